What follows belongs to an exercise in optimizing a design on an open flow for small area and a short achievable clock period; a production flow would make more cautious choices. Only simulation tests tie the RTL to the original design; equivalence was not proved. The runs stand in the order in which they began. Some may have run side by side, so a run need not build on the results above it, and the first need not be the original design. Some runs may be left out. An edit can pass the tests and still lose a function that they never use. The flow treats the clock pin as an ideal source, which a real chip does not have. Power is estimated from default activity; no workload was simulated.

**flow/config.mk**
```make
export PLATFORM = sky130hd
export DESIGN_NAME = tc_timer_bank
export DESIGN_NICKNAME = tc_timer_bank
export VERILOG_FILES = /design/flow/design.v
export SDC_FILE = /design/flow/constraint.sdc
export NUM_CORES = 4
export LEC_CHECK = 0
export CAP_MARGIN = 20
export CORE_MARGIN = 2
export CORE_UTILIZATION = 40
export SLEW_MARGIN = 20
```
**flow/constraint.sdc**
```tcl
create_clock -name core_clock -period 5.0 [get_ports {clk}]
set_input_delay 1.0000 -clock core_clock [delete_from_list [all_inputs] [get_ports {clk}]]
set_output_delay 1.0000 -clock core_clock [all_outputs]
set_load 0.01 [all_outputs]
```
**flow/design.v**
```verilog
module tc_timer_bank #(
   parameter int               WIDTH      = 64,
   parameter int               CHANNELS   = 4,
   parameter int               PRESCALE_W = 8,
   parameter logic [WIDTH-1:0] START_TIME = '0,
   parameter int               CH_W       = (CHANNELS > 1) ? $clog2(CHANNELS) : 1
) (
   input  logic                  clk,
   input  logic                  rst,
   input  logic                  en,
   input  logic [PRESCALE_W-1:0] prescale,
   input  logic                  time_wr,
   output logic [WIDTH-1:0]      time_out,
   input  logic                  wr_en,
   input  logic [CH_W-1:0]       wr_ch,
   input  logic [1:0]            wr_addr,
   input  logic [WIDTH-1:0]      wr_data,
   input  logic [CH_W-1:0]       rd_ch,
   input  logic [1:0]            rd_addr,
   output logic [WIDTH-1:0]      rd_data,
   output logic [CHANNELS-1:0]   expire,
   output logic [CHANNELS-1:0]   irq
);
   localparam logic [1:0] A_CTRL   = 2'd0;
   localparam logic [1:0] A_RELOAD = 2'd1;
   localparam logic [1:0] A_COUNT  = 2'd2;
   localparam logic [1:0] A_STATUS = 2'd3;
   logic [PRESCALE_W-1:0] pre_q, pre_d;
   logic [WIDTH-1:0]      tbase_q, tbase_d;
   logic                  tick;
   logic [CHANNELS-1:0]   run_q, run_d;
   logic [CHANNELS-1:0]   per_q, per_d;
   logic [CHANNELS-1:0]   irq_q, irq_d;
   logic [CHANNELS-1:0]   exp_q, exp_d;
   logic [WIDTH-1:0]      reload_q [CHANNELS];
   logic [WIDTH-1:0]      reload_d [CHANNELS];
   logic [WIDTH-1:0]      count_q  [CHANNELS];
   logic [WIDTH-1:0]      count_d  [CHANNELS];
   logic [CHANNELS-1:0]   wr_sel;
   logic [WIDTH-1:0]      rd_q, rd_d;
   always_ff @(posedge clk or posedge rst) begin
      if (rst) begin
         pre_q   <= '0;
         tbase_q <= START_TIME;
         run_q   <= '0;
         per_q   <= '0;
         irq_q   <= '0;
         exp_q   <= '0;
         rd_q    <= '0;
         for (int c = 0; c < CHANNELS; c++) begin
            reload_q[c] <= '0;
            count_q[c]  <= '0;
         end
      end else begin
         pre_q    <= pre_d;
         tbase_q  <= tbase_d;
         run_q    <= run_d;
         per_q    <= per_d;
         irq_q    <= irq_d;
         exp_q    <= exp_d;
         rd_q     <= rd_d;
         for (int c = 0; c < CHANNELS; c++) begin
            reload_q[c] <= reload_d[c];
            count_q[c]  <= count_d[c];
         end
      end
   end
   always_comb begin
      tick    = en && (pre_q >= prescale);
      pre_d   = pre_q;
      if (en) pre_d = tick ? '0 : pre_q + PRESCALE_W'(1);
      tbase_d = tick ? tbase_q + WIDTH'(1) : tbase_q;
      if (time_wr) tbase_d = wr_data;
   end
   always_comb begin
      wr_sel = '0;
      for (int c = 0; c < CHANNELS; c++)
         wr_sel[c] = wr_en && (wr_ch == CH_W'(c));
   end
   always_comb begin
      run_d    = run_q;
      per_d    = per_q;
      irq_d    = irq_q;
      exp_d    = '0;
      for (int c = 0; c < CHANNELS; c++) begin
         reload_d[c] = reload_q[c];
         count_d[c]  = count_q[c];
      end
      for (int c = 0; c < CHANNELS; c++) begin
         if (tick && run_q[c] && !(wr_sel[c] && wr_addr != A_STATUS)) begin
            if (count_q[c] <= WIDTH'(1)) begin
               exp_d[c] = 1'b1;
               irq_d[c] = 1'b1;
               if (per_q[c]) begin
                  count_d[c] = reload_q[c];
               end else begin
                  count_d[c] = '0;
                  run_d[c]   = 1'b0;
               end
            end else begin
               count_d[c] = count_q[c] - WIDTH'(1);
            end
         end
         if (wr_sel[c]) begin
            case (wr_addr)
               A_CTRL: begin
                  run_d[c] = wr_data[0];
                  per_d[c] = wr_data[1];
                  if (!run_q[c] && wr_data[0]) count_d[c] = reload_q[c];
               end
               A_RELOAD: reload_d[c] = wr_data;
               A_COUNT:  count_d[c]  = wr_data;
               default:  if (wr_data[0] && !exp_d[c]) irq_d[c] = 1'b0;
            endcase
         end
      end
   end
   always_comb begin
      rd_d = '0;
      for (int c = 0; c < CHANNELS; c++) begin
         if (rd_ch == CH_W'(c)) begin
            case (rd_addr)
               A_CTRL:   rd_d = WIDTH'({per_q[c], run_q[c]});
               A_RELOAD: rd_d = reload_q[c];
               A_COUNT:  rd_d = count_q[c];
               default:  rd_d = WIDTH'(irq_q[c]);
            endcase
         end
      end
   end
   always_comb begin
      time_out = tbase_q;
      rd_data  = rd_q;
      expire   = exp_q;
      irq      = irq_q;
   end
endmodule
```
**flow/run.sh**
```bash
#!/bin/bash
# synth_recipe.tcl (not shown) runs the flow's synth.tcl, then flattens the netlist and writes it again
# the make line also repeats each setting of config.mk as NAME=value (left out here)
make -C /OpenROAD-flow-scripts/flow DESIGN_CONFIG=/design/flow/config.mk WORK_HOME=/design/flow/orfs CLKGATE_MAP_FILE= SYNTH_SCRIPT=/design/flow/synth_recipe.tcl finish
```
==> flow_metrics.py, run 1 <==
metrics = {
    "cts": {
        "cts-root-buf": "clkbuf_16",
        "htreeDepth": 3,
        "cts_tree": "done",
        "cts-hold-fix-buffers": 0,
        "cts.clk_slew.worst_paths_ns": 0.06,
        "postCtsSetupBuffers": 0,
        "clock_path_buffers": 3,
        "cts_resized": 0,
        "cts.sinks": 664,
        "clock_latency_ns": 0.71,
        "cts-buffers-inserted": 81,
    },
    "hold_path": {
        "hold_depth": 1,
        "min_path_type": "reg2reg",
    },
    "drt": {
        "num_vias": 49198,
        "routedWlPerCell_um": 37.7,
        "dr.pass1.iters": 6,
        "drc": 0,
        "drtAntennaViolNets": 0,
        "wirelength_mm": 255,
        "routed_via_density": 7.27,
        "drt_iter0_drc": 9187,
    },
    "sta": {
        "fin_crit_ns": 4.49,
        "worst_pin_slew_ns": 1.22,
        "setup_viol": 0,
        "slew_headroom_pct": 17.8,
        "finalSetupTns_ns": 0,
        "finalHoldViolations": 0,
        "fmax_mhz": 223,
        "rsz0062_at_grt": "no",
        "clock_skew_ns": 0.0285,
        "fin_crit_sh_pct": 89.7,
        "slew_viol_final": 0,
    },
    "logic_synthesis": {
        "synth_cell_types": 87,
        "ys_ff_latch": 664,
        "synth_top_area_share_pct": 38.7,
        "synth_compound_area_share_pct": 27.4,
        "syn_area_um2": 43000,
        "ys_warn_count": 5,
        "postSynthAreaPerCell_um2": 8.38,
        "ys_seq_area_share_pct": 38.7,
        "synth-edff-count": 0,
        "yosys.area_share.xor_xnor_pct": 1.37,
        "synthAdderAreaFrac_pct": 0.524,
        "synth_top_cell_by_area": "dfrtp_1",
        "ys.flop_type": "dfrtp_1",
        "synth_comb_area_leader": "compound AO/OA/AOI/OAI gates",
        "synth_simple_gate_area_share_pct": 19.2,
        "ys_top_cells_by_area": "dfrtp_1 39%, mux2_2 8.0%, a21oi_1 6.3%, o21ai_0 5.6%, nand2_1 5.0%",
        "async_reset_ff_share_pct": 100,
        "muxShareOfSynthArea_pct": 8.58,
        "syn_inst": 5129,
    },
    "placement": {
        "placed_area_um2": 48200,
        "port_buffers": 220,
        "gp_congestion": 1.10,
        "dp_hpwl_mm": 179,
        "place_inst": 6606,
    },
    "cells_and_area": {
        "area_growth_pct": 18.6,
        "stdcell_count": 6768,
        "layout.nets": 5389,
        "design_area_um2": 51000,
        "fillers": 10297,
        "drive_above_1_share_pct": 16.1,
    },
    "run_status": {
        "status": "finished clean",
    },
    "global_routing": {
        "grt-ovfl-total": 0,
        "grt_pass1_vias": 44610,
        "antenna_found_initial": 31,
        "grt_usage_pct": 44.8,
        "busiest_layer": "met2",
        "use_met3_pct": 17.6,
        "grt_max_degree": 99,
        "gr-usage-met2_pct": 61.7,
        "grt_pass1_wl_mm": 354,
        "globalRouteMet1Util_pct": 55.9,
    },
    "die": {
        "initial_core_util_pct": 40.3,
        "die_w_um": 332,
        "io-pin-count": 221,
        "row_count": 120,
        "coreArea_um2": 107000,
        "dieArea_um2": 110000,
        "die_h_um": 332,
    },
    "worst_setup_path": {
        "cp.arrival_ns": 5.09,
        "endpoint": "count_q[2][60]$_DFF_PP0_",
        "start_kind": "register",
        "critical_path_class": "reg2reg",
        "critPathRequiredTime_ns": 5.61,
        "timing.rr.end": "count_q[2][60]$_DFF_PP0_",
        "r2r_cells": 9,
        "crit_path_max_fanout": 13,
        "startpoint": "count_q[2][52]$_DFF_PP0_",
        "worstReg2RegStart": "count_q[2][52]$_DFF_PP0_",
        "end_kind": "register",
        "rrSetupSlack_ns": 0.51,
    },
    "flow_run": {
        "cap_violations": 0,
    },
    "pwr": {
        "p_leak_nw": 19.2,
        "power_density_nw_per_um2": 404,
        "ir_worst_vdd_v": 0.000318,
    },
}
## metal layers
layer / vias to the layer above / wire length (um)
met1: 23847 / 91800
met5: - / 93
li1: 19770 / -
met4: 16 / 25600
met3: 1205 / 37300
met2: 4360 / 100000
## logic make-up (layout without fill, tap and decap cells)
logic type	after synthesis	count (layout)
AOI/OAI and AO/OA	1878	1878
and+or+nand+nor	1704	1704
DFF	664	664
buffers and inverters	474	696
muxes	324	324
xor gates and xnor gates	67	67
adders and majority gates	18	18
other	0	14
## flip-flops by register name (all words and copies together), names as in the netlist
register	flops
count_q	256
rd_q	64
run_q	4
reload_q	256
exp_q	4
tbase_q	64
pre_q	8
per_q	4
irq_q	4
## cell usage in the layout (no fill, tap or decap), drive strengths merged, types with 41 or more instances in the layout
cell type and instances:
a21oi 542, nor2 323, nor3 167, a22oi 96, clkbuf 109, clkdlybuf4s50 217, a211oi 49, dfrtp 664
o22ai 94, a21o 41, a31oi 122, and3 66, nand3 211, buf 287, a32oi 78, nand4 61
nor4 72, mux2 305, nand2 570, o21ai 480, inv 43, a221oi 159
## worst max-delay path: stages (launching register included)
cell and delay, ns:
dfrtp_1 0.47, or4_1 0.65, nand2b_1 0.39, nor4_2 0.70, nand3_2 0.58, buf_4 0.40
nor2_1 0.68, a22o_1 0.27, a21oi_1 0.08, a32oi_1 0.16
## metrics by stage
step	total power [mW]	util, %	hold WS [ns]	setup slack, ns
floorplan	10.8	-	0.488	-5.08
global placement	13.7	45.1	0.521	0.696
detailed placement	13.8	45.1	0.530	0.723
CTS	20.1	47.7	0.546	0.923
global route	21.1	47.7	0.582	0.597
finish	20.6	47.8	0.553	0.515
## area by class of cell
class | instances | area [um^2] | share of cell area, %
multi-input cells | 3991 | 24800 | 48.6
flip-flops and latches | 664 | 16600 | 32.6
repair buffers | 504 | 4840 | 9.50
clock buffers | 109 | 2340 | 4.58
well taps | 1403 | 1760 | 3.44
clock inverters | 39 | 457 | 0.896
inverters | 44 | 169 | 0.331
diodes | 14 | 35.0 | 0.0687
## report_power, final
group | internal, mW | total (mW) | switching, mW
Clock | 3.75 | 6.44 | 2.69
Sequential | 6.47 | 8.31 | 1.84
Combinational | 2.19 | 5.82 | 3.63
Total | 12.4 | 20.6 | 8.17
## Yosys cell counts, drive strengths merged (15+ instances only)
master,number
dfrtp,664
xor2,40
o221ai,22
o211ai,24
o21ai,480
nand2,570
o22ai,94
nor2,323
a21boi,19
nand2b,24
and2,27
or2,40
a22oi,96
mux2,305
clkbuf,360
and3,66
nor3,167
o31ai,22
nor4,72
a21oi,542
xnor2,27
ha,18
a22o,15
or3,36
nor3b,17
a21o,41
inv,43
a32oi,78
buf,70
nand3,211
a311o,17
a211oi,49
o21a,18
or4,33
and4,20
nand4,61
a31oi,122
a221oi,159
## worst min-delay path by stage
stage	start	endpoint	slack, ns
after floorplan	reload_q[2][19]$_DFFE_PP0P_	count_q[2][19]$_DFF_PP0_	0.49
after global placement	reload_q[2][4]$_DFFE_PP0P_	count_q[2][4]$_DFF_PP0_	0.52
after detailed placement	reload_q[2][6]$_DFFE_PP0P_	count_q[2][6]$_DFF_PP0_	0.53
after CTS	reload_q[2][4]$_DFFE_PP0P_	count_q[2][4]$_DFF_PP0_	0.55
after global routing	per_q[3]$_DFFE_PP0P_	per_q[3]$_DFFE_PP0P_	0.58
final	reload_q[3][38]$_DFFE_PP0P_	reload_q[3][38]$_DFFE_PP0P_	0.55
==> inputs of run 2 (changes only) <==
==> flow/design.v (replaced) <==
module tc_timer_bank #(
   parameter int               WIDTH      = 64,
   parameter int               CHANNELS   = 4,
   parameter int               PRESCALE_W = 8,
   parameter logic [WIDTH-1:0] START_TIME = '0,
   parameter int               CH_W       = (CHANNELS > 1) ? $clog2(CHANNELS) : 1
) (
   input  logic                  clk,
   input  logic                  rst,
   input  logic                  en,
   input  logic [PRESCALE_W-1:0] prescale,
   input  logic                  time_wr,
   output logic [WIDTH-1:0]      time_out,
   input  logic                  wr_en,
   input  logic [CH_W-1:0]       wr_ch,
   input  logic [1:0]            wr_addr,
   input  logic [WIDTH-1:0]      wr_data,
   input  logic [CH_W-1:0]       rd_ch,
   input  logic [1:0]            rd_addr,
   output logic [WIDTH-1:0]      rd_data,
   output logic [CHANNELS-1:0]   expire,
   output logic [CHANNELS-1:0]   irq
);
   localparam logic [1:0] A_CTRL   = 2'd0;
   localparam logic [1:0] A_RELOAD = 2'd1;
   localparam logic [1:0] A_COUNT  = 2'd2;
   localparam logic [1:0] A_STATUS = 2'd3;
   logic [PRESCALE_W-1:0] pre_q, pre_d;
   logic [WIDTH-1:0]      tbase_q, tbase_d;
   logic                  tick;
   logic [CHANNELS-1:0]   run_q, run_d;
   logic [CHANNELS-1:0]   per_q, per_d;
   logic [CHANNELS-1:0]   irq_q, irq_d;
   logic [CHANNELS-1:0]   exp_q, exp_d;
   logic [CHANNELS-1:0]   rval_q, rval_d;    
   logic [CHANNELS-1:0]   cval_q, cval_d;    
   logic [WIDTH-1:0]      reload_q [CHANNELS];
   logic [WIDTH-1:0]      reload_d [CHANNELS];
   logic [WIDTH-1:0]      count_q  [CHANNELS];
   logic [WIDTH-1:0]      count_d  [CHANNELS];
   logic [WIDTH-1:0]      rd_q, rd_d;
   always_ff @(posedge clk or posedge rst) begin
      if (rst) begin
         pre_q   <= '0;
         tbase_q <= START_TIME;
         run_q   <= '0;
         per_q   <= '0;
         irq_q   <= '0;
         exp_q   <= '0;
         rval_q  <= '0;
         cval_q  <= '0;
         rd_q    <= '0;
      end else begin
         pre_q   <= pre_d;
         tbase_q <= tbase_d;
         run_q   <= run_d;
         per_q   <= per_d;
         irq_q   <= irq_d;
         exp_q   <= exp_d;
         rval_q  <= rval_d;
         cval_q  <= cval_d;
         rd_q    <= rd_d;
      end
   end
   always_ff @(posedge clk) begin
      for (int c = 0; c < CHANNELS; c++) begin
         reload_q[c] <= reload_d[c];
         count_q[c]  <= count_d[c];
      end
   end
   always_comb begin
      tick    = en && (pre_q >= prescale);
      pre_d   = pre_q;
      if (en) pre_d = tick ? '0 : pre_q + PRESCALE_W'(1);
      tbase_d = tick ? tbase_q + WIDTH'(1) : tbase_q;
      if (time_wr) tbase_d = wr_data;
   end
   always_comb begin
      for (int c = 0; c < CHANNELS; c++) begin
         logic sel, w_ctrl, w_rl, w_cnt, w_st, step, le1, ex, ld_rl;
         sel    = wr_en && (wr_ch == CH_W'(c));
         w_ctrl = sel && (wr_addr == A_CTRL);
         w_rl   = sel && (wr_addr == A_RELOAD);
         w_cnt  = sel && (wr_addr == A_COUNT);
         w_st   = sel && (wr_addr == A_STATUS);
         step   = tick && run_q[c] && !(sel && wr_addr != A_STATUS);
         le1    = !(|count_q[c][WIDTH-1:1]);
         ex     = step && le1;
         ld_rl  = (w_ctrl && !run_q[c] && wr_data[0]) || (ex && per_q[c]);
         exp_d[c]  = ex;
         irq_d[c]  = ex || (irq_q[c] && !(w_st && wr_data[0]));
         run_d[c]  = w_ctrl ? wr_data[0] : (run_q[c] && !(ex && !per_q[c]));
         per_d[c]  = w_ctrl ? wr_data[1] : per_q[c];
         rval_d[c] = rval_q[c] || w_rl;
         cval_d[c] = cval_q[c] || w_cnt || ld_rl;
         reload_d[c] = w_rl ? wr_data : reload_q[c];
         if (w_cnt)
            count_d[c] = wr_data;
         else if (ld_rl)
            count_d[c] = rval_q[c] ? reload_q[c] : '0;
         else if (ex)
            count_d[c] = '0;
         else if (step)
            count_d[c] = count_q[c] - WIDTH'(1);
         else
            count_d[c] = count_q[c];
      end
   end
   always_comb begin
      rd_d = '0;
      for (int c = 0; c < CHANNELS; c++) begin
         if (rd_ch == CH_W'(c)) begin
            case (rd_addr)
               A_CTRL:   rd_d = WIDTH'({per_q[c], run_q[c]});
               A_RELOAD: rd_d = rval_q[c] ? reload_q[c] : '0;
               A_COUNT:  rd_d = cval_q[c] ? count_q[c] : '0;
               default:  rd_d = WIDTH'(irq_q[c]);
            endcase
         end
      end
   end
   assign time_out = tbase_q;
   assign rd_data  = rd_q;
   assign expire   = exp_q;
   assign irq      = irq_q;
endmodule
==> flow_metrics.py, run 2 <==
metrics = {
    "die": {
        "row_count": 109,
        "coreArea_um2": 88600,
        "die_w_um": 304,
        "initial_core_util_pct": 40.5,
        "io-pin-count": 221,
        "dieArea_um2": 92100,
        "die_h_um": 304,
    },
    "global_routing": {
        "gr-usage-met2_pct": 40.2,
        "grt-ovfl-total": 0,
        "globalRouteMet1Util_pct": 43.0,
        "grt_usage_pct": 28.6,
        "grt_pass1_wl_mm": 196,
        "use_met3_pct": 8.68,
        "busiest_layer": "met1",
        "grt_pass1_vias": 28285,
        "grt_max_degree": 102,
        "antenna_found_initial": 7,
    },
    "hold_path": {
        "hold_path_end": "cval_q[2]$_DFF_PP0_",
        "min_path_type": "reg2reg",
        "min_from": "cval_q[2]$_DFF_PP0_",
        "hold_depth": 1,
    },
    "cells_and_area": {
        "top_regs": "count_q: 256 flops, reload_q: 256 flops",
        "design_area_um2": 42200,
        "drive_above_1_share_pct": 8.43,
        "final_common_cell": "edfxtp_1",
        "layout.nets": 3550,
        "final_cell_mix": "512 x edfxtp_1, 413 x a32oi_1, 307 x o21ai_0",
        "area_growth_pct": 17.7,
    },
    "sta": {
        "fmax_mhz": 250,
        "clock_skew_ns": 0.0272,
        "finalSetupTns_ns": 0,
        "hold_slack_ns": 0.491,
        "fin_crit_ns": 4.01,
        "rsz0062_at_grt": "no",
        "worst_pin_slew_ns": 1.07,
        "setup_viol": 0,
        "slew_viol_final": 0,
        "finalHoldViolations": 0,
        "fin_crit_sh_pct": 80.1,
        "slew_headroom_pct": 28.8,
    },
    "cts": {
        "cts.clk_slew.worst_paths_ns": 0.06,
        "postCtsSetupBuffers": 0,
        "cts_tree": "done",
        "cts.sinks": 672,
        "cts-hold-fix-buffers": 0,
        "cts-buffers-inserted": 78,
        "cts_resized": 0,
        "htreeDepth": 3,
        "clock_latency_ns": 0.65,
        "clock_path_buffers": 3,
        "cts-root-buf": "clkbuf_16",
    },
    "worst_setup_path": {
        "crit_path_max_fanout": 19,
        "critical_path_class": "reg2reg",
        "critPathRequiredTime_ns": 5.37,
        "rrSetupSlack_ns": 0.99,
        "slowest_delay_ns": 0.69,
        "cpMostUsedCell": "or4_1",
        "r2r_cells": 7,
        "start_kind": "register",
        "worstReg2RegStart": "count_q[2][50]$_DFFE_PP_",
        "path_cells": "or4_1, or4_1, nor4_1, o2111ai_1, and3_1, a32oi_1, nand2_1",
        "cp.arrival_ns": 4.38,
        "timing.rr.end": "count_q[2][27]$_DFFE_PP_",
        "end_kind": "register",
        "cpMaxStageDelayCell": "or4_1",
    },
    "logic_synthesis": {
        "synth_top_area_share_pct": 42.8,
        "ys_top_cells_by_area": "edfxtp_1 43%, dfrtp_1 11%, a32oi_1 10%, o21ai_0 4.3%, xnor2_1 4.2%",
        "ys_ff_latch": 672,
        "synth_top_cell_by_area": "edfxtp_1",
        "syn_inst": 3319,
        "ys_warn_count": 5,
        "syn_area_um2": 35900,
        "synth-edff-count": 512,
        "synth_common_cells": "512 x edfxtp_1, 413 x a32oi_1, 308 x o21ai_0",
        "ys_seq_area_share_pct": 54.0,
        "ys.flop_type": "edfxtp_1",
        "postSynthAreaPerCell_um2": 10.8,
        "synth_cell_types": 70,
        "yosys.cell_count.top_type": "edfxtp_1",
        "async_reset_ff_share_pct": 23.8,
    },
    "drt": {
        "wirelength_mm": 135,
        "routedWlPerCell_um": 28.8,
        "dr.pass1.iters": 6,
        "num_vias": 30533,
        "drc": 0,
        "routed_via_density": 6.52,
        "drt_iter0_drc": 4449,
        "drtAntennaViolNets": 0,
    },
    "pwr": {
        "pwr-share-comb_pct": 12.6,
        "power_frac_seq_pct": 46.1,
        "ir_worst_vdd_v": 0.000238,
        "power.share.clock_pct": 41.3,
        "p_leak_nw": 13.0,
        "intPower_mw": 10.6,
        "p_switching_mw": 3.94,
        "power_density_nw_per_um2": 344,
        "switching_share_pct": 27.2,
    },
    "placement": {
        "placed_area_um2": 39600,
        "port_buffers": 220,
        "dp_hpwl_mm": 94.1,
        "gp_congestion": 0.987,
    },
    "run_status": {
        "status": "finished clean",
    },
    "flow_run": {
        "cap_violations": 0,
    },
}
run 2: routing by layer:
| metal | wire length, um | up-vias |
|---|---|---|
| li1 | - | 13386 |
| met1 | 58100 | 15073 |
| met2 | 56200 | 1916 |
| met3 | 17700 | 154 |
| met4 | 2600 | 4 |
| met5 | 27 | - |
run 2: worst max path at each step:
stage                                   startpoint                       end  slack [ns]
after CTS                 count_q[0][14]$_DFFE_PP_  count_q[0][16]$_DFFE_PP_        1.06
after global placement                 prescale[7]   tbase_q[63]$_DFFE_PP0P_        0.52
after floorplan                           wr_ch[1]  reload_q[0][0]$_DFFE_PP_        0.20
after global routing      count_q[1][50]$_DFFE_PP_  count_q[1][20]$_DFFE_PP_        0.67
after detailed placement               prescale[7]   tbase_q[63]$_DFFE_PP0P_        0.48
final                     count_q[2][50]$_DFFE_PP_  count_q[2][27]$_DFFE_PP_        0.99
run 2: metrics by stage:
| step | setup slack [ns] | power [mW] | utilization (%) | cells |
|---|---|---|---|---|
| after floorplan | 0.196 | 7.60 | - | 3319 |
| after global placement | 0.523 | 8.55 | 44.6 | 4536 |
| after detailed placement | 0.478 | 8.56 | 44.7 | 4536 |
| after CTS | 1.06 | 14.5 | 47.7 | 4678 |
| after global routing | 0.667 | 15.0 | 47.7 | 4679 |
| final | 0.994 | 14.5 | 47.7 | 4680 |
run 2: final cells by class:
| cell class | instances | area, um^2 |
|---|---|---|
| Antenna cell | 2 | 5.00 |
| Clock buffer | 116 | 2330 |
| Clock inverter | 26 | 325 |
| Fill cell | 8179 | 46400 |
| Inverter | 36 | 139 |
| Multi-Input combinational cell | 2339 | 15400 |
| Sequential cell | 672 | 19400 |
| Tap cell | 1165 | 1460 |
| Timing Repair Buffer | 324 | 3160 |
run 2: power groups by stage:
stage / Clock, mW / Combinational (mW) / Sequential [mW]
finish: 6.00 / 1.83 / 6.69
global route: 6.30 / 1.94 / 6.73
CTS: 6.08 / 1.79 / 6.67
detailed placement: 0 / 1.78 / 6.78
global placement: 0 / 1.77 / 6.78
floorplan: 0 / 0.940 / 6.66
run 2: cells by family (layout without fill, tap and decap cells):
kind of cell | count (synthesis) | count (layout) | synth area share (%)
DFF | 672 | 672 | 54.0
AOI/OAI and AO/OA | 979 | 979 | 19.8
xor gates and xnor gates | 299 | 299 | 7.30
other | 0 | 2 | 0
and+or+nand+nor | 1030 | 1030 | 14.4
adders and majority gates | 14 | 14 | 0.488
muxes | 17 | 17 | 0.656
buffers and inverters | 308 | 502 | 3.31
run 2: critical path, delay by kind of cell (launching register included):
| kind | cells | cell delay (ns) |
|---|---|---|
| flops | 1 | 0.46 |
| compound gates | 2 | 0.72 |
| simple gates | 5 | 2.56 |
==> inputs of run 3 (changes only) <==
--- a/flow/config.mk
+++ b/flow/config.mk
@@ -9,3 +9,4 @@
 export CORE_MARGIN = 2
-export CORE_UTILIZATION = 40
+export CORE_UTILIZATION = 55
+export SETUP_SLACK_MARGIN = 2.6
 export SLEW_MARGIN = 20
==> flow_metrics.py, run 3 <==
metrics = {
    "worst_setup_path": {
        "cp.arrival_ns": 3.62,
        "timing.rr.end": "count_q[1][1]$_DFFE_PP_",
        "end_kind": "register",
        "slowest_delay_ns": 0.50,
        "worstReg2RegStart": "count_q[1][36]$_DFFE_PP_",
        "cp.buffers_inverters": 3,
        "crit_path_max_fanout": 8,
        "path_cells": "or3_1, or4_4, nor4_4, buf_4, and2_4, nand3_4, clkinvlp_4, buf_6, or3_4, o21ai_1",
        "cpMaxStageDelayCell": "or4_4",
        "startpoint": "count_q[1][36]$_DFFE_PP_",
        "critical_path_class": "reg2reg",
        "rrSetupSlack_ns": 1.74,
        "critical-path-top-delay-family": "simple AND/OR/NAND/NOR gates",
        "cp.depth": 10,
        "critPathRequiredTime_ns": 5.36,
        "r2r_cells": 10,
        "start_kind": "register",
    },
    "die": {
        "io-pin-count": 221,
        "die_h_um": 259,
        "row_count": 93,
        "coreArea_um2": 64500,
        "dieArea_um2": 67300,
        "initial_core_util_pct": 55.7,
        "die_w_um": 259,
    },
    "logic_synthesis": {
        "postSynthAreaPerCell_um2": 10.8,
        "synth-edff-count": 512,
        "ys_top_cells_by_area": "edfxtp_1 43%, dfrtp_1 11%, a32oi_1 10%, o21ai_0 4.3%, xnor2_1 4.2%",
        "ys.flop_type": "edfxtp_1",
        "ys_seq_area_share_pct": 54.0,
        "synth_top_cell_by_area": "edfxtp_1",
        "synth_cell_types": 70,
        "synth_top_area_share_pct": 42.8,
        "ys_ff_latch": 672,
        "async_reset_ff_share_pct": 23.8,
        "synth_common_cells": "512 x edfxtp_1, 413 x a32oi_1, 308 x o21ai_0",
        "yosys.cell_count.top_type": "edfxtp_1",
        "syn_area_um2": 35900,
        "syn_inst": 3319,
        "ys_warn_count": 5,
    },
    "pwr": {
        "ir_worst_vdd_v": 0.000249,
        "power_frac_seq_pct": 44.8,
        "power_density_nw_per_um2": 305,
        "p_switching_mw": 4.28,
        "pwr-share-comb_pct": 17.1,
        "intPower_mw": 10.7,
        "switching_share_pct": 28.7,
        "p_leak_nw": 16.7,
        "power.share.clock_pct": 38.1,
    },
    "cts": {
        "htreeDepth": 3,
        "cts-hold-fix-buffers": 0,
        "clock_path_buffers": 3,
        "cts-buffers-inserted": 75,
        "cts-root-buf": "clkbuf_16",
        "clock_latency_ns": 0.63,
        "cts.sinks": 672,
        "cts.clk_slew.worst_paths_ns": 0.06,
        "cts_tree": "done",
    },
    "run_status": {
        "status": "finished clean",
    },
    "global_routing": {
        "globalRouteMet1Util_pct": 60.6,
        "busiest_layer": "met2",
        "grt-ovfl-total": 0,
        "antenna_found_initial": 6,
        "grt_pass1_wl_mm": 221,
        "grt_usage_pct": 44.7,
        "use_met3_pct": 16.0,
        "grt_max_degree": 111,
        "gr-usage-met2_pct": 64.1,
        "grt_pass1_vias": 32660,
    },
    "drt": {
        "routed_via_density": 7.46,
        "wirelength_mm": 157,
        "num_vias": 35124,
        "drtAntennaViolNets": 0,
        "dr.pass1.iters": 7,
        "drt_iter0_drc": 6271,
        "routedWlPerCell_um": 33.4,
        "drc": 0,
    },
    "cells_and_area": {
        "top_regs": "count_q: 256 flops, reload_q: 256 flops",
        "layout.nets": 3893,
        "final_common_cell": "edfxtp_1",
        "area_growth_pct": 36.4,
        "final_cell_mix": "512 x edfxtp_1, 355 x a32oi_1, 278 x nand2_1",
        "drive_above_1_share_pct": 26.9,
    },
    "hold_path": {
        "min_path_type": "reg2reg",
        "hold_path_end": "cval_q[2]$_DFF_PP0_",
        "hold_depth": 1,
        "min_from": "cval_q[2]$_DFF_PP0_",
    },
    "sta": {
        "worst_pin_slew_ns": 1.08,
        "setup_viol": 0,
        "rsz0062_at_grt": "yes",
        "fin_crit_ns": 3.26,
        "hold_slack_ns": 0.511,
        "finalSetupTns_ns": 0,
        "finalHoldViolations": 0,
        "slew_headroom_pct": 28.1,
        "clock_skew_ns": 0.0228,
        "fmax_mhz": 307,
        "slew_viol_final": 0,
        "fin_crit_sh_pct": 65.2,
    },
    "placement": {
        "gp_congestion": 1.02,
        "port_buffers": 220,
        "dp_hpwl_mm": 91.4,
    },
    "flow_run": {
        "cap_violations": 0,
    },
}
[run 3: changes by cell type in the layout (fill, tap and decap cells not counted), sizes merged, moves of 3 or more]
cell / before / now
dlygate4sd2: 0 / 138
clkdlybuf4s50: 217 / 66
nand2: 296 / 299
or3: 52 / 58
bufinv: 7 / 2
clkbuf: 116 / 122
buf: 107 / 434
[run 3: cell type report]
cell class | instances | area, um^2
tap | 855 | 1070
clock inverter | 20 | 150
antenna | 3 | 7.51
inverter | 36 | 160
timing repair buffer | 649 | 7630
fill | 4110 | 15500
clock buffer | 115 | 2330
sequential | 672 | 19400
multi-input combinational | 2360 | 18200
[run 3: worst max path at each step]
stage / slack (ns) / endpoint
finish: 1.74 / count_q[1][1]$_DFFE_PP_
global route: 1.71 / count_q[0][8]$_DFFE_PP_
CTS: 1.83 / count_q[0][8]$_DFFE_PP_
detailed placement: 0.76 / count_q[0][38]$_DFFE_PP_
global placement: 0.81 / count_q[0][62]$_DFFE_PP_
floorplan: 1.64 / count_q[0][0]$_DFFE_PP_
[run 3: routing by layer]
| layer | part of all wire [%] | up-vias |
|---|---|---|
| met5 | 0.037 | - |
| met4 | 6.0 | 6 |
| met3 | 16 | 626 |
| met2 | 42 | 3296 |
| met1 | 35 | 17048 |
| li1 | - | 14148 |
[run 3: power by group through the flow]
stage | Combinational (mW) | Sequential, mW | Clock (mW)
after floorplan | 0.981 | 6.66 | 0
after global placement | 1.76 | 6.76 | 0
after detailed placement | 1.79 | 6.78 | 0
after CTS | 2.23 | 6.67 | 5.66
after global routing | 2.62 | 6.71 | 5.86
final | 2.56 | 6.69 | 5.69
[run 3: repair_timing]
| item | CTS | global route |
|---|---|---|
| resized for setup | 846 | 258 |
| cloned | 76 | 4 |
| hold endpoints to repair | 0 | 0 |
| pin swaps | 289 | 155 |
| setup endpoints to repair | 1022 | 698 |
| setup buffers | 224 | 50 |
[run 3: stage by stage]
stage          cell area [um^2]  power, mW  setup WS [ns]  instances  utilization [%]
5_1_grt                   48900       15.2           1.71       4708             75.9
2_1_floorplan             36200       7.64           1.64       3319                -
3_3_place_gp              39300       8.53          0.812       4218             61.0
4_1_cts                   47300       14.6           1.83       4653             73.3
3_5_place_dp              39300       8.57          0.762       4218             61.0
6_report                  49000       14.9           1.74       4710             75.9
[run 3: cells by family after synthesis]
kind of cell	synth area share, %
multiplexers	0.656
XOR/XNOR	7.30
AND/OR/NAND/NOR	14.4
flip-flops	54.0
AO/OA/AOI/OAI	19.8
adder cells (fa/ha/maj)	0.488
buffers and inverters	3.31
[run 3: worst register-to-register path, cell delays in order (launching register included)]
cell,delay (ns)
edfxtp_1,0.46
or3_1,0.45
or4_4,0.50
nor4_4,0.28
buf_4,0.22
and2_4,0.20
nand3_4,0.10
clkinvlp_4,0.18
buf_6,0.15
or3_4,0.33
o21ai_1,0.12
==> inputs of run 4 (changes only) <==
--- a/flow/design.v
+++ b/flow/design.v
@@ -27,4 +27,12 @@
    localparam logic [1:0] A_STATUS = 2'd3;
+   localparam int         NB       = WIDTH / 8;    
+   function automatic logic [NB-1:0] byte_is(input logic [WIDTH-1:0] v, input logic [7:0] b);
+      for (int k = 0; k < NB; k++) byte_is[k] = (v[8*k +: 8] == b);
+   endfunction
+   function automatic logic [NB-1:0] start_ones();
+      for (int k = 0; k < NB; k++) start_ones[k] = (START_TIME[8*k +: 8] == 8'hff);
+   endfunction
    logic [PRESCALE_W-1:0] pre_q, pre_d;
    logic [WIDTH-1:0]      tbase_q, tbase_d;
+   logic [NB-1:0]         tones_q, tones_d;    
    logic                  tick;
@@ -38,4 +46,7 @@
    logic [WIDTH-1:0]      reload_d [CHANNELS];
+   logic                  reload_we [CHANNELS];
    logic [WIDTH-1:0]      count_q  [CHANNELS];
    logic [WIDTH-1:0]      count_d  [CHANNELS];
+   logic [NB-1:0]         czero_q  [CHANNELS];   
+   logic [NB-1:0]         czero_d  [CHANNELS];
    logic [WIDTH-1:0]      rd_q, rd_d;
@@ -45,2 +56,3 @@
          tbase_q <= START_TIME;
+         tones_q <= start_ones();
          run_q   <= '0;
@@ -55,2 +67,3 @@
          tbase_q <= tbase_d;
+         tones_q <= tones_d;
          run_q   <= run_d;
@@ -66,4 +79,5 @@
       for (int c = 0; c < CHANNELS; c++) begin
-         reload_q[c] <= reload_d[c];
-         count_q[c]  <= count_d[c];
+         if (reload_we[c]) reload_q[c] <= wr_data;
+         count_q[c] <= count_d[c];
+         czero_q[c] <= czero_d[c];
       end
@@ -71,11 +85,39 @@
    always_comb begin
-      tick    = en && (pre_q >= prescale);
-      pre_d   = pre_q;
+      logic [WIDTH-1:0] inc;
+      logic [NB-1:0]    tfe;
+      tick  = en && (pre_q >= prescale);
+      pre_d = pre_q;
       if (en) pre_d = tick ? '0 : pre_q + PRESCALE_W'(1);
-      tbase_d = tick ? tbase_q + WIDTH'(1) : tbase_q;
-      if (time_wr) tbase_d = wr_data;
+      tfe = byte_is(tbase_q, 8'hfe);
+      for (int i = 0; i < WIDTH; i++) begin
+         logic cy;
+         cy = 1'b1;
+         for (int k = 0; k < i / 8; k++) cy = cy & tones_q[k];
+         for (int j = 8 * (i / 8); j < i; j++) cy = cy & tbase_q[j];
+         inc[i] = tbase_q[i] ^ cy;
+      end
+      if (time_wr) begin
+         tbase_d = wr_data;
+         tones_d = byte_is(wr_data, 8'hff);
+      end else if (tick) begin
+         tbase_d = inc;
+         for (int k = 0; k < NB; k++) begin
+            logic cy;
+            cy = 1'b1;
+            for (int m = 0; m < k; m++) cy = cy & tones_q[m];
+            tones_d[k] = cy ? tfe[k] : tones_q[k];
+         end
+      end else begin
+         tbase_d = tbase_q;
+         tones_d = tones_q;
+      end
    end
    always_comb begin
+      logic [NB-1:0] wd_zero;
+      wd_zero = byte_is(wr_data, 8'h00);
       for (int c = 0; c < CHANNELS; c++) begin
          logic sel, w_ctrl, w_rl, w_cnt, w_st, step, le1, ex, ld_rl;
+         logic s_wd, s_rl, s_dec, s_hold, s_zero;
+         logic [WIDTH-1:0] dec;
+         logic [NB-1:0]    one, rl_zero, dec_zero;
          sel    = wr_en && (wr_ch == CH_W'(c));
@@ -86,3 +128,3 @@
          step   = tick && run_q[c] && !(sel && wr_addr != A_STATUS);
-         le1    = !(|count_q[c][WIDTH-1:1]);
+         le1    = (&czero_q[c][NB-1:1]) && !(|count_q[c][7:1]);
          ex     = step && le1;
@@ -95,13 +137,32 @@
          cval_d[c] = cval_q[c] || w_cnt || ld_rl;
-         reload_d[c] = w_rl ? wr_data : reload_q[c];
-         if (w_cnt)
-            count_d[c] = wr_data;
-         else if (ld_rl)
-            count_d[c] = rval_q[c] ? reload_q[c] : '0;
-         else if (ex)
-            count_d[c] = '0;
-         else if (step)
-            count_d[c] = count_q[c] - WIDTH'(1);
-         else
-            count_d[c] = count_q[c];
+         reload_we[c] = w_rl;
+         s_wd   = w_cnt;
+         s_rl   = !w_cnt && ld_rl && rval_q[c];
+         s_zero = !w_cnt && ((ld_rl && !rval_q[c]) || (ex && !per_q[c]));
+         s_dec  = step && !le1;
+         s_hold = !w_cnt && !ld_rl && !step;
+         for (int i = 0; i < WIDTH; i++) begin
+            logic z;
+            z = 1'b1;
+            for (int k = 0; k < i / 8; k++) z = z & czero_q[c][k];
+            for (int j = 8 * (i / 8); j < i; j++) z = z & !count_q[c][j];
+            dec[i] = count_q[c][i] ^ z;
+         end
+         one = byte_is(count_q[c], 8'h01);
+         for (int k = 0; k < NB; k++) begin
+            logic z;
+            z = 1'b1;
+            for (int m = 0; m < k; m++) z = z & czero_q[c][m];
+            dec_zero[k] = z ? one[k] : czero_q[c][k];
+         end
+         rl_zero = byte_is(reload_q[c], 8'h00);
+         count_d[c] = ({WIDTH{s_wd}}   & wr_data)
+                    | ({WIDTH{s_rl}}   & reload_q[c])
+                    | ({WIDTH{s_dec}}  & dec)
+                    | ({WIDTH{s_hold}} & count_q[c]);
+         czero_d[c] = ({NB{s_wd}}   & wd_zero)
+                    | ({NB{s_rl}}   & rl_zero)
+                    | ({NB{s_zero}})
+                    | ({NB{s_dec}}  & dec_zero)
+                    | ({NB{s_hold}} & czero_q[c]);
       end
@@ -111,10 +172,9 @@
       for (int c = 0; c < CHANNELS; c++) begin
-         if (rd_ch == CH_W'(c)) begin
-            case (rd_addr)
-               A_CTRL:   rd_d = WIDTH'({per_q[c], run_q[c]});
-               A_RELOAD: rd_d = rval_q[c] ? reload_q[c] : '0;
-               A_COUNT:  rd_d = cval_q[c] ? count_q[c] : '0;
-               default:  rd_d = WIDTH'(irq_q[c]);
-            endcase
-         end
+         logic ch;
+         ch = (rd_ch == CH_W'(c));
+         rd_d = rd_d
+              | ({WIDTH{ch && rd_addr == A_CTRL}}                & WIDTH'({per_q[c], run_q[c]}))
+              | ({WIDTH{ch && rd_addr == A_RELOAD && rval_q[c]}} & reload_q[c])
+              | ({WIDTH{ch && rd_addr == A_COUNT && cval_q[c]}}  & count_q[c])
+              | ({WIDTH{ch && rd_addr == A_STATUS}}              & WIDTH'(irq_q[c]));
       end
==> flow/flow/run.sh (new file) <==
#!/bin/bash
# Standard ORFS layout, with the I/O port buffers built from plain buf_2 cells
# (ORFS otherwise picks a slow delay buffer for them).
set -euo pipefail
export BUFFER_PORTS_ARGS="-buffer_cell sky130_fd_sc_hd__buf_2"
bash standard.sh "BUFFER_PORTS_ARGS=$BUFFER_PORTS_ARGS" finish > flow_make.log 2>&1
==> flow/standard.sh (new file) <==
#!/bin/bash
# synth_recipe.tcl (not shown) runs the flow's synth.tcl, then flattens the netlist and writes it again
# the make line also repeats each setting of config.mk as NAME=value (left out here)
make -C /OpenROAD-flow-scripts/flow DESIGN_CONFIG=/design/flow/config.mk WORK_HOME=/design/flow/orfs CLKGATE_MAP_FILE= SYNTH_SCRIPT=/design/flow/synth_recipe.tcl "${@:-finish}"
--- a/flow/config.mk
+++ b/flow/config.mk
@@ -10,3 +10,3 @@
 export CORE_UTILIZATION = 55
-export SETUP_SLACK_MARGIN = 2.6
+export SETUP_SLACK_MARGIN = 2.7
 export SLEW_MARGIN = 20
removed: flow/run.sh
==> flow_metrics.py, run 4 <==
metrics = {
    "cells_and_area": {
        "final_cell_mix": "320 x inv_1, 302 x nand2_1, 278 x dfxtp_1",
        "final_common_cell": "inv_1",
        "stdcell_count": 4771,
        "seqCellArea_um2": 17700,
        "layout.nets": 4209,
        "top_regs": "count_q: 256 flops, reload_q: 256 flops",
        "area_growth_pct": 27.2,
        "fillers": 4651,
        "multiInputGateArea_um2": 18300,
        "drive_above_1_share_pct": 22.9,
    },
    "placement": {
        "port_buffers": 220,
        "dp_slack_ns": 1.05,
        "dp_hpwl_mm": 84.2,
        "gp_congestion": 0.949,
        "place_inst": 4413,
    },
    "logic_synthesis": {
        "syn_area_um2": 36200,
        "synth_top_cell_by_area": "edfxtp_1",
        "ys.flop_type": "dfxtp_1",
        "synth-edff-count": 256,
        "ys_seq_area_share_pct": 48.7,
        "ys_warn_count": 7,
        "synth_top_area_share_pct": 21.2,
        "ys_top_cells_by_area": "edfxtp_1 21%, dfxtp_1 16%, dfrtp_1 12%, ha_1 10%, a221o_1 5.3%",
        "ys_ff_latch": 711,
        "synth_cell_types": 78,
        "postSynthAreaPerCell_um2": 10.4,
        "yosys.cell_count.top_type": "inv_1",
        "async_reset_ff_share_pct": 23.5,
        "syn_inst": 3480,
        "synth_common_cells": "333 x inv_1, 323 x o21ai_0, 317 x nand2_1",
    },
    "cts": {
        "cts.clk_slew.worst_paths_ns": 0.06,
        "htreeDepth": 3,
        "cts_tree": "done",
        "clock_path_buffers": 3,
        "cts-hold-fix-buffers": 0,
        "cts-root-buf": "clkbuf_16",
        "clock_latency_ns": 0.65,
        "cts.sinks": 711,
        "cts-buffers-inserted": 79,
    },
    "drt": {
        "drt_iter0_drc": 5508,
        "drc": 0,
        "highest_layer": "met5",
        "wl_met1_mm": 56.7,
        "dr_wl_met3_mm": 21.9,
        "drtAntennaViolNets": 0,
        "num_vias": 34303,
        "routedWlPerCell_um": 32.2,
        "wirelength_mm": 154,
        "dr.pass1.iters": 10,
        "routed_via_density": 7.19,
        "met2_wirelength_mm": 65.2,
    },
    "run_status": {
        "status": "finished clean",
    },
    "sta": {
        "worst_pin_slew_ns": 1.12,
        "clock_skew_ns": 0.0276,
        "slew_headroom_pct": 25.5,
        "finalHoldViolations": 0,
        "fin_crit_sh_pct": 59.6,
        "hold_slack_ns": 0.452,
        "slew_viol_final": 0,
        "finalSetupTns_ns": 0,
        "setup_viol": 0,
        "setup_ws_ns": 2.02,
        "rsz0062_at_grt": "yes",
        "fin_crit_ns": 2.98,
        "fmax_mhz": 336,
    },
    "die": {
        "row_count": 94,
        "io-pin-count": 221,
        "dieArea_um2": 67900,
        "die_w_um": 261,
        "initial_core_util_pct": 55.3,
        "die_h_um": 261,
        "coreArea_um2": 65500,
    },
    "worst_setup_path": {
        "cp.buffers_inverters": 5,
        "cp.arrival_ns": 3.48,
        "critical_path_class": "in2reg",
        "end_kind": "register",
        "crit_path_max_fanout": 8,
        "critPathRequiredTime_ns": 5.51,
        "path_cells": "buf_8, inv_8, ha_4, and3_4, buf_4, a221oi_4, buf_12, nor2_4, o2111a_2, o211a_4, clkbuf_16, a221o_1",
        "critical-path-top-delay-family": "compound AO/OA/AOI/OAI gates",
        "start_kind": "input pin",
        "slowest_delay_ns": 0.37,
        "cpMaxStageDelayCell": "o211a_4",
    },
    "global_routing": {
        "grt_pass1_vias": 32134,
        "antenna_found_initial": 12,
        "grt_max_degree": 93,
        "grt_usage_pct": 41.7,
        "grt-ovfl-total": 0,
        "grt_pass1_wl_mm": 211,
    },
    "hold_path": {
        "min_path_type": "in2async",
    },
    "flow_run": {
        "cap_violations": 0,
    },
    "pwr": {
        "power_density_nw_per_um2": 410,
        "finalPower_mw": 18.9,
        "ir_worst_vdd_v": 0.000353,
        "p_leak_nw": 18.6,
    },
}
run 4: cell count changes in the layout (fill, tap and decap cells not counted), moves of 189 or more:
cell      before  now
ha_1           6  212
dfxtp_1        0  278
a22oi_1        1  253
a32oi_1      355    0
buf_2          5  215
edfxtp_1     512  256
a221o_1        4  193
inv_1         25  320
run 4: what timing repair did:
action	CTS	global route
pin swaps	62	48
cloned	36	24
endpoints found under the setup margin	437	438
setup buffers	105	40
gates resized for setup	375	156
run 4: path summary, 6_finish.rpt:
| kind | to | start | slack [ns] | cells after the start |
|---|---|---|---|---|
| setup / recovery | count_q[3][58]$_DFF_P_ | prescale[7] | 2.02 | 12 |
| hold / removal | tbase_q[19]$_DFFE_PP0P_ | rst | 0.45 | 2 |
| setup reg to reg | count_q[1][54]$_DFF_P_ | czero_q[1][3]$_DFF_P_ | 2.05 | 8 |
| hold reg to reg | cval_q[2]$_DFF_PP0_ | cval_q[2]$_DFF_PP0_ | 0.51 | 1 |
| max in group asynchronous | tbase_q[41]$_DFFE_PP0P_ | rst | 3.41 | 3 |
| min in group core_clock | cval_q[2]$_DFF_PP0_ | cval_q[2]$_DFF_PP0_ | 0.51 | 1 |
run 4: stage by stage:
step	utilization (%)	cell area, um^2
global route	70.3	46100
finish	70.4	46100
floorplan	-	36800
global placement	58.8	38500
detailed placement	58.8	38500
CTS	68.3	44700
run 4: logic make-up (layout without fill, tap and decap cells):
logic type                 Yosys count  in the layout  share of synthesized area, %
muxes                               65             65                          1.86
other                                0              6                             0
buffers and inverters              545            952                          6.17
AOI/OAI and AO/OA                 1020           1027                          20.9
and+or+nand+nor                    806            813                          11.4
xor gates and xnor gates            44             44                          1.06
adders and majority gates          289            289                          9.98
DFF                                711            711                          48.7
run 4: final cells by class:
class,count,area share (%)
Multi-Input combinational cell,2238,39.6
Sequential cell,711,38.3
Timing Repair Buffer,472,10.8
Clock buffer,104,4.92
Inverter,333,2.76
Tap cell,864,2.35
Clock inverter,43,1.16
Antenna cell,6,0.0326
run 4: power by group:
part	switching (mW)	total (mW)	internal (mW)
clock network	2.53	6.34	3.82
registers	1.28	8.36	7.08
logic	2.18	4.21	2.03
run 4: routing by layer:
layer | vias to the layer above | global-route usage [%]
met2 | 2897 | 62.5
met3 | 659 | 10.0
met1 | 16608 | 56.7
met5 | - | 0
met4 | 8 | 20.6
li1 | 14131 | -
run 4: worst register-to-register path, delay by kind of cell (launching register included):
family,cells,cell delay (ns)
AO/OA/AOI/OAI,3,0.93
flip-flops,1,0.44
AND/OR/NAND/NOR,3,1.05
buffers and inverters,2,0.46
==> inputs of run 5 (changes only) <==
--- a/flow/design.v
+++ b/flow/design.v
@@ -34,6 +34,7 @@
    endfunction
-   logic [PRESCALE_W-1:0] pre_q, pre_d;
-   logic [WIDTH-1:0]      tbase_q, tbase_d;
+   logic [PRESCALE_W-1:0] pre_q, pre_d, pre_inc;
+   logic [WIDTH-1:0]      tbase_q, tbase_d, tinc;
    logic [NB-1:0]         tones_q, tones_d;    
-   logic                  tick;
+   logic [NB-1:0]         tcarry;              
+   logic                  tick, pre_ge;
    logic [CHANNELS-1:0]   run_q, run_d;
@@ -44,9 +45,10 @@
    logic [CHANNELS-1:0]   cval_q, cval_d;    
+   logic [CHANNELS-1:0]   reload_we;
    logic [WIDTH-1:0]      reload_q [CHANNELS];
-   logic [WIDTH-1:0]      reload_d [CHANNELS];
-   logic                  reload_we [CHANNELS];
    logic [WIDTH-1:0]      count_q  [CHANNELS];
    logic [WIDTH-1:0]      count_d  [CHANNELS];
+   logic [WIDTH-1:0]      cdec     [CHANNELS];   
    logic [NB-1:0]         czero_q  [CHANNELS];   
    logic [NB-1:0]         czero_d  [CHANNELS];
+   logic [NB-1:0]         cborrow  [CHANNELS];   
    logic [WIDTH-1:0]      rd_q, rd_d;
@@ -84,16 +86,63 @@
    end
+   for (genvar i = 0; i < PRESCALE_W; i++) begin : g_pre
+      if (i == 0) begin : g_lsb
+         assign pre_inc[i] = ~pre_q[i];
+      end else begin : g_bit
+         assign pre_inc[i] = pre_q[i] ^ (&pre_q[i-1:0]);
+      end
+   end
+   localparam int PL = $clog2(PRESCALE_W) + 1;
+   logic [PRESCALE_W-1:0] cmp_gt [PL];
+   logic [PRESCALE_W-1:0] cmp_eq [PL];
+   assign cmp_gt[0] = pre_q & ~prescale;
+   assign cmp_eq[0] = ~(pre_q ^ prescale);
+   for (genvar l = 1; l < PL; l++) begin : g_cmp
+      for (genvar i = 0; i < PRESCALE_W; i++) begin : g_node
+         if ((i % (1 << l)) == 0 && i + (1 << (l - 1)) < PRESCALE_W) begin : g_pair
+            assign cmp_gt[l][i] = cmp_gt[l-1][i + (1 << (l - 1))]
+                                | (cmp_eq[l-1][i + (1 << (l - 1))] & cmp_gt[l-1][i]);
+            assign cmp_eq[l][i] = cmp_eq[l-1][i + (1 << (l - 1))] & cmp_eq[l-1][i];
+         end else begin : g_pass
+            assign cmp_gt[l][i] = cmp_gt[l-1][i];
+            assign cmp_eq[l][i] = cmp_eq[l-1][i];
+         end
+      end
+   end
+   assign pre_ge = cmp_gt[PL-1][0] | cmp_eq[PL-1][0];
+   for (genvar k = 0; k < NB; k++) begin : g_tbyte
+      if (k == 0) begin : g_first
+         assign tcarry[k] = 1'b1;
+      end else begin : g_next
+         assign tcarry[k] = &tones_q[k-1:0];
+      end
+      for (genvar j = 0; j < 8; j++) begin : g_bit
+         if (j == 0) begin : g_lsb
+            assign tinc[8*k+j] = tbase_q[8*k+j] ^ tcarry[k];
+         end else begin : g_rest
+            assign tinc[8*k+j] = tbase_q[8*k+j] ^ (tcarry[k] & (&tbase_q[8*k +: j]));
+         end
+      end
+   end
+   for (genvar c = 0; c < CHANNELS; c++) begin : g_ch
+      for (genvar k = 0; k < NB; k++) begin : g_byte
+         if (k == 0) begin : g_first
+            assign cborrow[c][k] = 1'b1;
+         end else begin : g_next
+            assign cborrow[c][k] = &czero_q[c][k-1:0];
+         end
+         for (genvar j = 0; j < 8; j++) begin : g_bit
+            if (j == 0) begin : g_lsb
+               assign cdec[c][8*k+j] = count_q[c][8*k+j] ^ cborrow[c][k];
+            end else begin : g_rest
+               assign cdec[c][8*k+j] = count_q[c][8*k+j] ^ (cborrow[c][k] & ~(|count_q[c][8*k +: j]));
+            end
+         end
+      end
+   end
    always_comb begin
-      logic [WIDTH-1:0] inc;
-      logic [NB-1:0]    tfe;
-      tick  = en && (pre_q >= prescale);
+      logic [NB-1:0] tfe;
+      tick  = en && pre_ge;
       pre_d = pre_q;
-      if (en) pre_d = tick ? '0 : pre_q + PRESCALE_W'(1);
+      if (en) pre_d = tick ? '0 : pre_inc;
       tfe = byte_is(tbase_q, 8'hfe);
-      for (int i = 0; i < WIDTH; i++) begin
-         logic cy;
-         cy = 1'b1;
-         for (int k = 0; k < i / 8; k++) cy = cy & tones_q[k];
-         for (int j = 8 * (i / 8); j < i; j++) cy = cy & tbase_q[j];
-         inc[i] = tbase_q[i] ^ cy;
-      end
       if (time_wr) begin
@@ -102,9 +151,4 @@
       end else if (tick) begin
-         tbase_d = inc;
-         for (int k = 0; k < NB; k++) begin
-            logic cy;
-            cy = 1'b1;
-            for (int m = 0; m < k; m++) cy = cy & tones_q[m];
-            tones_d[k] = cy ? tfe[k] : tones_q[k];
-         end
+         tbase_d = tinc;
+         tones_d = (tcarry & tfe) | (~tcarry & tones_q);
       end else begin
@@ -120,4 +164,3 @@
          logic s_wd, s_rl, s_dec, s_hold, s_zero;
-         logic [WIDTH-1:0] dec;
-         logic [NB-1:0]    one, rl_zero, dec_zero;
+         logic [NB-1:0] one, rl_zero, dec_zero;
          sel    = wr_en && (wr_ch == CH_W'(c));
@@ -143,20 +186,8 @@
          s_hold = !w_cnt && !ld_rl && !step;
-         for (int i = 0; i < WIDTH; i++) begin
-            logic z;
-            z = 1'b1;
-            for (int k = 0; k < i / 8; k++) z = z & czero_q[c][k];
-            for (int j = 8 * (i / 8); j < i; j++) z = z & !count_q[c][j];
-            dec[i] = count_q[c][i] ^ z;
-         end
-         one = byte_is(count_q[c], 8'h01);
-         for (int k = 0; k < NB; k++) begin
-            logic z;
-            z = 1'b1;
-            for (int m = 0; m < k; m++) z = z & czero_q[c][m];
-            dec_zero[k] = z ? one[k] : czero_q[c][k];
-         end
-         rl_zero = byte_is(reload_q[c], 8'h00);
+         one      = byte_is(count_q[c], 8'h01);
+         dec_zero = (cborrow[c] & one) | (~cborrow[c] & czero_q[c]);
+         rl_zero  = byte_is(reload_q[c], 8'h00);
          count_d[c] = ({WIDTH{s_wd}}   & wr_data)
                     | ({WIDTH{s_rl}}   & reload_q[c])
-                    | ({WIDTH{s_dec}}  & dec)
+                    | ({WIDTH{s_dec}}  & cdec[c])
                     | ({WIDTH{s_hold}} & count_q[c]);
--- a/flow/config.mk
+++ b/flow/config.mk
@@ -9,4 +9,6 @@
 export CORE_MARGIN = 2
-export CORE_UTILIZATION = 55
-export SETUP_SLACK_MARGIN = 2.7
+export CORE_UTILIZATION = 60
+export CTS_CLUSTER_DIAMETER = 100
+export CTS_CLUSTER_SIZE = 20
+export SETUP_SLACK_MARGIN = 2.3
 export SLEW_MARGIN = 20
==> flow_metrics.py, run 5 <==
metrics = {
    "cells_and_area": {
        "top_regs": "count_q: 256 flops, reload_q: 256 flops",
        "fillers": 4164,
        "utilization_pct": 71.8,
        "stdcell_count": 4493,
        "seqCellArea_um2": 17600,
        "multiInputGateArea_um2": 17400,
        "layout.nets": 3843,
        "area_growth_pct": 18.0,
        "drive_above_1_share_pct": 16.8,
        "final_cell_mix": "354 x nand2_1, 282 x dfxtp_1, 256 x a22oi_1, 256 x edfxtp_1, 231 x a221o_1",
        "final_common_cell": "nand2_1",
    },
    "global_routing": {
        "grt_pass1_vias": 31213,
        "grt_max_degree": 94,
        "antenna_found_initial": 10,
        "grt_pass1_wl_mm": 202,
        "grt_usage_pct": 44.6,
        "grt-ovfl-total": 0,
    },
    "die": {
        "die_h_um": 246,
        "die_w_um": 246,
        "coreArea_um2": 57900,
        "row_count": 88,
        "io-pin-count": 221,
        "initial_core_util_pct": 60.9,
        "dieArea_um2": 60700,
    },
    "sta": {
        "fmax_mhz": 338,
        "fin_crit_ns": 2.96,
        "rsz0062_at_grt": "yes",
        "worst_pin_slew_ns": 1.23,
        "finalSetupTns_ns": 0,
        "finalHoldViolations": 0,
        "setup_viol": 0,
        "clock_skew_ns": 0.0274,
        "slew_viol_final": 0,
        "slew_headroom_pct": 18.1,
        "fin_crit_sh_pct": 59.2,
    },
    "logic_synthesis": {
        "ys_top_cells_by_area": "edfxtp_1 22%, dfxtp_1 16%, dfrtp_1 12%, a221o_1 6.6%, a22oi_1 5.5%",
        "ys.flop_type": "dfxtp_1",
        "synth_cell_types": 75,
        "async_reset_ff_share_pct": 23.5,
        "yosys.cell_count.top_type": "nand2_1",
        "synth_top_area_share_pct": 21.8,
        "syn_area_um2": 35200,
        "ys_warn_count": 10,
        "syn_inst": 3447,
        "ys_ff_latch": 711,
        "postSynthAreaPerCell_um2": 10.2,
        "synth-edff-count": 256,
        "synth_top_cell_by_area": "edfxtp_1",
        "synth_common_cells": "359 x nand2_1, 288 x dfxtp_1, 266 x o21ai_0",
        "ys_seq_area_share_pct": 50.0,
    },
    "placement": {
        "place_inst": 4259,
        "gp_congestion": 0.985,
        "dp_hpwl_mm": 85.5,
        "port_buffers": 220,
    },
    "worst_setup_path": {
        "critPathRequiredTime_ns": 5.56,
        "crit_path_max_fanout": 8,
        "critical_path_class": "in2reg",
        "cp.arrival_ns": 3.52,
        "start_kind": "input pin",
        "end_kind": "register",
    },
    "pwr": {
        "p_leak_nw": 15.6,
        "power_density_nw_per_um2": 387,
        "ir_worst_vdd_v": 0.000343,
    },
    "drt": {
        "wirelength_mm": 152,
        "routedWlPerCell_um": 33.8,
        "routed_via_density": 7.67,
        "drt_iter0_drc": 5982,
        "dr.pass1.iters": 14,
        "num_vias": 34440,
        "drtAntennaViolNets": 0,
        "drc": 0,
    },
    "cts": {
        "cts-hold-fix-buffers": 0,
        "cts_tree": "done",
        "cts-root-buf": "clkbuf_16",
        "clock_path_buffers": 3,
        "cts.clk_slew.worst_paths_ns": 0.09,
        "htreeDepth": 2,
        "clock_latency_ns": 0.62,
        "cts.sinks": 711,
        "cts-buffers-inserted": 41,
    },
    "flow_run": {
        "cap_violations": 0,
    },
    "run_status": {
        "status": "finished clean",
    },
    "hold_path": {
        "min_path_type": "in2async",
    },
}
==> run 5: cell count changes in the layout (fill, tap and decap cells not counted), sizes merged, moves of 70 or more <==
cell | previous run | this run
a221oi | 80 | 3
xor2 | 10 | 104
xnor2 | 34 | 121
o21ai | 338 | 268
inv | 334 | 100
ha | 289 | 66
nor2 | 54 | 149
==> run 5: layout make-up <==
type                       count  area share [%]
sequential                   711            42.4
multi-input combinational   2419            41.7
timing repair buffer         418            9.79
clock buffer                  71            2.74
tap                          765            2.30
inverter                     101           0.965
antenna                        7          0.0421
clock inverter                 1          0.0271
==> run 5: critical path, stage by stage <==
cell,delay [ns]
buf_12,0.09
inv_12,0.03
ha_4,0.26
nand4_1,0.11
a221o_2,0.44
a2111o_1,0.51
o21ai_2,0.20
and3_4,0.25
buf_12,0.14
buf_12,0.14
buf_16,0.17
a221o_1,0.16
==> run 5: routing by layer <==
| metal | track usage [%] | wire length [um] |
|---|---|---|
| met2 | 65.9 | 62900 |
| met5 | 0.0817 | 41 |
| met3 | 13.7 | 25100 |
| met1 | 58.0 | 51500 |
| met4 | 26.1 | 12300 |
==> run 5: stage by stage <==
stage / hold WS, ns / area [um^2] / setup slack, ns / total power, mW
floorplan: 0.429 / 35900 / 1.58 / 10.7
global placement: 0.458 / 37400 / 0.857 / 11.8
detailed placement: 0.467 / 37400 / 0.792 / 12.0
CTS: 0.483 / 39800 / 2.21 / 15.6
global route: 0.503 / 41600 / 2.04 / 16.6
finish: 0.479 / 41600 / 2.04 / 16.1
==> run 5: where the power goes <==
group / internal (mW) / switching (mW) / leakage, nW
Combinational: 1.99 / 1.89 / 8.19
Sequential: 7.03 / 1.59 / 6.85
Clock: 1.56 / 2.03 / 0.547
Total: 10.6 / 5.50 / 15.6
==> run 5: path summary, 6_finish.rpt <==
kind / to / slack (ns) / from / depth (start not counted)
worst min register to register: cval_q[3]$_DFF_PP0_ / 0.49 / cval_q[3]$_DFF_PP0_ / 1
worst max register to register: count_q[1][2]$_DFF_P_ / 2.08 / pre_q[5]$_DFFE_PP0P_ / 10
worst min-delay path: tbase_q[53]$_DFFE_PP0P_ / 0.48 / rst / 2
worst max-delay path: count_q[1][2]$_DFF_P_ / 2.04 / prescale[7] / 12
max in group asynchronous: rd_q[10]$_DFF_PP0_ / 3.44 / rst / 3
min in group core_clock: cval_q[3]$_DFF_PP0_ / 0.49 / cval_q[3]$_DFF_PP0_ / 1
==> run 5: cell families (layout without fill, tap and decap cells) <==
group           after synthesis  in the layout  share of synthesized area [%]
simple gates               1049           1067                           15.1
compound gates             1039           1039                           22.5
flops                       711            711                           50.0
buf+inv                     335            591                           3.72
xor+xnor                    225            225                           5.59
fa+ha+maj                    66             66                           2.34
mux                          22             22                          0.703
other cells                   0              7                              0
==> run 5: what timing repair did <==
action	CTS	global route
endpoints found under the setup margin	341	334
pin swaps	29	105
resized for setup	95	125
hold endpoints to repair	0	0
setup buffers	37	47
cloned	26	44
==> inputs of run 6 (changes only) <==
--- a/flow/design.v
+++ b/flow/design.v
@@ -53,2 +53,3 @@
    logic [NB-1:0]         cborrow  [CHANNELS];   
+   logic [CHANNELS-1:0]   cle1_q, cle1_d;            
    logic [WIDTH-1:0]      rd_q, rd_d;
@@ -85,2 +86,3 @@
       end
+      cle1_q <= cle1_d;
    end
@@ -94,6 +96,6 @@
    localparam int PL = $clog2(PRESCALE_W) + 1;
-   logic [PRESCALE_W-1:0] cmp_gt [PL];
-   logic [PRESCALE_W-1:0] cmp_eq [PL];
-   assign cmp_gt[0] = pre_q & ~prescale;
-   assign cmp_eq[0] = ~(pre_q ^ prescale);
+   logic [PRESCALE_W-1:0] cmp_g [PL];
+   logic [PRESCALE_W-1:0] cmp_p [PL];
+   assign cmp_g[0] = ~pre_q & prescale;
+   assign cmp_p[0] = ~pre_q | prescale;
    for (genvar l = 1; l < PL; l++) begin : g_cmp
@@ -101,12 +103,12 @@
          if ((i % (1 << l)) == 0 && i + (1 << (l - 1)) < PRESCALE_W) begin : g_pair
-            assign cmp_gt[l][i] = cmp_gt[l-1][i + (1 << (l - 1))]
-                                | (cmp_eq[l-1][i + (1 << (l - 1))] & cmp_gt[l-1][i]);
-            assign cmp_eq[l][i] = cmp_eq[l-1][i + (1 << (l - 1))] & cmp_eq[l-1][i];
+            assign cmp_g[l][i] = cmp_g[l-1][i + (1 << (l - 1))]
+                               | (cmp_p[l-1][i + (1 << (l - 1))] & cmp_g[l-1][i]);
+            assign cmp_p[l][i] = cmp_p[l-1][i + (1 << (l - 1))] & cmp_p[l-1][i];
          end else begin : g_pass
-            assign cmp_gt[l][i] = cmp_gt[l-1][i];
-            assign cmp_eq[l][i] = cmp_eq[l-1][i];
-         end
-      end
-   end
-   assign pre_ge = cmp_gt[PL-1][0] | cmp_eq[PL-1][0];
+            assign cmp_g[l][i] = cmp_g[l-1][i];
+            assign cmp_p[l][i] = cmp_p[l-1][i];
+         end
+      end
+   end
+   assign pre_ge = ~cmp_g[PL-1][0];
    for (genvar k = 0; k < NB; k++) begin : g_tbyte
@@ -160,5 +162,7 @@
       logic [NB-1:0] wd_zero;
+      logic          wd_le1;
       wd_zero = byte_is(wr_data, 8'h00);
+      wd_le1  = (&wd_zero[NB-1:1]) && !(|wr_data[7:1]);
       for (int c = 0; c < CHANNELS; c++) begin
-         logic sel, w_ctrl, w_rl, w_cnt, w_st, step, le1, ex, ld_rl;
+         logic sel, w_ctrl, w_rl, w_cnt, w_st, start, act, le1, ex;
          logic s_wd, s_rl, s_dec, s_hold, s_zero;
@@ -170,18 +174,18 @@
          w_st   = sel && (wr_addr == A_STATUS);
-         step   = tick && run_q[c] && !(sel && wr_addr != A_STATUS);
-         le1    = (&czero_q[c][NB-1:1]) && !(|count_q[c][7:1]);
-         ex     = step && le1;
-         ld_rl  = (w_ctrl && !run_q[c] && wr_data[0]) || (ex && per_q[c]);
+         start  = w_ctrl && !run_q[c] && wr_data[0];
+         act    = run_q[c] && !(sel && wr_addr != A_STATUS);
+         le1    = cle1_q[c];
+         ex     = tick && (act && le1);
          exp_d[c]  = ex;
          irq_d[c]  = ex || (irq_q[c] && !(w_st && wr_data[0]));
-         run_d[c]  = w_ctrl ? wr_data[0] : (run_q[c] && !(ex && !per_q[c]));
+         run_d[c]  = w_ctrl ? wr_data[0] : (run_q[c] && !(tick && (act && le1 && !per_q[c])));
          per_d[c]  = w_ctrl ? wr_data[1] : per_q[c];
          rval_d[c] = rval_q[c] || w_rl;
-         cval_d[c] = cval_q[c] || w_cnt || ld_rl;
+         cval_d[c] = cval_q[c] || w_cnt || start || (tick && (act && le1 && per_q[c]));
          reload_we[c] = w_rl;
          s_wd   = w_cnt;
-         s_rl   = !w_cnt && ld_rl && rval_q[c];
-         s_zero = !w_cnt && ((ld_rl && !rval_q[c]) || (ex && !per_q[c]));
-         s_dec  = step && !le1;
-         s_hold = !w_cnt && !ld_rl && !step;
+         s_rl   = (start && rval_q[c]) || (tick && (act && le1 && per_q[c] && rval_q[c]));
+         s_zero = (start && !rval_q[c]) || (tick && (act && le1 && !(per_q[c] && rval_q[c])));
+         s_dec  = tick && (act && !le1);
+         s_hold = !w_cnt && !start && !(tick && act);
          one      = byte_is(count_q[c], 8'h01);
@@ -193,2 +197,7 @@
                     | ({WIDTH{s_hold}} & count_q[c]);
+         cle1_d[c]  = (s_wd   && wd_le1)
+                   || (s_rl   && (&rl_zero[NB-1:1]) && !(|reload_q[c][7:1]))
+                   ||  s_zero
+                   || (s_dec  && (&czero_q[c][NB-1:1]) && count_q[c][7:0] == 8'd2)
+                   || (s_hold && cle1_q[c]);
          czero_d[c] = ({NB{s_wd}}   & wd_zero)
==> flow/flow/run.sh (replaced) <==
#!/bin/bash
# Standard ORFS layout, with:
# - the I/O port buffers built from plain buf_2 cells (ORFS otherwise picks a
#   slow delay buffer for them);
# - clock tree sinks clustered 20 at a time within 100 um, without dummy loads.
set -euo pipefail
bash standard.sh \
   "BUFFER_PORTS_ARGS=-buffer_cell sky130_fd_sc_hd__buf_2" \
   "CTS_ARGS=-sink_clustering_enable -repair_clock_nets -sink_clustering_size 20 -sink_clustering_max_diameter 100 -dont_use_dummy_load" \
   finish > flow_make.log 2>&1
--- a/flow/config.mk
+++ b/flow/config.mk
@@ -9,5 +9,3 @@
 export CORE_MARGIN = 2
-export CORE_UTILIZATION = 60
-export CTS_CLUSTER_DIAMETER = 100
-export CTS_CLUSTER_SIZE = 20
+export CORE_UTILIZATION = 50
 export SETUP_SLACK_MARGIN = 2.3
==> flow_metrics.py, run 6 <==
metrics = {
    "global_routing": {
        "grt_max_degree": 100,
        "grt-ovfl-total": 0,
        "grt_pass1_wl_mm": 228,
        "grt_usage_pct": 42.0,
        "grt_pass1_vias": 32755,
        "antenna_found_initial": 17,
    },
    "placement": {
        "dp_slack_ns": 0.801,
        "dp_hpwl_mm": 105,
        "gp_congestion": 0.993,
        "placed_area_um2": 38100,
        "port_buffers": 220,
    },
    "logic_synthesis": {
        "syn_area_um2": 35500,
        "ys_seq_area_share_pct": 49.9,
        "ys_ff_latch": 715,
        "synth_compound_area_share_pct": 21.8,
        "async_reset_ff_share_pct": 23.4,
        "synth-edff-count": 256,
        "ys.flop_type": "dfxtp_1",
        "ys_top_cells_by_area": "edfxtp_1 22%, dfxtp_1 16%, dfrtp_1 12%, a22oi_1 6.6%, o21ai_0 4.3%",
        "synth_comb_area_leader": "compound AO/OA/AOI/OAI gates",
        "yosys.area_share.xor_xnor_pct": 3.33,
        "yosys.cell_count.top_type": "nand2_1",
        "synth_top_cell_by_area": "edfxtp_1",
        "syn_inst": 3650,
        "muxShareOfSynthArea_pct": 0.814,
        "synth_top_area_share_pct": 21.6,
        "synth_simple_gate_area_share_pct": 17.9,
        "synth_common_cells": "403 x nand2_1, 310 x a22oi_1, 306 x o21ai_0",
        "synth_cell_types": 79,
        "postSynthAreaPerCell_um2": 9.73,
        "synthAdderAreaFrac_pct": 2.27,
        "ys_warn_count": 10,
    },
    "cts": {
        "cts-root-buf": "clkbuf_16",
        "cts_tree": "done",
        "cts.clk_slew.worst_paths_ns": 0.09,
        "cts.sinks": 715,
        "cts-hold-fix-buffers": 0,
        "htreeDepth": 2,
        "clock_latency_ns": 0.64,
        "cts-buffers-inserted": 41,
        "clock_path_buffers": 3,
    },
    "die": {
        "coreArea_um2": 70100,
        "initial_core_util_pct": 50.6,
        "die_h_um": 271,
        "die_w_um": 271,
        "dieArea_um2": 73200,
        "io-pin-count": 221,
        "row_count": 97,
    },
    "worst_setup_path": {
        "critical_path_class": "in2reg",
        "end_kind": "register",
        "critPathRequiredTime_ns": 5.53,
        "cp.arrival_ns": 3.27,
        "start_kind": "input pin",
        "crit_path_max_fanout": 9,
    },
    "cells_and_area": {
        "final_common_cell": "nand2_1",
        "multiInputGateArea_um2": 17300,
        "area_growth_pct": 13.5,
        "top_regs": "count_q: 256 flops, reload_q: 256 flops",
        "final_cell_mix": "395 x nand2_1, 299 x o21ai_0, 295 x a22oi_1",
        "seqCellArea_um2": 17700,
        "layout.nets": 3974,
        "design_area_um2": 40300,
        "fillers": 6168,
        "drive_above_1_share_pct": 15.1,
    },
    "sta": {
        "slew_viol_final": 0,
        "slew_headroom_pct": 19.0,
        "hold_slack_ns": 0.283,
        "finalSetupTns_ns": 0,
        "rsz0062_at_grt": "yes",
        "worst_pin_slew_ns": 1.21,
        "setup_viol": 0,
        "fin_crit_ns": 2.74,
        "clock_skew_ns": 0.0402,
        "finalHoldViolations": 0,
        "setup_ws_ns": 2.26,
        "fmax_mhz": 365,
        "fin_crit_sh_pct": 54.8,
    },
    "drt": {
        "routedWlPerCell_um": 33.5,
        "num_vias": 34814,
        "dr.pass1.iters": 10,
        "wirelength_mm": 160,
        "drtAntennaViolNets": 0,
        "drc": 0,
        "routed_via_density": 7.30,
        "drt_iter0_drc": 6035,
    },
    "pwr": {
        "finalPower_mw": 17.0,
        "ir_worst_vdd_v": 0.000307,
        "power_density_nw_per_um2": 421,
        "p_leak_nw": 15.0,
    },
    "flow_run": {
        "cap_violations": 0,
    },
    "run_status": {
        "status": "finished clean",
    },
    "hold_path": {
        "min_path_type": "in2async",
    },
}
run 6: cell types whose count changed after synthesis, sizes merged, moves of 36 or more:
cell / delta
a221o: -97
nand3: +66
xnor2: -62
a22o: -58
a22oi: +54
nor2: +54
o21ai: +45
nand2: +44
buf: +38
a21oi: +36
run 6: layout make-up:
cell class,count,share of cell area [%]
Tap cell,940,2.92
Timing Repair Buffer,361,6.47
Antenna cell,5,0.0310
Clock buffer,41,2.54
Multi-Input combinational cell,2588,42.9
Inverter,120,1.15
Sequential cell,715,43.9
run 6: kinds of logic after synthesis:
logic type,after synthesis
xor+xnor,135
flops,715
simple gates,1280
buf+inv,357
compound gates,1072
mux,26
fa+ha+maj,65
run 6: worst paths after layout:
path	start	endpoint	slack, ns	depth (start not counted)
max	wr_ch[0]	count_q[2][17]$_DFF_P_	2.26	8
min	rst	tbase_q[4]$_DFFE_PP0P_	0.28	2
max reg2reg	pre_q[3]$_DFFE_PP0P_	count_q[1][35]$_DFF_P_	2.30	9
min reg2reg	register	register	0.48	1
max in group asynchronous	rst	rd_q[20]$_DFF_PP0_	3.58	3
min in group core_clock	register	register	0.48	1
run 6: stage by stage:
step | instances | utilization (%)
after floorplan | 3650 | -
after global placement | 4648 | 54.3
after detailed placement | 4648 | 54.3
after CTS | 4742 | 56.9
after global routing | 4766 | 57.5
final | 4770 | 57.5
run 6: power by group:
part           internal, mW  switching (mW)  leakage (nW)  total [mW]
registers              7.38            1.98          6.88        9.36
clock network          1.47            2.01         0.505        3.48
logic                  1.86            2.29          7.66        4.15
total                  10.7            6.28          15.0        17.0
run 6: what timing repair did:
item / in CTS / in global routing
gates resized for setup: 51 / 51
setup endpoints to repair: 371 / 229
pin swaps: 19 / 15
cloned: 7 / 4
setup buffers: 46 / 19
run 6: critical path, stage by stage:
cell and delay, ns:
buf_2 0.25, nand3b_1 0.36, o21ai_4 0.19, nor4_4 0.52
and2_4 0.51, buf_4 0.20, nand2_1 0.05, o211ai_1 0.18
run 6: routing by layer:
| metal | track usage [%] | part of all wire (%) | vias to the layer above |
|---|---|---|---|
| met2 | 60.2 | 41 | 2835 |
| met4 | 21.3 | 6.4 | 6 |
| met5 | 0.329 | 0.029 | - |
| li1 | - | - | 14391 |
| met3 | 12.6 | 14 | 571 |
| met1 | 57.4 | 38 | 17011 |
==> inputs of run 7 (changes only) <==
--- a/flow/design.v
+++ b/flow/design.v
@@ -27,8 +27,14 @@
    localparam logic [1:0] A_STATUS = 2'd3;
-   localparam int         NB       = WIDTH / 8;    
-   function automatic logic [NB-1:0] byte_is(input logic [WIDTH-1:0] v, input logic [7:0] b);
-      for (int k = 0; k < NB; k++) byte_is[k] = (v[8*k +: 8] == b);
+   localparam int         CB       = 16;            
+   localparam int         NB       = WIDTH / CB;    
+   localparam logic [CB-1:0] C_ZERO = {CB{1'b0}};
+   localparam logic [CB-1:0] C_ONE  = {{(CB-1){1'b0}}, 1'b1};
+   localparam logic [CB-1:0] C_TWO  = {{(CB-2){1'b0}}, 2'b10};
+   localparam logic [CB-1:0] C_FE   = {{(CB-1){1'b1}}, 1'b0};
+   localparam logic [CB-1:0] C_ONES = {CB{1'b1}};
+   function automatic logic [NB-1:0] byte_is(input logic [WIDTH-1:0] v, input logic [CB-1:0] b);
+      for (int k = 0; k < NB; k++) byte_is[k] = (v[CB*k +: CB] == b);
    endfunction
    function automatic logic [NB-1:0] start_ones();
-      for (int k = 0; k < NB; k++) start_ones[k] = (START_TIME[8*k +: 8] == 8'hff);
+      for (int k = 0; k < NB; k++) start_ones[k] = (START_TIME[CB*k +: CB] == C_ONES);
    endfunction
@@ -119,7 +125,7 @@
       end
-      for (genvar j = 0; j < 8; j++) begin : g_bit
+      for (genvar j = 0; j < CB; j++) begin : g_bit
          if (j == 0) begin : g_lsb
-            assign tinc[8*k+j] = tbase_q[8*k+j] ^ tcarry[k];
+            assign tinc[CB*k+j] = tbase_q[CB*k+j] ^ tcarry[k];
          end else begin : g_rest
-            assign tinc[8*k+j] = tbase_q[8*k+j] ^ (tcarry[k] & (&tbase_q[8*k +: j]));
+            assign tinc[CB*k+j] = tbase_q[CB*k+j] ^ (tcarry[k] & (&tbase_q[CB*k +: j]));
          end
@@ -134,7 +140,7 @@
          end
-         for (genvar j = 0; j < 8; j++) begin : g_bit
+         for (genvar j = 0; j < CB; j++) begin : g_bit
             if (j == 0) begin : g_lsb
-               assign cdec[c][8*k+j] = count_q[c][8*k+j] ^ cborrow[c][k];
+               assign cdec[c][CB*k+j] = count_q[c][CB*k+j] ^ cborrow[c][k];
             end else begin : g_rest
-               assign cdec[c][8*k+j] = count_q[c][8*k+j] ^ (cborrow[c][k] & ~(|count_q[c][8*k +: j]));
+               assign cdec[c][CB*k+j] = count_q[c][CB*k+j] ^ (cborrow[c][k] & ~(|count_q[c][CB*k +: j]));
             end
@@ -148,6 +154,6 @@
       if (en) pre_d = tick ? '0 : pre_inc;
-      tfe = byte_is(tbase_q, 8'hfe);
+      tfe = byte_is(tbase_q, C_FE);
       if (time_wr) begin
          tbase_d = wr_data;
-         tones_d = byte_is(wr_data, 8'hff);
+         tones_d = byte_is(wr_data, C_ONES);
       end else if (tick) begin
@@ -163,4 +169,4 @@
       logic          wd_le1;
-      wd_zero = byte_is(wr_data, 8'h00);
-      wd_le1  = (&wd_zero[NB-1:1]) && !(|wr_data[7:1]);
+      wd_zero = byte_is(wr_data, C_ZERO);
+      wd_le1  = (&wd_zero[NB-1:1]) && !(|wr_data[CB-1:1]);
       for (int c = 0; c < CHANNELS; c++) begin
@@ -190,5 +196,5 @@
          s_hold = !w_cnt && !start && !(tick && act);
-         one      = byte_is(count_q[c], 8'h01);
+         one      = byte_is(count_q[c], C_ONE);
          dec_zero = (cborrow[c] & one) | (~cborrow[c] & czero_q[c]);
-         rl_zero  = byte_is(reload_q[c], 8'h00);
+         rl_zero  = byte_is(reload_q[c], C_ZERO);
          count_d[c] = ({WIDTH{s_wd}}   & wr_data)
@@ -198,5 +204,5 @@
          cle1_d[c]  = (s_wd   && wd_le1)
-                   || (s_rl   && (&rl_zero[NB-1:1]) && !(|reload_q[c][7:1]))
+                   || (s_rl   && (&rl_zero[NB-1:1]) && !(|reload_q[c][CB-1:1]))
                    ||  s_zero
-                   || (s_dec  && (&czero_q[c][NB-1:1]) && count_q[c][7:0] == 8'd2)
+                   || (s_dec  && (&czero_q[c][NB-1:1]) && count_q[c][CB-1:0] == C_TWO)
                    || (s_hold && cle1_q[c]);
==> flow/flow/run.sh (replaced) <==
#!/bin/bash
# Standard ORFS layout, with:
# - the I/O port buffers built from plain buf_1 cells (ORFS otherwise picks a
#   slow delay buffer for them); repair upsizes the ones on critical paths;
# - the buffers ABC inserted removed at floorplan instead of a setup repair
#   there, before placement has any wires to time;
# - clock tree sinks clustered 20 at a time within 100 um, without dummy loads;
# - setup repair aiming at 2.4 ns of slack up to clock tree synthesis, with a
#   second repair pass after it (flow/post_cts.tcl), and at 2.3 ns after global
#   routing.
set -euo pipefail
ARGS=(
   "BUFFER_PORTS_ARGS=-buffer_cell sky130_fd_sc_hd__buf_1"
   REMOVE_ABC_BUFFERS=1
   "CTS_ARGS=-sink_clustering_enable -repair_clock_nets -sink_clustering_size 20 -sink_clustering_max_diameter 100 -dont_use_dummy_load"
)
bash standard.sh "${ARGS[@]}" "POST_CTS_TCL=$PWD/flow/post_cts.tcl" SETUP_SLACK_MARGIN=2.4 cts > flow_make_cts.log 2>&1
bash standard.sh "${ARGS[@]}" SETUP_SLACK_MARGIN=2.3 finish > flow_make_finish.log 2>&1
==> flow/flow/post_cts.tcl (new file) <==
# Sourced by ORFS's cts.tcl after its own repair: repair setup timing once more,
# since a single repair_timing call often stops short of its margin.
estimate_parasitics -placement
repair_timing_helper
detailed_placement
check_placement -verbose
--- a/flow/config.mk
+++ b/flow/config.mk
@@ -9,4 +9,3 @@
 export CORE_MARGIN = 2
-export CORE_UTILIZATION = 50
-export SETUP_SLACK_MARGIN = 2.3
+export CORE_UTILIZATION = 55
 export SLEW_MARGIN = 20
==> flow_metrics.py, run 7 <==
metrics = {
    "cells_and_area": {
        "top_regs": "count_q: 256 flops, reload_q: 256 flops",
        "fillers": 5176,
        "layout.nets": 3823,
        "final_cell_mix": "295 x nand2_1, 291 x a22oi_1, 271 x dfxtp_1",
        "stdcell_count": 4530,
        "drive_above_1_share_pct": 9.98,
        "final_common_cell": "nand2_1",
        "area_growth_pct": 13.2,
        "utilization_pct": 63.3,
    },
    "drt": {
        "routed_via_density": 7.72,
        "drt_iter0_drc": 6158,
        "drtAntennaViolNets": 0,
        "num_vias": 34982,
        "dr.pass1.iters": 11,
        "drc": 0,
        "routedWlPerCell_um": 34.3,
        "wirelength_mm": 155,
    },
    "logic_synthesis": {
        "syn_area_um2": 34600,
        "postSynthAreaPerCell_um2": 9.91,
        "synth_common_cells": "301 x nand2_1, 291 x a22oi_1, 276 x dfxtp_1",
        "synth_top_cell_by_area": "edfxtp_1",
        "async_reset_ff_share_pct": 23.5,
        "ys_top_cells_by_area": "edfxtp_1 22%, dfxtp_1 16%, dfrtp_1 12%, a22oi_1 6.3%, o21ai_0 3.7%",
        "ys_seq_area_share_pct": 50.0,
        "yosys.cell_count.top_type": "nand2_1",
        "ys.flop_type": "dfxtp_1",
        "synth_cell_types": 82,
        "synth-edff-count": 256,
        "synth_top_area_share_pct": 22.2,
        "syn_inst": 3493,
        "ys_ff_latch": 695,
        "ys_warn_count": 10,
    },
    "placement": {
        "port_buffers": 220,
        "gp_congestion": 1.00,
        "dp_slack_ns": 1.15,
        "dp_hpwl_mm": 97.9,
        "place_inst": 4413,
    },
    "die": {
        "row_count": 91,
        "die_w_um": 255,
        "io-pin-count": 221,
        "initial_core_util_pct": 55.9,
        "dieArea_um2": 64900,
        "coreArea_um2": 61900,
        "die_h_um": 255,
    },
    "hold_path": {
        "min_path_type": "reg2reg",
    },
    "worst_setup_path": {
        "cpMaxStageDelayCell": "or4bb_4",
        "start_kind": "register",
        "path_cells": "or4bb_4, or4_4, or2_4, or3_4, nor3_4, o21ai_1, a221o_1",
        "critPathRequiredTime_ns": 5.48,
        "cp.arrival_ns": 3.29,
        "critical_path_class": "reg2reg",
        "end_kind": "register",
        "crit_path_max_fanout": 5,
        "slowest_delay_ns": 0.58,
    },
    "cts": {
        "cts_tree": "done",
        "cts.clk_slew.worst_paths_ns": 0.09,
        "clock_latency_ns": 0.61,
        "cts.sinks": 695,
    },
    "global_routing": {
        "grt_pass1_wl_mm": 218,
        "antenna_found_initial": 6,
        "grt_usage_pct": 45.9,
        "grt-ovfl-total": 0,
        "grt_max_degree": 105,
        "grt_pass1_vias": 32342,
    },
    "pwr": {
        "ir_worst_vdd_v": 0.000273,
        "power_density_nw_per_um2": 440,
        "p_leak_nw": 13.8,
    },
    "sta": {
        "fmax_mhz": 355,
        "setup_ws_ns": 2.18,
        "setup_viol": 0,
        "slew_viol_final": 0,
        "fin_crit_ns": 2.82,
        "finalHoldViolations": 0,
        "slew_headroom_pct": 23.0,
        "clock_skew_ns": 0.0284,
        "fin_crit_sh_pct": 56.3,
        "worst_pin_slew_ns": 1.15,
        "rsz0062_at_grt": "yes",
        "finalSetupTns_ns": 0,
    },
    "run_status": {
        "status": "finished clean",
    },
    "flow_run": {
        "cap_violations": 0,
    },
}
## run 7: cell count changes after synthesis, sizes merged, moves of 26 or more
cell,change
nand2,-102
nor2,-86
nor3,+76
o21ai,-52
a32oi,+49
nand3,-37
a22o,+33
a31oi,+32
a221o,-31
clkbuf,+29
or3,+26
## run 7: final timing paths
| path | startpoint | end | slack, ns | cells past startpoint |
|---|---|---|---|---|
| min in group asynchronous | rst | tbase_q[39]$_DFFE_PP0P_ | 0.53 | 2 |
| max in group asynchronous | rst | rd_q[28]$_DFF_PP0_ | 3.62 | 3 |
| max | czero_q[1][0]$_DFF_P_ | count_q[1][45]$_DFF_P_ | 2.18 | 7 |
| min reg2reg | cval_q[3]$_DFF_PP0_ | cval_q[3]$_DFF_PP0_ | 0.47 | 1 |
| min | cval_q[3]$_DFF_PP0_ | cval_q[3]$_DFF_PP0_ | 0.47 | 1 |
| max reg2reg | czero_q[1][0]$_DFF_P_ | count_q[1][45]$_DFF_P_ | 2.18 | 7 |
## run 7: power by group
part | internal, mW | switching (mW) | total (mW)
Combinational | 2.08 | 2.95 | 5.02
Sequential | 7.07 | 1.79 | 8.86
Clock | 1.43 | 1.93 | 3.36
## run 7: per-stage QoR
step	area, um^2	hold slack (ns)	total power, mW
final	39200	0.465	17.2
after global routing	39200	0.494	17.8
after detailed placement	36700	0.443	13.1
after global placement	36700	0.440	12.9
after floorplan	33600	0.429	11.0
## run 7: area by class of cell
class / instances / area, um^2 / area share, %
flip-flops and latches: 695 / 17300 / 44.2
multi-input cells: 2448 / 16600 / 42.3
repair buffers: 401 / 2860 / 7.31
well taps: 837 / 1050 / 2.67
clock buffers: 40 / 1000 / 2.55
inverters: 105 / 402 / 1.03
diodes: 4 / 10.0 / 0.0255
## run 7: per-layer routing
metal | vias up | share of wire [%] | track usage, %
met5 | - | 0.074 | 0.977
met4 | 6 | 7.8 | 27.5
li1 | 14121 | - | -
met1 | 16594 | 35 | 60.7
met2 | 3447 | 41 | 65.5
met3 | 814 | 16 | 14.7
## run 7: cell families (layout without fill, tap and decap cells)
family,count (synthesis),count (layout),synth area share (%)
compound gates,1055,1057,22.2
mux,21,21,0.698
other cells,0,4,0
simple gates,1199,1201,18.4
fa+ha+maj,50,50,1.79
xor+xnor,119,119,3.01
flops,695,695,50.0
buf+inv,354,546,4.00
## run 7: worst max-delay path: cells and delay by family (launching register included)
family / cells / cell delay [ns]
simple gates: 5 / 1.92
compound gates: 2 / 0.40
flops: 1 / 0.36
==> inputs of run 8 (changes only) <==
==> flow/design.v: back to that of run 6 <==
--- a/flow/flow/run.sh
+++ b/flow/flow/run.sh
@@ -7,3 +7,3 @@
 # - clock tree sinks clustered 20 at a time within 100 um, without dummy loads;
-# - setup repair aiming at 2.4 ns of slack up to clock tree synthesis, with a
+# - setup repair aiming at 2.35 ns of slack up to clock tree synthesis, with a
 #   second repair pass after it (flow/post_cts.tcl), and at 2.3 ns after global
@@ -16,3 +16,3 @@
 )
-bash standard.sh "${ARGS[@]}" "POST_CTS_TCL=$PWD/flow/post_cts.tcl" SETUP_SLACK_MARGIN=2.4 cts > flow_make_cts.log 2>&1
+bash standard.sh "${ARGS[@]}" "POST_CTS_TCL=$PWD/flow/post_cts.tcl" SETUP_SLACK_MARGIN=2.35 cts > flow_make_cts.log 2>&1
 bash standard.sh "${ARGS[@]}" SETUP_SLACK_MARGIN=2.3 finish > flow_make_finish.log 2>&1
==> flow_metrics.py, run 8 <==
metrics = {
    "worst_setup_path": {
        "critPathRequiredTime_ns": 5.49,
        "startpoint": "rd_addr[1]",
        "rrSetupSlack_ns": 2.26,
        "critical_path_class": "in2reg",
        "timing.rr.end": "count_q[2][32]$_DFF_P_",
        "start_kind": "input pin",
        "crit_path_max_fanout": 34,
        "end_kind": "register",
        "cp.arrival_ns": 3.31,
        "r2r_cells": 9,
        "worstReg2RegStart": "pre_q[0]$_DFFE_PP0P_",
    },
    "pwr": {
        "p_switching_mw": 6.20,
        "power_density_nw_per_um2": 421,
        "finalPower_mw": 16.9,
        "power_frac_seq_pct": 55.1,
        "switching_share_pct": 36.6,
        "ir_worst_vdd_v": 0.000279,
        "pwr-share-comb_pct": 24.2,
        "p_leak_nw": 14.6,
        "intPower_mw": 10.7,
        "power.share.clock_pct": 20.6,
    },
    "hold_path": {
        "hold_path_end": "cval_q[2]$_DFF_PP0_",
        "min_path_type": "reg2reg",
        "min_from": "cval_q[2]$_DFF_PP0_",
        "hold_depth": 1,
    },
    "drt": {
        "drc": 0,
        "routedWlPerCell_um": 32.1,
        "routed_via_density": 7.41,
        "dr.pass1.iters": 7,
        "drtAntennaViolNets": 0,
        "num_vias": 35066,
        "wirelength_mm": 152,
        "drt_iter0_drc": 6703,
    },
    "logic_synthesis": {
        "syn_inst": 3650,
        "synth_top_cell_by_area": "edfxtp_1",
        "ys_ff_latch": 715,
        "ys_top_cells_by_area": "edfxtp_1 22%, dfxtp_1 16%, dfrtp_1 12%, a22oi_1 6.6%, o21ai_0 4.3%",
        "syn_area_um2": 35500,
        "async_reset_ff_share_pct": 23.4,
        "ys_seq_area_share_pct": 49.9,
        "yosys.cell_count.top_type": "nand2_1",
        "synth_cell_types": 79,
        "synth_common_cells": "403 x nand2_1, 310 x a22oi_1, 306 x o21ai_0",
        "ys.flop_type": "dfxtp_1",
        "ys_warn_count": 10,
        "synth_top_area_share_pct": 21.6,
        "postSynthAreaPerCell_um2": 9.73,
        "synth-edff-count": 256,
    },
    "sta": {
        "rsz0062_at_grt": "yes",
        "clock_skew_ns": 0.0357,
        "slew_viol_final": 0,
        "worst_pin_slew_ns": 1.26,
        "slew_headroom_pct": 15.0,
        "setup_viol": 0,
        "fin_crit_sh_pct": 56.5,
        "finalHoldViolations": 0,
        "finalSetupTns_ns": 0,
        "fmax_mhz": 354,
        "fin_crit_ns": 2.83,
        "setup_ws_ns": 2.17,
    },
    "placement": {
        "dp_slack_ns": 0.762,
        "dp_hpwl_mm": 94.3,
        "gp_congestion": 0.976,
        "place_inst": 4584,
        "port_buffers": 220,
    },
    "cells_and_area": {
        "multiInputGateArea_um2": 17200,
        "utilization_pct": 62.7,
        "layout.nets": 4023,
        "area_growth_pct": 13.2,
        "stdcell_count": 4733,
        "seqCellArea_um2": 17700,
        "drive_above_1_share_pct": 10.1,
        "fillers": 5276,
        "top_regs": "count_q: 256 flops, reload_q: 256 flops",
        "final_cell_mix": "394 x nand2_1, 309 x a22oi_1, 300 x o21ai_0",
        "final_common_cell": "nand2_1",
    },
    "die": {
        "row_count": 93,
        "coreArea_um2": 64100,
        "initial_core_util_pct": 55.4,
        "io-pin-count": 221,
        "die_h_um": 258,
        "dieArea_um2": 66600,
        "die_w_um": 258,
    },
    "cts": {
        "cts.clk_slew.worst_paths_ns": 0.08,
        "clock_latency_ns": 0.63,
        "cts_tree": "done",
        "cts.sinks": 715,
    },
    "global_routing": {
        "grt_usage_pct": 43.4,
        "grt_pass1_wl_mm": 217,
        "grt_pass1_vias": 32853,
        "antenna_found_initial": 7,
        "grt-ovfl-total": 0,
        "grt_max_degree": 108,
    },
    "flow_run": {
        "cap_violations": 0,
    },
    "run_status": {
        "status": "finished clean",
    },
}
## run 8: changes by cell type in the layout (fill, tap and decap cells not counted), moves of 23 or more
cell / previous run / this run
nor2_1: 97 / 187
or3_1: 41 / 18
nor3_1: 158 / 87
nand3_1: 98 / 135
o21ai_0: 251 / 300
a22o_1: 44 / 11
nand2_1: 295 / 394
a32oi_1: 66 / 17
a221o_1: 104 / 135
a31oi_1: 47 / 14
## run 8: power groups by stage
stage                     Combinational, mW  Clock [mW]  Sequential, mW
after floorplan                        2.49           0            8.69
after global placement                 3.48           0            9.22
after detailed placement               3.62           0            9.28
after global routing                   4.44        3.68            9.46
final                                  4.11        3.50            9.34
## run 8: how the worst max path moves through the flow
| stage | endpoint | slack [ns] | depth (start not counted) |
|---|---|---|---|
| 2_1_floorplan | czero_q[2][4]$_DFF_P_ | -0.73 | 6 |
| 3_3_place_gp | czero_q[3][5]$_DFF_P_ | 0.83 | 9 |
| 5_1_grt | count_q[3][21]$_DFF_P_ | 2.23 | 9 |
| 6_report | rd_q[1]$_DFF_PP0_ | 2.17 | 6 |
| 3_5_place_dp | czero_q[3][5]$_DFF_P_ | 0.76 | 9 |
## run 8: logic make-up after synthesis
group	count (synthesis)	synth area share [%]
flops	715	49.9
simple gates	1280	17.9
fa+ha+maj	65	2.27
xor+xnor	135	3.33
buf+inv	357	4.08
mux	26	0.814
compound gates	1072	21.8
## run 8: metrics by stage
| stage | hold WS, ns | instance area (um^2) |
|---|---|---|
| final | 0.490 | 40200 |
| after detailed placement | 0.447 | 37500 |
| after floorplan | 0.429 | 34500 |
| after global placement | 0.447 | 37500 |
| after global routing | 0.504 | 40200 |
## run 8: area by class of cell
class | count | area share (%)
clock buffer | 42 | 2.61
inverter | 120 | 1.15
sequential | 715 | 44.1
multi-input combinational | 2592 | 42.7
antenna | 4 | 0.0249
timing repair buffer | 405 | 6.75
tap | 855 | 2.66
## run 8: layer usage
metal / vias up / routed length (um) / global-route usage, %
li1: 14508 / - / -
met1: 16953 / 56800 / 59.5
met2: 3045 / 63700 / 62.8
met3: 550 / 22100 / 12.0
met4: 10 / 9190 / 22.8
met5: - / 65 / 0
## run 8: critical path, cell delays in order
cell and delay [ns]:
buf_1 0.26, nor2b_2 0.65, and3_4 0.66, buf_12 0.33
a22oi_1 0.14, nand4_1 0.26
==> inputs of run 9 (changes only) <==
--- a/flow/design.v
+++ b/flow/design.v
@@ -27,8 +27,14 @@
    localparam logic [1:0] A_STATUS = 2'd3;
-   localparam int         NB       = WIDTH / 8;    
-   function automatic logic [NB-1:0] byte_is(input logic [WIDTH-1:0] v, input logic [7:0] b);
-      for (int k = 0; k < NB; k++) byte_is[k] = (v[8*k +: 8] == b);
+   localparam int         CB       = 16;            
+   localparam int         NB       = WIDTH / CB;    
+   localparam logic [CB-1:0] C_ZERO = {CB{1'b0}};
+   localparam logic [CB-1:0] C_ONE  = {{(CB-1){1'b0}}, 1'b1};
+   localparam logic [CB-1:0] C_TWO  = {{(CB-2){1'b0}}, 2'b10};
+   localparam logic [CB-1:0] C_FE   = {{(CB-1){1'b1}}, 1'b0};
+   localparam logic [CB-1:0] C_ONES = {CB{1'b1}};
+   function automatic logic [NB-1:0] byte_is(input logic [WIDTH-1:0] v, input logic [CB-1:0] b);
+      for (int k = 0; k < NB; k++) byte_is[k] = (v[CB*k +: CB] == b);
    endfunction
    function automatic logic [NB-1:0] start_ones();
-      for (int k = 0; k < NB; k++) start_ones[k] = (START_TIME[8*k +: 8] == 8'hff);
+      for (int k = 0; k < NB; k++) start_ones[k] = (START_TIME[CB*k +: CB] == C_ONES);
    endfunction
@@ -119,11 +125,15 @@
       end
-      for (genvar j = 0; j < 8; j++) begin : g_bit
+      for (genvar j = 0; j < CB; j++) begin : g_bit
          if (j == 0) begin : g_lsb
-            assign tinc[8*k+j] = tbase_q[8*k+j] ^ tcarry[k];
+            assign tinc[CB*k+j] = tbase_q[CB*k+j] ^ tcarry[k];
          end else begin : g_rest
-            assign tinc[8*k+j] = tbase_q[8*k+j] ^ (tcarry[k] & (&tbase_q[8*k +: j]));
-         end
-      end
-   end
+            assign tinc[CB*k+j] = tbase_q[CB*k+j] ^ (tcarry[k] & (&tbase_q[CB*k +: j]));
+         end
+      end
+   end
+   logic [WIDTH/4-1:0]    cnz      [CHANNELS];
    for (genvar c = 0; c < CHANNELS; c++) begin : g_ch
+      for (genvar m = 0; m < WIDTH / 4; m++) begin : g_nz
+         assign cnz[c][m] = ~(|count_q[c][4*m +: 4]);
+      end
       for (genvar k = 0; k < NB; k++) begin : g_byte
@@ -134,7 +144,12 @@
          end
-         for (genvar j = 0; j < 8; j++) begin : g_bit
+         for (genvar j = 0; j < CB; j++) begin : g_bit
             if (j == 0) begin : g_lsb
-               assign cdec[c][8*k+j] = count_q[c][8*k+j] ^ cborrow[c][k];
+               assign cdec[c][CB*k+j] = count_q[c][CB*k+j] ^ cborrow[c][k];
+            end else if (j % 4 == 0) begin : g_nib
+               assign cdec[c][CB*k+j] = count_q[c][CB*k+j] ^ (cborrow[c][k] & (&cnz[c][CB/4*k +: j/4]));
+            end else if (j < 4) begin : g_low
+               assign cdec[c][CB*k+j] = count_q[c][CB*k+j] ^ (cborrow[c][k] & ~(|count_q[c][CB*k +: j]));
             end else begin : g_rest
-               assign cdec[c][8*k+j] = count_q[c][8*k+j] ^ (cborrow[c][k] & ~(|count_q[c][8*k +: j]));
+               assign cdec[c][CB*k+j] = count_q[c][CB*k+j]
+                                      ^ (cborrow[c][k] & (&cnz[c][CB/4*k +: j/4]) & ~(|count_q[c][CB*k+4*(j/4) +: j%4]));
             end
@@ -148,6 +163,6 @@
       if (en) pre_d = tick ? '0 : pre_inc;
-      tfe = byte_is(tbase_q, 8'hfe);
+      tfe = byte_is(tbase_q, C_FE);
       if (time_wr) begin
          tbase_d = wr_data;
-         tones_d = byte_is(wr_data, 8'hff);
+         tones_d = byte_is(wr_data, C_ONES);
       end else if (tick) begin
@@ -163,4 +178,4 @@
       logic          wd_le1;
-      wd_zero = byte_is(wr_data, 8'h00);
-      wd_le1  = (&wd_zero[NB-1:1]) && !(|wr_data[7:1]);
+      wd_zero = byte_is(wr_data, C_ZERO);
+      wd_le1  = (&wd_zero[NB-1:1]) && !(|wr_data[CB-1:1]);
       for (int c = 0; c < CHANNELS; c++) begin
@@ -190,5 +205,5 @@
          s_hold = !w_cnt && !start && !(tick && act);
-         one      = byte_is(count_q[c], 8'h01);
+         one      = byte_is(count_q[c], C_ONE);
          dec_zero = (cborrow[c] & one) | (~cborrow[c] & czero_q[c]);
-         rl_zero  = byte_is(reload_q[c], 8'h00);
+         rl_zero  = byte_is(reload_q[c], C_ZERO);
          count_d[c] = ({WIDTH{s_wd}}   & wr_data)
@@ -198,5 +213,5 @@
          cle1_d[c]  = (s_wd   && wd_le1)
-                   || (s_rl   && (&rl_zero[NB-1:1]) && !(|reload_q[c][7:1]))
+                   || (s_rl   && (&rl_zero[NB-1:1]) && !(|reload_q[c][CB-1:1]))
                    ||  s_zero
-                   || (s_dec  && (&czero_q[c][NB-1:1]) && count_q[c][7:0] == 8'd2)
+                   || (s_dec  && (&czero_q[c][NB-1:1]) && count_q[c][CB-1:0] == C_TWO)
                    || (s_hold && cle1_q[c]);
--- a/flow/flow/run.sh
+++ b/flow/flow/run.sh
@@ -7,3 +7,3 @@
 # - clock tree sinks clustered 20 at a time within 100 um, without dummy loads;
-# - setup repair aiming at 2.35 ns of slack up to clock tree synthesis, with a
+# - setup repair aiming at 2.4 ns of slack up to clock tree synthesis, with a
 #   second repair pass after it (flow/post_cts.tcl), and at 2.3 ns after global
@@ -16,3 +16,3 @@
 )
-bash standard.sh "${ARGS[@]}" "POST_CTS_TCL=$PWD/flow/post_cts.tcl" SETUP_SLACK_MARGIN=2.35 cts > flow_make_cts.log 2>&1
+bash standard.sh "${ARGS[@]}" "POST_CTS_TCL=$PWD/flow/post_cts.tcl" SETUP_SLACK_MARGIN=2.4 cts > flow_make_cts.log 2>&1
 bash standard.sh "${ARGS[@]}" SETUP_SLACK_MARGIN=2.3 finish > flow_make_finish.log 2>&1
==> flow_metrics.py, run 9 <==
metrics = {
    "global_routing": {
        "antenna_found_initial": 10,
        "grt_usage_pct": 43.9,
        "grt-ovfl-total": 0,
        "grt_pass1_wl_mm": 209,
        "grt_pass1_vias": 31568,
        "grt_max_degree": 106,
    },
    "drt": {
        "dr.pass1.iters": 7,
        "drt_iter0_drc": 5790,
        "wirelength_mm": 146,
        "drtAntennaViolNets": 0,
        "routed_via_density": 7.38,
        "routedWlPerCell_um": 32.4,
        "num_vias": 33317,
        "drc": 0,
    },
    "worst_setup_path": {
        "path_cells": "buf_2, nand3b_4, or3_4, or3_4, and2_4, and2_2, a221o_1",
        "critPathRequiredTime_ns": 5.50,
        "critical_path_class": "in2reg",
        "end_kind": "register",
        "cpMostUsedCell": "or3_4",
        "rrSetupSlack_ns": 2.34,
        "startpoint": "wr_ch[1]",
        "cp.depth": 7,
        "crit_path_max_fanout": 15,
        "slowest_delay_ns": 0.39,
        "cp.arrival_ns": 3.21,
        "cp.buffers_inverters": 1,
        "timing.rr.end": "tbase_q[60]$_DFFE_PP0P_",
        "critical-path-top-delay-family": "simple AND/OR/NAND/NOR gates",
        "r2r_cells": 8,
        "endpoint": "count_q[1][8]$_DFF_P_",
        "cpMaxStageDelayCell": "or3_4",
        "start_kind": "input pin",
    },
    "cells_and_area": {
        "layout.nets": 3847,
        "utilization_pct": 62.7,
        "top_regs": "count_q: 256 flops, reload_q: 256 flops",
        "area_growth_pct": 12.3,
        "fillers": 5177,
        "design_area_um2": 38700,
        "drive_above_1_share_pct": 9.37,
        "final_cell_mix": "432 x nand2_1, 372 x a22oi_1, 271 x dfxtp_1",
        "stdcell_count": 4513,
        "final_common_cell": "nand2_1",
    },
    "run_status": {
        "status": "finished clean",
    },
    "die": {
        "dieArea_um2": 64700,
        "die_w_um": 254,
        "io-pin-count": 221,
        "coreArea_um2": 61800,
        "initial_core_util_pct": 55.8,
        "die_h_um": 254,
        "row_count": 91,
    },
    "pwr": {
        "ir_worst_vdd_v": 0.000294,
        "finalPower_mw": 16.0,
        "p_leak_nw": 14.2,
        "power_density_nw_per_um2": 414,
    },
    "placement": {
        "gp_congestion": 0.964,
        "placed_area_um2": 36500,
        "dp_hpwl_mm": 93.1,
        "place_inst": 4399,
        "dp_slack_ns": 1.03,
        "port_buffers": 220,
    },
    "logic_synthesis": {
        "ys.flop_type": "dfxtp_1",
        "synth-edff-count": 256,
        "ys_warn_count": 11,
        "syn_inst": 3466,
        "syn_area_um2": 34500,
        "ys_ff_latch": 695,
        "yosys.cell_count.top_type": "nand2_1",
        "ys_top_cells_by_area": "edfxtp_1 22%, dfxtp_1 16%, dfrtp_1 12%, a22oi_1 8.1%, nand2_1 4.7%",
        "synth_top_cell_by_area": "edfxtp_1",
        "synth_cell_types": 82,
        "synth_common_cells": "434 x nand2_1, 372 x a22oi_1, 276 x dfxtp_1",
        "async_reset_ff_share_pct": 23.5,
        "postSynthAreaPerCell_um2": 9.95,
        "ys_seq_area_share_pct": 50.1,
        "synth_top_area_share_pct": 22.3,
    },
    "sta": {
        "slew_viol_final": 0,
        "fin_crit_sh_pct": 54.1,
        "setup_ws_ns": 2.29,
        "clock_skew_ns": 0.0245,
        "setup_viol": 0,
        "fin_crit_ns": 2.71,
        "rsz0062_at_grt": "yes",
        "fmax_mhz": 369,
        "slew_headroom_pct": 29.9,
        "worst_pin_slew_ns": 1.05,
        "finalHoldViolations": 0,
    },
    "flow_run": {
        "cap_violations": 0,
    },
    "hold_path": {
        "hold_depth": 1,
        "min_path_type": "reg2reg",
    },
    "cts": {
        "cts_tree": "done",
        "cts.clk_slew.worst_paths_ns": 0.09,
        "cts.sinks": 695,
        "clock_latency_ns": 0.62,
    },
}
[run 9: cell count changes after synthesis, moves of 25 or more]
| cell | before | now |
|---|---|---|
| o21ai_0 | 306 | 226 |
| nor2_1 | 198 | 132 |
| ha_1 | 62 | 87 |
| nand2_1 | 403 | 434 |
| nand3_1 | 138 | 85 |
| a222oi_1 | 50 | 17 |
| a21oi_1 | 61 | 35 |
| a22oi_1 | 310 | 372 |
[run 9: area by class of cell]
| class | instances | area (um^2) | share of cell area, % |
|---|---|---|---|
| clock buffer | 40 | 1000 | 2.58 |
| sequential | 695 | 17300 | 44.7 |
| multi-input combinational | 2439 | 16500 | 42.6 |
| tap | 837 | 1050 | 2.70 |
| inverter | 124 | 480 | 1.24 |
| antenna | 3 | 7.51 | 0.0194 |
| timing repair buffer | 375 | 2410 | 6.23 |
[run 9: worst min path at each step]
stage	to	slack (ns)	from
6_report	register	0.49	register
5_1_grt	register	0.50	register
3_5_place_dp	cval_q[1]$_DFF_PP0_	0.45	cval_q[1]$_DFF_PP0_
3_3_place_gp	cval_q[0]$_DFF_PP0_	0.45	cval_q[0]$_DFF_PP0_
2_1_floorplan	cval_q[3]$_DFF_PP0_	0.43	cval_q[3]$_DFF_PP0_
[run 9: logic make-up after synthesis]
group,after synthesis,share of synthesized area (%)
and+or+nand+nor,1211,17.8
AOI/OAI and AO/OA,961,20.4
DFF,695,50.1
buffers and inverters,342,4.04
xor gates and xnor gates,150,3.81
adders and majority gates,89,3.22
muxes,18,0.595
[run 9: per-layer routing]
| metal | part of all wire, % | global-route usage [%] | vias up | routed length, um |
|---|---|---|---|---|
| li1 | - | - | 13728 | - |
| met1 | 37 | 59.1 | 16113 | 54400 |
| met2 | 42 | 63.4 | 2816 | 61100 |
| met3 | 14 | 13.3 | 646 | 21200 |
| met4 | 6.3 | 23.8 | 14 | 9240 |
| met5 | 0.091 | 0.677 | - | 133 |
[run 9: power breakdown]
group | switching [mW] | internal [mW]
Sequential | 1.67 | 7.04
Combinational | 2.20 | 1.74
Clock | 1.95 | 1.43
Total | 5.81 | 10.2
[run 9: per-stage QoR]
| stage | hold WS, ns | setup TNS, ns |
|---|---|---|
| final | 0.485 | 0 |
| after detailed placement | 0.451 | 0 |
| after global placement | 0.450 | 0 |
| after global routing | 0.502 | 0 |
| after floorplan | 0.429 | -81.03 |
==> inputs of run 10 (changes only) <==
--- a/flow/flow/run.sh
+++ b/flow/flow/run.sh
@@ -7,4 +7,4 @@
 # - clock tree sinks clustered 20 at a time within 100 um, without dummy loads;
-# - setup repair aiming at 2.4 ns of slack up to clock tree synthesis, with a
-#   second repair pass after it (flow/post_cts.tcl), and at 2.3 ns after global
+# - setup repair aiming at 2.45 ns of slack up to clock tree synthesis, with a
+#   second repair pass after it (flow/post_cts.tcl), and at 2.35 ns after global
 #   routing.
@@ -16,3 +16,3 @@
 )
-bash standard.sh "${ARGS[@]}" "POST_CTS_TCL=$PWD/flow/post_cts.tcl" SETUP_SLACK_MARGIN=2.4 cts > flow_make_cts.log 2>&1
-bash standard.sh "${ARGS[@]}" SETUP_SLACK_MARGIN=2.3 finish > flow_make_finish.log 2>&1
+bash standard.sh "${ARGS[@]}" "POST_CTS_TCL=$PWD/flow/post_cts.tcl" SETUP_SLACK_MARGIN=2.45 cts > flow_make_cts.log 2>&1
+bash standard.sh "${ARGS[@]}" SETUP_SLACK_MARGIN=2.35 finish > flow_make_finish.log 2>&1
==> flow_metrics.py, run 10 <==
metrics = {
    "cells_and_area": {
        "fillers": 5141,
        "drive_above_1_share_pct": 10.5,
        "final_cell_mix": "431 x nand2_1, 372 x a22oi_1, 271 x dfxtp_1",
        "layout.nets": 3874,
        "seqCellArea_um2": 17300,
        "area_growth_pct": 13.7,
        "utilization_pct": 63.4,
        "final_common_cell": "nand2_1",
        "multiInputGateArea_um2": 16600,
        "top_regs": "count_q: 256 flops, reload_q: 256 flops",
    },
    "worst_setup_path": {
        "path_cells": "clkbuf_2, inv_1, a222oi_1, buf_4, o21ai_4, buf_12, o21ai_1, buf_4, and2_4, a221o_1",
        "endpoint": "count_q[1][56]$_DFF_P_",
        "cp.depth": 10,
        "critical-path-top-delay-family": "buffers and inverters",
        "slowest_delay_ns": 0.50,
        "start_kind": "input pin",
        "startpoint": "prescale[7]",
        "critical_path_class": "in2reg",
        "r2r_cells": 7,
        "rrSetupSlack_ns": 2.39,
        "end_kind": "register",
        "cpMostUsedCell": "buf_4",
        "worstReg2RegStart": "count_q[2][1]$_DFF_P_",
        "cp.arrival_ns": 3.20,
        "crit_path_max_fanout": 19,
        "cpMaxStageDelayCell": "and2_4",
        "cp.buffers_inverters": 5,
        "critPathRequiredTime_ns": 5.56,
        "timing.rr.end": "count_q[2][14]$_DFF_P_",
    },
    "drt": {
        "num_vias": 33682,
        "routed_via_density": 7.42,
        "drtAntennaViolNets": 0,
        "dr.pass1.iters": 10,
        "drc": 0,
        "wirelength_mm": 148,
        "drt_iter0_drc": 5696,
        "routedWlPerCell_um": 32.6,
    },
    "flow_run": {
        "cap_violations": 0,
    },
    "run_status": {
        "status": "finished clean",
    },
    "die": {
        "row_count": 91,
        "dieArea_um2": 64700,
        "die_h_um": 254,
        "initial_core_util_pct": 55.8,
        "coreArea_um2": 61800,
        "die_w_um": 254,
        "io-pin-count": 221,
    },
    "sta": {
        "fin_crit_ns": 2.63,
        "clock_skew_ns": 0.0304,
        "slew_viol_final": 0,
        "slew_headroom_pct": 27.9,
        "fin_crit_sh_pct": 52.7,
        "fmax_mhz": 380,
        "worst_pin_slew_ns": 1.08,
        "finalSetupTns_ns": 0,
        "rsz0062_at_grt": "yes",
        "hold_slack_ns": 0.483,
        "finalHoldViolations": 0,
        "setup_viol": 0,
    },
    "logic_synthesis": {
        "ys_seq_area_share_pct": 50.1,
        "synth_top_cell_by_area": "edfxtp_1",
        "postSynthAreaPerCell_um2": 9.95,
        "ys_ff_latch": 695,
        "async_reset_ff_share_pct": 23.5,
        "ys_warn_count": 11,
        "synth_top_area_share_pct": 22.3,
        "syn_inst": 3466,
        "ys_top_cells_by_area": "edfxtp_1 22%, dfxtp_1 16%, dfrtp_1 12%, a22oi_1 8.1%, nand2_1 4.7%",
        "yosys.cell_count.top_type": "nand2_1",
        "syn_area_um2": 34500,
        "synth-edff-count": 256,
        "synth_common_cells": "434 x nand2_1, 372 x a22oi_1, 276 x dfxtp_1",
        "ys.flop_type": "dfxtp_1",
        "synth_cell_types": 82,
    },
    "pwr": {
        "ir_worst_vdd_v": 0.000297,
        "intPower_mw": 10.3,
        "p_switching_mw": 5.86,
        "p_leak_nw": 14.4,
        "power_frac_seq_pct": 54.1,
        "power_density_nw_per_um2": 411,
        "power.share.clock_pct": 21.1,
        "switching_share_pct": 36.4,
        "pwr-share-comb_pct": 24.8,
    },
    "global_routing": {
        "grt_usage_pct": 44.4,
        "grt_max_degree": 106,
        "grt_pass1_vias": 31698,
        "antenna_found_initial": 12,
        "grt-ovfl-total": 0,
        "grt_pass1_wl_mm": 211,
    },
    "placement": {
        "dp_hpwl_mm": 93.1,
        "gp_congestion": 0.964,
        "port_buffers": 220,
    },
    "hold_path": {
        "min_path_type": "reg2reg",
    },
    "cts": {
        "clock_latency_ns": 0.62,
        "cts.sinks": 695,
        "cts_tree": "done",
        "cts.clk_slew.worst_paths_ns": 0.09,
    },
}
run 10: kinds of logic after synthesis:
group                    synth area share (%)
XOR/XNOR                                 3.81
AO/OA/AOI/OAI                            20.4
AND/OR/NAND/NOR                          17.8
flip-flops                               50.1
adder cells (fa/ha/maj)                  3.22
buffers and inverters                    4.04
multiplexers                            0.595
run 10: how the worst min path moves through the flow:
stage | from | end | cells after the start
floorplan | cval_q[3]$_DFF_PP0_ | cval_q[3]$_DFF_PP0_ | 1
global placement | cval_q[0]$_DFF_PP0_ | cval_q[0]$_DFF_PP0_ | 1
detailed placement | cval_q[1]$_DFF_PP0_ | cval_q[1]$_DFF_PP0_ | 1
global route | register | register | 1
finish | cval_q[1]$_DFF_PP0_ | cval_q[1]$_DFF_PP0_ | 1
run 10: cell type report:
cell class / count / share of cell area (%)
inverters: 124 / 1.23
clock buffers: 40 / 2.55
diodes: 5 / 0.0319
well taps: 837 / 2.67
multi-input cells: 2438 / 42.4
repair buffers: 403 / 7.00
flip-flops and latches: 695 / 44.2
run 10: metrics by stage:
stage	setup slack (ns)	instances	total power, mW	instance area, um^2
2_1_floorplan	-0.500	3248	10.6	33600
3_3_place_gp	1.19	4399	12.1	36500
3_5_place_dp	1.03	4399	12.3	36500
5_1_grt	2.28	4537	16.7	39200
6_report	2.37	4542	16.1	39200
run 10: worst register-to-register path, delay by kind of cell (launching register included):
family,cells,cell delay (ns)
AO/OA/AOI/OAI,2,0.59
AND/OR/NAND/NOR,2,0.72
buffers and inverters,1,0.11
adder cells (fa/ha/maj),1,0.41
XOR/XNOR,1,0.27
flip-flops,1,0.39
run 10: power groups by stage:
stage / combinational [mW] / sequential, mW / clock [mW]
3_5_place_dp: 3.58 / 8.69 / 0
2_1_floorplan: 2.39 / 8.21 / 0
6_report: 4.00 / 8.72 / 3.40
3_3_place_gp: 3.45 / 8.65 / 0
5_1_grt: 4.33 / 8.83 / 3.56
run 10: per-layer routing:
| metal | GRT usage, % | share of wire [%] |
|---|---|---|
| met4 | 24.0 | 6.6 |
| met3 | 13.9 | 15 |
| met5 | 0.376 | 0.041 |
| met2 | 64.3 | 42 |
| met1 | 59.3 | 37 |
==> inputs of run 11 (changes only) <==
--- a/flow/flow/run.sh
+++ b/flow/flow/run.sh
@@ -7,4 +7,4 @@
 # - clock tree sinks clustered 20 at a time within 100 um, without dummy loads;
-# - setup repair aiming at 2.45 ns of slack up to clock tree synthesis, with a
-#   second repair pass after it (flow/post_cts.tcl), and at 2.35 ns after global
+# - setup repair aiming at 2.4 ns of slack up to clock tree synthesis, with a
+#   second repair pass after it (flow/post_cts.tcl), and at 2.3 ns after global
 #   routing.
@@ -16,3 +16,3 @@
 )
-bash standard.sh "${ARGS[@]}" "POST_CTS_TCL=$PWD/flow/post_cts.tcl" SETUP_SLACK_MARGIN=2.45 cts > flow_make_cts.log 2>&1
-bash standard.sh "${ARGS[@]}" SETUP_SLACK_MARGIN=2.35 finish > flow_make_finish.log 2>&1
+bash standard.sh "${ARGS[@]}" "POST_CTS_TCL=$PWD/flow/post_cts.tcl" SETUP_SLACK_MARGIN=2.4 cts > flow_make_cts.log 2>&1
+bash standard.sh "${ARGS[@]}" SETUP_SLACK_MARGIN=2.3 finish > flow_make_finish.log 2>&1
--- a/flow/config.mk
+++ b/flow/config.mk
@@ -10,2 +10,3 @@
 export CORE_UTILIZATION = 55
+export PLACE_DENSITY = 0.7
 export SLEW_MARGIN = 20
==> flow_metrics.py, run 11 <==
metrics = {
    "drt": {
        "dr.pass1.iters": 7,
        "routed_via_density": 7.45,
        "drtAntennaViolNets": 0,
        "drc": 0,
        "drt_iter0_drc": 5924,
        "routedWlPerCell_um": 32.5,
        "num_vias": 33730,
        "wirelength_mm": 147,
    },
    "global_routing": {
        "busiest_layer": "met2",
        "gr-usage-met2_pct": 64.4,
        "grt-ovfl-total": 0,
        "grt_pass1_wl_mm": 211,
        "grt_max_degree": 96,
        "antenna_found_initial": 3,
        "grt_usage_pct": 44.5,
        "globalRouteMet1Util_pct": 58.9,
        "grt_pass1_vias": 31814,
        "use_met3_pct": 13.6,
    },
    "logic_synthesis": {
        "synth_top_area_share_pct": 22.3,
        "yosys.area_share.xor_xnor_pct": 3.81,
        "synth_comb_area_leader": "compound AO/OA/AOI/OAI gates",
        "ys_top_cells_by_area": "edfxtp_1 22%, dfxtp_1 16%, dfrtp_1 12%, a22oi_1 8.1%, nand2_1 4.7%",
        "yosys.cell_count.top_type": "nand2_1",
        "ys_warn_count": 11,
        "postSynthAreaPerCell_um2": 9.95,
        "synth_compound_area_share_pct": 20.4,
        "ys_ff_latch": 695,
        "syn_inst": 3466,
        "ys_seq_area_share_pct": 50.1,
        "synthAdderAreaFrac_pct": 3.22,
        "muxShareOfSynthArea_pct": 0.595,
        "synth_common_cells": "434 x nand2_1, 372 x a22oi_1, 276 x dfxtp_1",
        "synth_cell_types": 82,
        "async_reset_ff_share_pct": 23.5,
        "synth-edff-count": 256,
        "syn_area_um2": 34500,
        "ys.flop_type": "dfxtp_1",
        "synth_top_cell_by_area": "edfxtp_1",
        "synth_simple_gate_area_share_pct": 17.8,
    },
    "hold_path": {
        "min_path_type": "reg2reg",
        "min_from": "count_q[3][63]$_DFF_P_",
    },
    "pwr": {
        "intPower_mw": 10.2,
        "power_frac_seq_pct": 54.1,
        "power_density_nw_per_um2": 412,
        "ir_worst_vdd_v": 0.000268,
        "pwr-share-comb_pct": 24.9,
        "finalPower_mw": 16.1,
        "p_leak_nw": 14.3,
        "power.share.clock_pct": 20.9,
        "switching_share_pct": 36.4,
        "p_switching_mw": 5.85,
    },
    "sta": {
        "fin_crit_sh_pct": 56.2,
        "fmax_mhz": 356,
        "clock_skew_ns": 0.0281,
        "hold_slack_ns": 0.489,
        "fin_crit_ns": 2.81,
        "rsz0062_at_grt": "yes",
        "worst_pin_slew_ns": 1.11,
        "setup_viol": 0,
        "slew_viol_final": 0,
        "finalHoldViolations": 0,
        "slew_headroom_pct": 25.1,
    },
    "cells_and_area": {
        "final_common_cell": "nand2_1",
        "final_cell_mix": "432 x nand2_1, 372 x a22oi_1, 273 x dfxtp_1",
        "drive_above_1_share_pct": 9.73,
        "layout.nets": 3865,
        "antenna_cells": 0,
        "design_area_um2": 39100,
        "top_regs": "count_q: 256 flops, reload_q: 256 flops",
        "area_growth_pct": 13.3,
    },
    "placement": {
        "placed_area_um2": 36500,
        "dp_hpwl_mm": 91.6,
        "port_buffers": 220,
        "gp_congestion": 0.988,
    },
    "worst_setup_path": {
        "end_kind": "register",
        "critical_path_class": "in2reg",
        "slowest_delay_ns": 0.56,
        "worstReg2RegStart": "czero_q[0][0]$_DFF_P_",
        "startpoint": "rd_addr[0]",
        "cpMaxStageDelayCell": "nor2b_2",
        "start_kind": "input pin",
        "critPathRequiredTime_ns": 5.48,
        "cp.arrival_ns": 3.29,
        "crit_path_max_fanout": 36,
        "path_cells": "buf_1, nor2b_2, nand3_1, nor2_4, buf_12, a22oi_1, nand4_1",
    },
    "die": {
        "dieArea_um2": 64700,
        "row_count": 91,
        "initial_core_util_pct": 55.8,
        "io-pin-count": 221,
        "die_w_um": 254,
        "die_h_um": 254,
        "coreArea_um2": 61800,
    },
    "cts": {
        "cts_tree": "done",
        "clock_latency_ns": 0.62,
        "cts.sinks": 695,
        "cts.clk_slew.worst_paths_ns": 0.09,
    },
    "run_status": {
        "status": "finished clean",
    },
    "flow_run": {
        "cap_violations": 0,
    },
}
-- run 11: layout make-up --
| class | count | area (um^2) |
|---|---|---|
| clock buffers | 40 | 1000 |
| fillers | 5063 | 22800 |
| inverters | 124 | 477 |
| multi-input cells | 2443 | 16600 |
| flip-flops and latches | 695 | 17300 |
| well taps | 837 | 1050 |
| repair buffers | 389 | 2640 |
-- run 11: layer usage --
metal | routed length, um | share of wire, % | vias to the layer above
met4 | 10700 | 7.3 | 4
met3 | 23000 | 16 | 741
met1 | 52000 | 35 | 16144
met5 | 30 | 0.020 | -
met2 | 61600 | 42 | 3084
li1 | - | - | 13757
-- run 11: path summary, 6_finish.rpt --
| kind | to | slack [ns] | cells past startpoint |
|---|---|---|---|
| setup / recovery | rd_q[0]$_DFF_PP0_ | 2.19 | 7 |
| hold / removal | count_q[3][63]$_DFF_P_ | 0.49 | 2 |
| setup reg to reg | count_q[0][29]$_DFF_P_ | 2.33 | 8 |
| hold reg to reg | count_q[3][63]$_DFF_P_ | 0.49 | 2 |
| max in group asynchronous | rd_q[1]$_DFF_PP0_ | 3.56 | 3 |
| min in group asynchronous | tbase_q[24]$_DFFE_PP0P_ | 0.55 | 2 |
-- run 11: worst max-delay path, delay by kind of cell --
family	cells	cell delay, ns
and+or+nand+nor	4	1.62
buffers and inverters	2	0.49
AOI/OAI and AO/OA	1	0.17
-- run 11: power by group through the flow --
stage	Sequential [mW]	Clock [mW]	Combinational (mW)
after floorplan	8.21	0	2.39
after global placement	8.62	0	3.46
after detailed placement	8.68	0	3.61
after global routing	8.83	3.52	4.32
final	8.71	3.36	4.01
-- run 11: cell families after synthesis --
group / count (synthesis)
AOI/OAI and AO/OA: 961
adders and majority gates: 89
buffers and inverters: 342
xor gates and xnor gates: 150
muxes: 18
and+or+nand+nor: 1211
DFF: 695
-- run 11: metrics by stage --
step                      setup TNS [ns]  instances  utilization, %  worst slack (ns)
after global placement                 0       4399            59.1             0.935
final                                  0       4528            63.2              2.19
after global routing                   0       4528            63.2              2.22
after detailed placement               0       4400            59.1              1.06
after floorplan                   -81.03       3248               -            -0.500
==> inputs of run 12 (changes only) <==
--- a/flow/flow/run.sh
+++ b/flow/flow/run.sh
@@ -7,4 +7,4 @@
 # - clock tree sinks clustered 20 at a time within 100 um, without dummy loads;
-# - setup repair aiming at 2.4 ns of slack up to clock tree synthesis, with a
-#   second repair pass after it (flow/post_cts.tcl), and at 2.3 ns after global
+# - setup repair aiming at 2.5 ns of slack up to clock tree synthesis, with a
+#   second repair pass after it (flow/post_cts.tcl), and at 2.45 ns after global
 #   routing.
@@ -16,3 +16,3 @@
 )
-bash standard.sh "${ARGS[@]}" "POST_CTS_TCL=$PWD/flow/post_cts.tcl" SETUP_SLACK_MARGIN=2.4 cts > flow_make_cts.log 2>&1
-bash standard.sh "${ARGS[@]}" SETUP_SLACK_MARGIN=2.3 finish > flow_make_finish.log 2>&1
+bash standard.sh "${ARGS[@]}" "POST_CTS_TCL=$PWD/flow/post_cts.tcl" SETUP_SLACK_MARGIN=2.5 cts > flow_make_cts.log 2>&1
+bash standard.sh "${ARGS[@]}" SETUP_SLACK_MARGIN=2.45 finish > flow_make_finish.log 2>&1
--- a/flow/config.mk
+++ b/flow/config.mk
@@ -10,3 +10,2 @@
 export CORE_UTILIZATION = 55
-export PLACE_DENSITY = 0.7
 export SLEW_MARGIN = 20
==> flow_metrics.py, run 12 <==
metrics = {
    "pwr": {
        "p_switching_mw": 6.02,
        "ir_worst_vdd_v": 0.000294,
        "pwr-share-comb_pct": 26.2,
        "power_frac_seq_pct": 53.2,
        "power.share.clock_pct": 20.7,
        "p_leak_nw": 15.3,
        "intPower_mw": 10.4,
        "switching_share_pct": 36.6,
        "power_density_nw_per_um2": 401,
    },
    "logic_synthesis": {
        "yosys.cell_count.top_type": "nand2_1",
        "syn_area_um2": 34500,
        "synth_top_cell_by_area": "edfxtp_1",
        "async_reset_ff_share_pct": 23.5,
        "synth_compound_area_share_pct": 20.4,
        "ys_seq_area_share_pct": 50.1,
        "synth_top_area_share_pct": 22.3,
        "synthAdderAreaFrac_pct": 3.22,
        "postSynthAreaPerCell_um2": 9.95,
        "ys_warn_count": 11,
        "synth-edff-count": 256,
        "synth_simple_gate_area_share_pct": 17.8,
        "syn_inst": 3466,
        "synth_cell_types": 82,
        "ys_top_cells_by_area": "edfxtp_1 22%, dfxtp_1 16%, dfrtp_1 12%, a22oi_1 8.1%, nand2_1 4.7%",
        "ys_ff_latch": 695,
        "synth_comb_area_leader": "compound AO/OA/AOI/OAI gates",
        "synth_common_cells": "434 x nand2_1, 372 x a22oi_1, 276 x dfxtp_1",
        "yosys.area_share.xor_xnor_pct": 3.81,
        "ys.flop_type": "dfxtp_1",
        "muxShareOfSynthArea_pct": 0.595,
    },
    "placement": {
        "gp_congestion": 0.964,
        "dp_hpwl_mm": 93.1,
        "dp_slack_ns": 1.03,
        "port_buffers": 220,
    },
    "die": {
        "io-pin-count": 221,
        "dieArea_um2": 64700,
        "die_h_um": 254,
        "initial_core_util_pct": 55.8,
        "die_w_um": 254,
        "coreArea_um2": 61800,
        "row_count": 91,
    },
    "cells_and_area": {
        "utilization_pct": 66.4,
        "drive_above_1_share_pct": 14.9,
        "area_growth_pct": 19.0,
        "top_regs": "count_q: 256 flops, reload_q: 256 flops",
        "fillers": 4891,
        "final_cell_mix": "417 x nand2_1, 343 x a22oi_1, 269 x dfxtp_1",
        "multiInputGateArea_um2": 17200,
        "layout.nets": 3962,
        "final_common_cell": "nand2_1",
        "seqCellArea_um2": 17300,
    },
    "sta": {
        "clock_skew_ns": 0.0328,
        "hold_slack_ns": 0.487,
        "fmax_mhz": 378,
        "rsz0062_at_grt": "yes",
        "setup_viol": 0,
        "finalHoldViolations": 0,
        "fin_crit_sh_pct": 52.9,
        "slew_headroom_pct": 34.3,
        "fin_crit_ns": 2.64,
        "setup_ws_ns": 2.36,
        "finalSetupTns_ns": 0,
        "worst_pin_slew_ns": 0.977,
        "slew_viol_final": 0,
    },
    "worst_setup_path": {
        "start_kind": "input pin",
        "critPathRequiredTime_ns": 5.51,
        "critical_path_class": "in2reg",
        "end_kind": "register",
        "cp.arrival_ns": 3.15,
        "worstReg2RegStart": "tones_q[0]$_DFFE_PP0P_",
        "crit_path_max_fanout": 39,
        "timing.rr.end": "tbase_q[60]$_DFFE_PP0P_",
        "r2r_cells": 8,
        "rrSetupSlack_ns": 2.41,
    },
    "hold_path": {
        "min_from": "count_q[3][62]$_DFF_P_",
        "hold_depth": 2,
        "hold_path_end": "count_q[3][62]$_DFF_P_",
        "min_path_type": "reg2reg",
    },
    "global_routing": {
        "grt_usage_pct": 46.1,
        "grt_pass1_vias": 32205,
        "grt_max_degree": 106,
        "grt_pass1_wl_mm": 218,
        "grt-ovfl-total": 0,
        "antenna_found_initial": 9,
    },
    "drt": {
        "drt_iter0_drc": 6259,
        "num_vias": 34663,
        "drtAntennaViolNets": 0,
        "wirelength_mm": 155,
        "routedWlPerCell_um": 33.4,
        "dr.pass1.iters": 9,
        "routed_via_density": 7.49,
        "drc": 0,
    },
    "cts": {
        "cts_tree": "done",
        "cts.sinks": 695,
        "cts.clk_slew.worst_paths_ns": 0.08,
        "clock_latency_ns": 0.63,
    },
    "flow_run": {
        "cap_violations": 0,
    },
    "run_status": {
        "status": "finished clean",
    },
}
==> run 12: changes by cell type in the layout (fill, tap and decap cells not counted), sizes merged <==
cell,before,now
clkbuf,43,52
buf,385,474
and3,48,47
diode,0,5
bufbuf,1,0
and2,22,21
o21ai,234,236
==> run 12: cell type report <==
cell class | count | share of cell area (%)
Multi-Input combinational cell | 2443 | 41.8
Tap cell | 837 | 2.55
Timing Repair Buffer | 486 | 9.85
Inverter | 124 | 1.16
Sequential cell | 695 | 42.2
Clock buffer | 40 | 2.44
Antenna cell | 5 | 0.0305
==> run 12: per-layer routing <==
| metal | track usage, % | wire (um) | vias up |
|---|---|---|---|
| met5 | 0.602 | 167 | - |
| met4 | 26.3 | 11200 | 14 |
| met3 | 15.2 | 24300 | 786 |
| met2 | 65.6 | 63400 | 3170 |
| met1 | 61.4 | 55300 | 16718 |
| li1 | - | - | 13975 |
==> run 12: worst max path at each step <==
stage                start                endpoint
2_1_floorplan   wr_addr[0]  count_q[1][59]$_DFF_P_
3_3_place_gp      wr_ch[1]  count_q[2][51]$_DFF_P_
3_5_place_dp      wr_ch[1]  count_q[2][11]$_DFF_P_
5_1_grt        prescale[0]   czero_q[1][0]$_DFF_P_
6_report          rd_ch[1]       rd_q[7]$_DFF_PP0_
==> run 12: metrics by stage <==
stage	total power [mW]	cells	area (um^2)
3_3_place_gp	12.1	4399	36500
6_report	16.5	4630	41100
3_5_place_dp	12.3	4399	36500
2_1_floorplan	10.6	3248	33600
5_1_grt	17.0	4625	41000
==> run 12: cells by family after synthesis <==
kind of cell | Yosys count
buf+inv | 342
flops | 695
xor+xnor | 150
fa+ha+maj | 89
compound gates | 961
mux | 18
simple gates | 1211
==> run 12: power groups by stage <==
stage	sequential (mW)	combinational, mW	clock (mW)
3_5_place_dp	8.69	3.58	0
5_1_grt	8.86	4.61	3.55
3_3_place_gp	8.65	3.45	0
6_report	8.75	4.30	3.40
2_1_floorplan	8.21	2.39	0
==> run 12: worst max-delay path, cell delays in order <==
cell and delay, ns:
buf_1 0.42, nor2b_1 0.28, and3_4 0.70, buf_4 0.37, a22oi_1 0.10, nand4_1 0.19

==> what the ideal ports hide <==
Ports are ideal in the flow. The routed layouts listed here were re-timed in OpenROAD.
Step 1 sets driving cells, clkbuf_16 on the clock port and buf_2 on the other inputs (assumed; they add their load-dependent delay and slew).
Step 2 also shifts input and output timing later by t, the mid clock arrival at the registers, as if the neighbouring blocks saw the same clock.
Slacks: ideal ports / drivers / drivers and shift; pairs: ideal ports / drivers.
run	t, ns	setup slack, ns	hold WS [ns]	latest minus earliest clock arrival (ns)	worst register clock-pin slew, ns
run 1	0.776	0.515 / 0.515 / 0.379	0.553 / 0.553 / 0.553	0.029 / 0.028	0.07 / 0.07
run 2	0.700	0.994 / 0.994 / 0.481	0.491 / 0.491 / 0.491	0.030 / 0.030	0.07 / 0.07
run 3	0.693	1.742 / 1.742 / 1.104	0.511 / 0.511 / 0.511	0.026 / 0.027	0.07 / 0.07
run 4	0.703	2.022 / 2.038 / 1.335	0.452 / 0.401 / 0.514	0.029 / 0.028	0.07 / 0.07
run 5	0.673	2.041 / 2.045 / 1.372	0.479 / 0.432 / 0.491	0.027 / 0.028	0.10 / 0.10
run 6	0.697	2.258 / 2.295 / 1.598	0.283 / 0.232 / 0.484	0.046 / 0.046	0.11 / 0.11
run 7	0.664	2.184 / 2.184 / 1.589	0.465 / 0.465 / 0.465	0.029 / 0.030	0.09 / 0.09
run 8	0.680	2.174 / 2.220 / 1.540	0.490 / 0.490 / 0.490	0.037 / 0.036	0.09 / 0.09
run 9	0.678	2.293 / 2.337 / 1.661	0.485 / 0.446 / 0.485	0.025 / 0.026	0.09 / 0.09
run 10	0.682	2.367 / 2.388 / 1.733	0.483 / 0.440 / 0.483	0.032 / 0.031	0.10 / 0.10
run 11	0.668	2.190 / 2.233 / 1.565	0.489 / 0.489 / 0.489	0.029 / 0.028	0.09 / 0.09
run 12	0.681	2.356 / 2.403 / 1.722	0.487 / 0.454 / 0.487	0.034 / 0.034	0.10 / 0.10
After both steps setup and hold are still met in every run listed. The setup slack of run 4, which loses most, moves by +0.016 ns with the drivers and by -0.687 ns with both steps.
